From an optimization exercise on the open Yosys and OpenROAD flow, aimed at small area and a short achievable clock period; shortcuts taken in it are not production practice.
The RTL was checked by simulation tests, not by an equivalence proof against the original design.
Order is by start time. A run may have started before the one above it ended, and the first run may already hold edits.
Some runs may be left out. An edit can pass the tests and still lose a function that they never use.
Power figures rest on the tool's default switching activity, not on a simulated workload. No driver is modelled on the clock port, so clocking that relies on it looks cheaper here than on a real chip.

<file path="constraint.sdc">
create_clock -name core_clock -period 4.4 [get_ports {clk_i}]
set_input_delay 0.8800 -clock core_clock [delete_from_list [all_inputs] [get_ports {clk_i}]]
set_output_delay 0.8800 -clock core_clock [all_outputs]
set_load 0.01 [all_outputs]
</file>
<file path="config.mk">
export PLATFORM = sky130hd
export DESIGN_NAME = any1_alu_queue
export DESIGN_NICKNAME = any1_alu_queue
export VERILOG_FILES = /design/flow/design.v
export SDC_FILE = /design/flow/constraint.sdc
export NUM_CORES = 4
export LEC_CHECK = 0
export CAP_MARGIN = 20
export CORE_MARGIN = 2
export CORE_UTILIZATION = 40
export SLEW_MARGIN = 20
</file>
<file path="run.sh">
#!/bin/bash
# synth_recipe.tcl (not shown) runs the flow's synth.tcl, then flattens the netlist and writes it again
# the make line also repeats each setting of config.mk as NAME=value (left out here)
make -C /OpenROAD-flow-scripts/flow DESIGN_CONFIG=/design/flow/config.mk WORK_HOME=/design/flow/orfs CLKGATE_MAP_FILE= SYNTH_SCRIPT=/design/flow/synth_recipe.tcl finish
</file>
<file path="design.v">
`default_nettype none
package any1_alu_queue_pkg;
   typedef struct packed {
      logic        wr;
      logic [5:0]  rid;
      logic [31:0] ir;
      logic [63:0] a;
      logic [63:0] b;
      logic [63:0] c;
      logic [63:0] d;
      logic [63:0] imm;
   } sALUrec;
endpackage
module any1_alu_queue #(
   parameter int DEPTH        = 8,
   parameter int AFULL_MARGIN = 2
) (
   input  logic                     rst_i,
   input  logic                     clk_i,
   input  logic                     flush_i,
   input  logic [358:0]             rec_i,
   output logic [358:0]             rec_o,
   output logic                     valid_o,
   input  logic                     rdy_i,
   output logic [$clog2(DEPTH):0]   count_o,
   output logic                     full_o,
   output logic                     afull_o,
   output logic                     ovf_o
);
   localparam int AW = $clog2(DEPTH);
   localparam int CW = AW + 1;
   localparam int PW = 359 - 1;    
   localparam logic [CW-1:0] AFULL_LEVEL =
      (AFULL_MARGIN >= DEPTH) ? '0 : CW'(DEPTH - AFULL_MARGIN);
   logic [PW-1:0]  mem [DEPTH];
   logic [AW-1:0]  rptr;
   logic [AW-1:0]  wptr;
   logic [CW-1:0]  count;
   logic           ovf;
   logic           full;
   logic           valid;
   logic           push;
   logic           pop;
   logic [PW-1:0]  payload_in;
   any1_alu_queue_pkg::sALUrec rec_in;
   any1_alu_queue_pkg::sALUrec rec_out;
   assign rec_in = rec_i;
   assign rec_o  = rec_out;
   assign full  = (count == CW'(DEPTH));
   assign valid = (count != '0);
   assign pop  = valid & rdy_i & ~flush_i;
   assign push = rec_in.wr & ~flush_i & (~full | pop);
   assign payload_in = {rec_in.rid, rec_in.ir, rec_in.a, rec_in.b,
                        rec_in.c, rec_in.d, rec_in.imm};
   always_ff @(posedge clk_i or posedge rst_i) begin
      if (rst_i) begin
         rptr  <= '0;
         wptr  <= '0;
         count <= '0;
         ovf   <= 1'b0;
      end else if (flush_i) begin
         rptr  <= '0;
         wptr  <= '0;
         count <= '0;
         ovf   <= 1'b0;
      end else begin
         if (push) begin
            wptr <= wptr + AW'(1);
         end
         if (pop) begin
            rptr <= rptr + AW'(1);
         end
         if (push && !pop) begin
            count <= count + CW'(1);
         end else if (pop && !push) begin
            count <= count - CW'(1);
         end
         if (rec_in.wr && full && !pop) begin
            ovf <= 1'b1;
         end
      end
   end
   always_ff @(posedge clk_i) begin
      if (push) begin
         mem[wptr] <= payload_in;
      end
   end
   always_comb begin
      rec_out    = {1'b0, mem[rptr]};
      rec_out.wr = valid;
   end
   assign valid_o = valid;
   assign count_o = count;
   assign full_o  = full;
   assign afull_o = (count >= AFULL_LEVEL);
   assign ovf_o   = ovf;
endmodule
`default_nettype wire
</file>
==> reports/qor.csv, run 1 <==
metric,value,unit
DR pass1 iterations,5,
RePlAce Congestion,0.747,
PnR worst setup slack,0.0679,ns
crit-path max FO,31,
worst skew pair latency,0.89,ns
Max Freq,231,MHz
# setup viols final,0,
crit path DAT,3.45,ns
final number of max-transition violations,0,
DIE AREA,274000,sq um
DR iter-0 viols,3808,
area grow syn2layout,22.7,%
ratio of cells with drive above 1 in the final layout,0.318,
initial antenna violation count,84,
clk sinks,2875,
DP HPWL,152000,um
RSZ-0062 raised after global routing,yes,
"Hold Vio Cnt, Final",0,
reg-to-reg endpoint,mem[0][153]$_DFFE_PP_,
largest net degree at the start of global routing,82,
area of placed instances,122000,sq um
Vias/cell,5.36,
Netlist cell types,35,
worst hold path type,in2async,
total power,0.0746,W
I/O pin count,730,
Sw Share,0.253,
sequential share of the synthesized area,0.800,
Peak VDD IR,0.390,mV
outcome,no timing/DRC/antenna violations,
Crit. End Element,output pin,
Buffers on Ports,729,
Comb power frac,0.244,
H-tree depth,5,
Reg2Reg Setup Slack,1.38,ns
GR Util All Layers,0.182,
Max Clock Skew,0.0341,ns
crit path kind,reg2out,
wire length per cell,27.7,um
Initial Util,0.402,
CTS Buf Count,307,
Slew @ Worst Pin,0.876,ns
CP Launch Type,flip-flop,
P per Cell Area,563,nW/um^2
CTS tree,done,
placed cell count,8505,
clock buffer depth,4,
fill count,21200,
Finished Cell Area,132000,sq um
mapped cell area,108000,sq um
Yosys warning count,1,
worst path bufs/invs,4,
via count,48900,
Clk pwr share,0.338,
fin crit period,4.33,ns
Internal Power,0.0557,W
post-route ant nets,0,
Crit path depth,6,
dpl ws,0.384,ns
Row Count,190,
GR Overflow Total,0,
die width,523,um
hold_buf cts,0,
"non-filler cells, final",9129,
Synth Register Bits,2875,
worst path cell trace,buf_12 -> buf_16 -> bufbuf_16 -> mux4_2 -> mux2_2 -> clkdlybuf4s50_1,
Post-Synthesis Cells,4229,
vias in the first global route,50700,
Crit path required time,3.52,ns
die height,523,um
max capacitance violation total,0,
nets,5667,
sw power,0.0189,W
R2R Path Start,count[1]$_DFFE_PP0P_,
Clock transition at path regs,0.06,ns
Worst R2R Path Depth,6,
Post-route DRC,0,
CP max stage delay,0.53,ns
final wirelength,253000,um
critical path's top delay family,buffers and inverters,
Setup TNS Final,0,ns
mean post-synth cell area,25.5,sq um
Final period util,0.985,
core area,268000,sq um
Leakage,41.1,nW
syn_nets,4597,
"Max stage delay cell, worst path",clkdlybuf4s50_1,
sequential power share,0.419,
Root Driver,clkbuf_16,
first-pass GRT wire length,363000,um
Rel. slew slack,0.416,
area by class of cell:
class / count / area [sq um] / share of cell area
Inverter: 6 / 22.5 / 0.000170
Clock inverter: 190 / 1770 / 0.0134
Clock buffer: 367 / 8080 / 0.0610
Antenna cell: 30 / 75.1 / 0.000567
Tap cell: 3552 / 4440 / 0.0336
Timing Repair Buffer: 965 / 11000 / 0.0831
Multi-Input combinational cell: 1144 / 20700 / 0.157
Sequential cell: 2875 / 86300 / 0.652
worst register-to-register path: cells and delay by family (launching register included):
kind | cells | cell delay (ns)
AND/OR/NAND/NOR | 4 | 1.48
flip-flops | 1 | 0.50
buffers and inverters | 2 | 0.69
metrics by stage:
stage               hold WS [ns]   util
finish                     0.403  0.494
global placement           0.547  0.454
global route               0.388  0.494
detailed placement         0.526  0.454
CTS                        0.317  0.493
floorplan                  0.526      -
cell usage in the layout (no fill, tap or decap), types with 3 or more instances in the layout:
| cell | instances |
|---|---|
| edfxtp_1 | 2864 |
| mux4_2 | 716 |
| clkdlybuf4s50_1 | 683 |
| mux2_2 | 358 |
| clkbuf_16 | 315 |
| buf_12 | 103 |
| buf_4 | 102 |
| clkinv_1 | 73 |
| clkinv_2 | 59 |
| clkbuf_1 | 52 |
| dlymetal6s2s_1 | 43 |
| diode_2 | 30 |
| bufinv_16 | 26 |
| buf_16 | 18 |
| nor2_1 | 12 |
| inv_6 | 9 |
| dfrtp_1 | 8 |
| clkinvlp_4 | 7 |
| inv_1 | 6 |
| clkinv_8 | 6 |
| bufbuf_16 | 6 |
| a21oi_1 | 5 |
| buf_6 | 5 |
| xnor2_1 | 4 |
| nor2_4 | 4 |
| ha_1 | 4 |
| clkinv_16 | 4 |
| nor3_1 | 3 |
| nand2_1 | 3 |
| clkinv_4 | 3 |
| dlygate4sd2_1 | 3 |
| dfrtp_4 | 3 |
kinds of logic after synthesis:
kind of cell,synth area share
and+or+nand+nor,0.00176
muxes,0.187
adders and majority gates,0.000649
buffers and inverters,0.00940
xor gates and xnor gates,0.000487
AOI/OAI and AO/OA,0.00115
DFF,0.800
cells in the mapped netlist:
master / number / area, sq um
a211oi_1: 2 / 15.0
a21bo_2: 1 / 10.0
a21o_1: 2 / 15.0
a21oi_1: 5 / 25.0
a221oi_2: 1 / 15.0
a31oi_1: 1 / 6.26
and3_1: 2 / 12.5
buf_1: 9 / 33.8
buf_2: 82 / 410
buf_4: 1 / 7.51
buf_6: 16 / 180
clkbuf_1: 96 / 360
dfrtp_1: 11 / 275
edfxtp_1: 2864 / 86000
fa_1: 1 / 20.0
ha_1: 4 / 50.1
inv_1: 6 / 22.5
mux2_2: 358 / 4030
mux2i_1: 2 / 20.0
mux4_2: 716 / 16100
nand2_1: 4 / 15.0
nand2b_1: 4 / 25.0
nand3_1: 2 / 10.0
nand3b_1: 1 / 7.51
nor2_1: 17 / 63.8
nor3_1: 5 / 25.0
nor4_1: 2 / 12.5
o211ai_1: 1 / 7.51
o21ai_0: 2 / 10.0
o221a_2: 1 / 11.3
o31a_1: 1 / 8.76
or2_2: 1 / 6.26
or3_1: 2 / 12.5
xnor2_1: 4 / 35.0
xor2_1: 2 / 17.5
how the worst max path moves through the flow:
stage | start | endpoint
6_report | rptr[0]$_DFFE_PP0P_ | rec_o[147]
3_5_place_dp | rdy_i | mem[0][37]$_DFFE_PP_
4_1_cts | rptr[0]$_DFFE_PP0P_ | rec_o[93]
3_3_place_gp | rdy_i | mem[0][37]$_DFFE_PP_
2_1_floorplan | flush_i | mem[0][0]$_DFFE_PP_
5_1_grt | rptr[0]$_DFFE_PP0P_ | rec_o[147]
what timing repair did:
item	CTS	global route
endpoints found under the setup margin	274	105
hold endpoints to repair	0	0
resized for setup	22	56
setup buffers	19	10
gates cloned	8	0
state kept, by name, summed over array words and instances (netlist names):
name   cells
rptr       3
mem     2864
count      4
wptr       3
ovf        1
metal layers:
layer  GRT usage  part of all wire
met2       0.282              0.47
met1       0.253              0.43
met3      0.0484             0.073
met5           0            0.0020
met4      0.0578             0.029
power groups by stage:
stage	sequential (W)	clock [W]	combinational [W]
global placement	0.0318	0	0.0176
detailed placement	0.0318	0	0.0177
global route	0.0313	0.0269	0.0193
finish	0.0312	0.0252	0.0182
CTS	0.0312	0.0259	0.0185
floorplan	0.0320	0	0.0102
==> run 2, diff against run 1 <==
==> design.v (replaced) <==
`default_nettype none
module any1_alu_queue #(
   parameter int DEPTH        = 8,
   parameter int AFULL_MARGIN = 2
) (
   input  logic                     rst_i,
   input  logic                     clk_i,
   input  logic                     flush_i,
   input  logic [358:0]             rec_i,
   output logic [358:0]             rec_o,
   output logic                     valid_o,
   input  logic                     rdy_i,
   output logic [$clog2(DEPTH):0]   count_o,
   output logic                     full_o,
   output logic                     afull_o,
   output logic                     ovf_o
);
   localparam int PW = 358;            
   localparam int RN = DEPTH - 1;      
   logic [PW-1:0]  head;
   logic [PW-1:0]  ring [RN];
   logic [RN-1:0]  rptr;               
   logic [RN-1:0]  wptr;               
   logic [3:0]     count;
   logic           valid, full, afull, ovf;
   logic           wr;
   logic           pop, push;
   logic           head_in;            
   logic           head_ring;          
   logic           ring_wr;            
   logic [3:0]     count_nx;
   assign wr   = rec_i[358];
   assign pop  = valid & rdy_i & ~flush_i;
   assign push = wr & ~flush_i & (~full | pop);
   assign head_in   = push & ((count == 4'd0) | ((count == 4'd1) & pop));
   assign head_ring = pop & (count > 4'd1);
   assign ring_wr   = push & ~head_in;
   always_comb begin
      count_nx = count;
      if (push & ~pop) count_nx = count + 4'd1;
      else if (pop & ~push) count_nx = count - 4'd1;
   end
   always_ff @(posedge clk_i or posedge rst_i) begin
      if (rst_i) begin
         count <= '0;
         valid <= 1'b0;
         full  <= 1'b0;
         afull <= 1'b0;
         ovf   <= 1'b0;
         rptr  <= RN'(1);
         wptr  <= RN'(1);
      end else if (flush_i) begin
         count <= '0;
         valid <= 1'b0;
         full  <= 1'b0;
         afull <= 1'b0;
         ovf   <= 1'b0;
         rptr  <= RN'(1);
         wptr  <= RN'(1);
      end else begin
         count <= count_nx;
         valid <= (count_nx != 4'd0);
         full  <= (count_nx == 4'(DEPTH));
         afull <= (count_nx >= 4'(DEPTH - AFULL_MARGIN));
         if (wr & full & ~pop) ovf <= 1'b1;
         if (head_ring) rptr <= {rptr[RN-2:0], rptr[RN-1]};
         if (ring_wr)   wptr <= {wptr[RN-2:0], wptr[RN-1]};
      end
   end
   logic           head_hold;
   logic [RN-1:0]  head_sel;
   logic [PW-1:0]  head_nx;
   assign head_hold = ~head_in & ~head_ring;
   assign head_sel  = {RN{head_ring}} & rptr;
   always_comb begin
      head_nx = ({PW{head_hold}} & head) | ({PW{head_in}} & rec_i[PW-1:0]);
      for (int k = 0; k < RN; k++)
         head_nx = head_nx | ({PW{head_sel[k]}} & ring[k]);
   end
   always_ff @(posedge clk_i) head <= head_nx;
   for (genvar k = 0; k < RN; k++) begin : g_ring
      always_ff @(posedge clk_i) begin
         if (ring_wr & wptr[k]) ring[k] <= rec_i[PW-1:0];
      end
   end
   assign rec_o   = {valid, head};
   assign valid_o = valid;
   assign count_o = count;
   assign full_o  = full;
   assign afull_o = afull;
   assign ovf_o   = ovf;
endmodule
`default_nettype wire
==> run 2 against run 1 <==
Net effect: still clean on timing, DRC and antenna; worst setup slack improved by 1.3 ns; clock skew increased by 0.056 ns; sequential cell count up 11; critical path depth decreased by 5; first-iteration DRC count grew 130%; largest power group unchanged.
==> reports/qor.csv, run 2 <==
metric,value,unit
Clock transition at path regs,0.06,ns
Slew @ Worst Pin,1.10,ns
Rel. slew slack,0.269,
largest net degree at the start of global routing,138,
Max Clock Skew,0.0899,ns
first-pass GRT wire length,407000,um
"most common cell after layout, fill and taps aside",edfxtp_1,
reg-to-reg endpoint,ring[0][72]$_DFFE_PP_,
worst hold path type,in2async,
Peak VDD IR,0.435,mV
most frequent cells in the layout,"edfxtp_1 (2506), clkdlybuf4s50_1 (729), a22oi_1 (716)",
Reg2Reg Setup Slack,1.58,ns
clock buffer depth,4,
"top cells by count, synth","edfxtp_1 (2506), a22oi_1 (716), a31oi_1 (360)",
P per Cell Area,511,nW/um^2
Synth area leaders,"edfxtp_1 (75%), dfxtp_1 (7.2%), a22oi_1 (5.4%), a221o_1 (3.6%), a222oi_1 (3.6%)",
setup repair bufs after CTS,0,
sequential share of the synthesized area,0.831,
clk sinks,2886,
GR Overflow Total,0,
RePlAce Congestion,0.789,
critical path's top delay family,buffers and inverters,
DIE AREA,254000,sq um
core area,248000,sq um
initial antenna violation count,46,
via count,58200,
area of placed instances,113000,sq um
H-tree depth,5,
dpl ws,0.749,ns
worst path bufs/invs,1,
GR Util All Layers,0.217,
I/O pin count,730,
CP Launch Type,flip-flop,
Row Count,183,
Buffers on Ports,729,
worst skew pair latency,0.95,ns
nets,6365,
Yosys warning count,2,
post-synth top area share,0.754,
Netlist cell types,42,
CTS tree,done,
R2R Path Start,count[1]$_DFF_PP0_,
RSZ-0062 raised after global routing,no,
DP HPWL,161000,um
vias in the first global route,56900,
fraction of registers with async set/reset,0.00762,
final wirelength,286000,um
"Max stage delay cell, worst path",clkdlybuf4s50_1,
biggest area consumer among synthesized cells,edfxtp_1,
Crit path depth,1,
final core area utilization,0.494,
crit path kind,reg2out,
final number of max-transition violations,0,
Initial Util,0.402,
Largest Register,ring,
Largest regs,"ring: 2506 flops, head: 358 flops",
outcome,no timing/DRC/antenna violations,
syn_nets,5530,
CP max stage delay,0.64,ns
area grow syn2layout,22.8,%
PostCTS Resize Cnt,0,
Max Freq,328,MHz
Root Driver,clkbuf_16,
Post-route DRC,0,
total power,0.0627,W
Crit. End Element,output pin,
hold_buf cts,0,
post-route ant nets,0,
Synth Register Bits,2886,
Post-synth EDFFs,2506,
Vias/cell,6.07,
worst path cell trace,clkdlybuf4s50_1,
die height,504,um
crit-path max FO,2,
"Top FF cell, synth",edfxtp_1,
Finished Cell Area,123000,sq um
crit path DAT,2.17,ns
DR pass1 iterations,10,
# setup viols final,0,
die width,504,um
Post-Synthesis Cells,5163,
max capacitance violation total,0,
Leakage,38.0,nW
CTS Buf Count,315,
ratio of cells with drive above 1 in the final layout,0.106,
Crit path required time,3.52,ns
mean post-synth cell area,19.3,sq um
Worst R2R Path Depth,6,
max reg flops,2506,
"Hold Vio Cnt, Final",0,
worst hold margin,0.473,ns
Final period util,0.693,
most instantiated library cell after synthesis,edfxtp_1,
wire length per cell,29.8,um
DR iter-0 viols,8829,
fin crit period,3.05,ns
PnR worst setup slack,1.35,ns
mapped cell area,99900,sq um
run 2: cell types whose count changed after synthesis, moves of 29 or more:
cell,previous run,this run
a22oi_1,0,716
mux4_2,716,0
a31oi_1,1,360
a221o_1,0,358
a222oi_1,0,358
dfxtp_1,0,358
edfxtp_1,2864,2506
mux2_2,358,0
clkbuf_1,96,341
buf_2,82,53
run 2: metal layers:
metal / vias to the layer above / global-route usage / part of all wire
met4: 38 / 0.0679 / 0.025
li1: 24400 / - / -
met3: 437 / 0.0471 / 0.10
met2: 3228 / 0.332 / 0.46
met1: 30000 / 0.312 / 0.41
met5: - / 0 / 0.00087
run 2: through the flow:
step                setup TNS (ns)  std cells
finish                           0       9584
global route                     0       9580
CTS                              0       9565
detailed placement               0       9011
global placement                 0       9011
floorplan                  -300.53       5163
run 2: how the worst max path moves through the flow:
stage	start	to	slack, ns
6_report	head[7]$_DFF_P_	rec_o[7]	1.35
3_5_place_dp	flush_i	ring[0][71]$_DFFE_PP_	0.75
4_1_cts	head[7]$_DFF_P_	rec_o[7]	1.26
2_1_floorplan	flush_i	ring[6][0]$_DFFE_PP_	-0.13
5_1_grt	head[7]$_DFF_P_	rec_o[7]	1.32
3_3_place_gp	flush_i	ring[0][80]$_DFFE_PP_	0.71
run 2: kinds of logic (layout without fill, tap and decap cells):
family / count (synthesis) / count (layout) / synth area share
compound gates: 1810 / 1810 / 0.150
flops: 2886 / 2886 / 0.831
fa+ha+maj: 4 / 4 / 0.000501
simple gates: 53 / 53 / 0.00274
other cells: 0 / 19 / 0
buf+inv: 407 / 1479 / 0.0160
xor+xnor: 3 / 3 / 0.000263
run 2: power breakdown:
part,leakage (nW),switching (W),total (W),internal [W]
sequential,25.8,0.00104,0.0320,0.0310
combinational,7.36,0.00237,0.00529,0.00292
clock,4.84,0.0104,0.0254,0.0150
total,38.0,0.0138,0.0627,0.0489
run 2: layout make-up:
type,count,area (sq um)
Clock buffer,418,8650
Timing Repair Buffer,920,10200
Tap cell,3330,4170
Fill cell,20100,126000
Sequential cell,2886,83000
Inverter,5,18.8
Antenna cell,19,47.5
Clock inverter,136,1250
Multi-Input combinational cell,1870,15400
==> run 3, diff against run 2 <==
--- a/config.mk
+++ b/config.mk
@@ -9,3 +9,5 @@
 export CORE_MARGIN = 2
-export CORE_UTILIZATION = 40
+export CORE_UTILIZATION = 60
+export PLACE_DENSITY = 0.7
+export SETUP_SLACK_MARGIN = 1.8
 export SLEW_MARGIN = 20
==> run 3 against run 2 <==
Net effect: sequential power barely moved; hold slack worse by 0.0062 ns; non-clock buffer count rose by 7; wire length shrank 5.4%; clock skew down 0.047 ns; cell count decreased by 12%; still clean.
==> reports/qor.csv, run 3 <==
metric,value,unit
syn_nets,5530,
max layer used,met5,
post-route ant nets,0,
H-tree depth,5,
most instantiated library cell after synthesis,edfxtp_1,
Largest regs,"ring: 2506 flops, head: 358 flops",
Final period util,0.598,
Post-Synthesis Cells,5163,
DRT met1 WL,101000,um
nets,6348,
metal3 WL,30000,um
Post-route DRC,0,
"top cells by count, synth","edfxtp_1 (2506), a22oi_1 (716), a31oi_1 (360)",
# setup viols final,0,
Leakage,38.7,nW
"Top FF cell, synth",edfxtp_1,
P per Cell Area,503,nW/um^2
CTS Buf Count,291,
outcome,no timing/DRC/antenna violations,
"most common cell after layout, fill and taps aside",edfxtp_1,
RePlAce Congestion,0.810,
first-pass GRT wire length,387000,um
vias in the first global route,58000,
crit path kind,in2reg,
crit path DAT,3.20,ns
worst hold path type,in2async,
fraction of registers with async set/reset,0.00762,
Finished Cell Area,120000,sq um
crit-path max FO,34,
Crit path required time,4.97,ns
clk sinks,2886,
area occupied by multi-input gates,15400,sq um
die width,412,um
core area,165000,sq um
Max Clock Skew,0.0427,ns
RSZ-0062 raised after global routing,yes,
Peak VDD IR,0.504,mV
Synth area leaders,"edfxtp_1 (75%), dfxtp_1 (7.2%), a22oi_1 (5.4%), a221o_1 (3.6%), a222oi_1 (3.6%)",
fin crit period,2.63,ns
total power,0.0606,W
biggest area consumer among synthesized cells,edfxtp_1,
DR pass1 iterations,8,
CTS tree,done,
Netlist cell types,42,
Buffers on Ports,729,
DR iter-0 viols,9489,
I/O pin count,730,
largest net degree at the start of global routing,118,
clock buffer depth,4,
Largest Register,ring,
Initial Util,0.605,
Row Count,149,
max capacitance violation total,0,
wire length per cell,32.2,um
Yosys warning count,2,
Post-synth EDFFs,2506,
Rel. slew slack,0.395,
most frequent cells in the layout,"edfxtp_1 (2506), a22oi_1 (716), dlygate4sd2_1 (363)",
final number of max-transition violations,0,
mean post-synth cell area,19.3,sq um
CP Launch Point,flush_i,
initial antenna violation count,28,
final wirelength,270000,um
Max Freq,380,MHz
worst skew pair latency,0.90,ns
Slew @ Worst Pin,0.908,ns
Clock transition at path regs,0.06,ns
register area,83100,sq um
area grow syn2layout,20.6,%
sequential share of the synthesized area,0.831,
CP Launch Type,input pin,
PnR worst setup slack,1.77,ns
R2R Path Start,count[1]$_DFF_PP0_,
routed wl met2,130000,um
ratio of cells with drive above 1 in the final layout,0.113,
area of placed instances,111000,sq um
mapped cell area,99900,sq um
"Hold Vio Cnt, Final",0,
DIE AREA,170000,sq um
die height,412,um
Crit. End Element,flip-flop,
DP HPWL,144000,um
final core area utilization,0.729,
GR Util All Layers,0.309,
Setup TNS Final,0,ns
post-synth top area share,0.754,
Root Driver,clkbuf_16,
GR Overflow Total,0,
fill count,9888,
via count,58900,
dpl ws,0.518,ns
Vias/cell,7.02,
Synth Register Bits,2886,
max reg flops,2506,
-- run 3: kinds of logic after synthesis --
| logic type | Yosys count | share of synthesized area |
|---|---|---|
| compound gates | 1810 | 0.150 |
| flops | 2886 | 0.831 |
| buf+inv | 407 | 0.0160 |
| xor+xnor | 3 | 0.000263 |
| simple gates | 53 | 0.00274 |
| fa+ha+maj | 4 | 0.000501 |
-- run 3: final cells by class --
class / count / share of cell area
timing repair buffer: 927 / 0.0827
clock inverter: 114 / 0.00839
multi-input combinational: 1870 / 0.128
antenna: 14 / 0.000291
tap: 2189 / 0.0227
clock buffer: 394 / 0.0681
inverter: 5 / 0.000156
sequential: 2886 / 0.690
-- run 3: path summary, 6_finish.rpt --
check                                          to  slack, ns  cells after the start
setup / recovery           ring[6][198]$_DFFE_PP_       1.77                      6
min in group core_clock         head[246]$_DFF_P_       0.48                      1
max in group asynchronous     rptr[5]$_DFFE_PP0P_       3.29                      2
setup reg to reg           ring[6][198]$_DFFE_PP_       1.82                      7
hold reg to reg                 head[246]$_DFF_P_       0.48                      1
hold / removal                    ovf$_DFFE_PP0P_       0.47                      2
-- run 3: power breakdown --
group          switching, W  total (W)  internal [W]
logic               0.00238    0.00466       0.00228
clock network       0.00982     0.0239        0.0141
registers          0.000994     0.0320        0.0310
-- run 3: critical path, cell delays in order --
cell	delay, ns
clkdlybuf4s50_1	0.72
and4b_1	0.28
o21ai_4	0.30
and3_4	0.40
buf_16	0.27
buf_16	0.27
-- run 3: repair_timing --
| action | in CTS | in global routing |
|---|---|---|
| hold buffers | 0 | 0 |
| setup endpoints to repair | 1201 | 1137 |
| gates resized for setup | 447 | 22 |
| hold endpoints to repair | 0 | 0 |
| pin swaps | 4 | 7 |
| cloned | 4 | 5 |
| setup buffers | 15 | 17 |
-- run 3: per-stage QoR --
step           cells  hold WS, ns
2_1_floorplan   5163        0.485
4_1_cts         8363        0.439
3_5_place_dp    7836        0.467
6_report        8399        0.467
3_3_place_gp    7836        0.471
5_1_grt         8395        0.491
-- run 3: routing by layer --
metal  vias up  track usage
li1      24400            -
met1     30000        0.431
met2      3980        0.490
met3       556       0.0582
met4        20        0.124
met5         -            0
==> run 4, diff against run 3 <==
--- a/config.mk
+++ b/config.mk
@@ -10,2 +10,4 @@
 export CORE_UTILIZATION = 60
+export CTS_CLUSTER_DIAMETER = 80
+export CTS_CLUSTER_SIZE = 30
 export PLACE_DENSITY = 0.7
==> run 4 against run 3 <==
Net effect: combinational power rose by 2%; highest routed layer unchanged; register-to-register slack hardly changed; synthesized area unchanged; largest cell class unchanged; hold slack better by 0.026 ns; non-clock buffer count up 2; critical endpoint is now head[56]$_DFF_P_.
==> reports/qor.csv, run 4 <==
metric,value,unit
sequential share of the synthesized area,0.831,
"Hold Vio Cnt, Final",0,
nets,6178,
met2 usage,0.493,
"Top FF cell, synth",edfxtp_1,
wire length per cell,32.7,um
crit path DAT,3.22,ns
Slew @ Worst Pin,0.936,ns
vias in the first global route,56300,
DIE AREA,170000,sq um
Final period util,0.584,
clock buffer depth,3,
Post-route DRC,0,
DR iter-0 viols,9197,
Reg2Reg Setup Slack,1.83,ns
outcome,no timing/DRC/antenna violations,
CP Launch Type,flip-flop,
"non-filler cells, final",8117,
# setup viols final,0,
mean post-synth cell area,19.3,sq um
met1 usage,0.426,
max capacitance violation total,0,
GR Overflow Total,0,
CP dominant cell by count,buf_4,
Worst R2R Path Depth,10,
Yosys warning count,2,
Finished Cell Area,115000,sq um
Hold Path Origin,head[143]$_DFF_P_,
area grow syn2layout,15.5,%
DR pass1 iterations,7,
Comb power frac,0.094,
Peak VDD IR,0.367,mV
R2R Path Start,count[1]$_DFF_PP0_,
RSZ-0062 raised after global routing,yes,
CTS tree,done,
Netlist cell types,42,
critical path's top delay family,compound AO/OA/AOI/OAI gates,
CTS Buf Count,119,
worst path bufs/invs,4,
CP max stage delay,0.45,ns
reg-to-reg endpoint,head[56]$_DFF_P_,
worst skew pair latency,0.80,ns
"Max stage delay cell, worst path",dfrtp_2,
sequential power share,0.629,
H-tree depth,3,
I/O pin count,730,
PnR worst setup slack,1.83,ns
Post-Synthesis Cells,5163,
final core area utilization,0.698,
post-route ant nets,0,
P per Cell Area,441,nW/um^2
Leakage,36.2,nW
die height,412,um
most instantiated library cell after synthesis,edfxtp_1,
Max Freq,389,MHz
RePlAce Congestion,0.810,
biggest area consumer among synthesized cells,edfxtp_1,
most frequent cells in the layout,"edfxtp_1 (2506), a22oi_1 (716), clkdlybuf4s50_1 (396)",
max reg flops,2506,
area of placed instances,111000,sq um
fin crit period,2.57,ns
crit path kind,reg2reg,
Largest regs,"ring: 2506 flops, head: 358 flops",
syn_nets,5530,
Initial Util,0.605,
DP HPWL,144000,um
Buffers on Ports,729,
worst path cell trace,inv_1 -> ha_1 -> and4b_1 -> o21ai_4 -> a211oi_4 -> buf_4 -> nor2_4 -> buf_4 -> buf_12 -> a221o_1,
ratio of cells with drive above 1 in the final layout,0.0854,
placed cell count,7836,
Vias/cell,7.10,
Sw Share,0.229,
final wirelength,265000,um
Clock transition at path regs,0.11,ns
fill count,10500,
hold path depth,1,
Rel. slew slack,0.368,
mapped cell area,99900,sq um
GR Util All Layers,0.303,
dpl ws,0.518,ns
clk sinks,2886,
core area,165000,sq um
first-pass GRT wire length,379000,um
crit-path max FO,52,
Post-synth EDFFs,2506,
"most common cell after layout, fill and taps aside",edfxtp_1,
largest net degree at the start of global routing,118,
Row Count,149,
sw power,0.0116,W
hold endpoint,head[143]$_DFF_P_,
initial antenna violation count,29,
GR peak layer,met2,
Crit path required time,5.05,ns
Max Clock Skew,0.0486,ns
GR Layer Usage met3,0.0487,
fraction of registers with async set/reset,0.00762,
Internal Power,0.0392,W
Synth Register Bits,2886,
worst hold path type,reg2reg,
post-synth top area share,0.754,
via count,57600,
Synth area leaders,"edfxtp_1 (75%), dfxtp_1 (7.2%), a22oi_1 (5.4%), a221o_1 (3.6%), a222oi_1 (3.6%)",
Crit. End Element,flip-flop,
final number of max-transition violations,0,
"top cells by count, synth","edfxtp_1 (2506), a22oi_1 (716), a31oi_1 (360)",
Largest Register,ring,
Root Driver,clkbuf_16,
die width,412,um
Clk pwr share,0.277,
==> run 4: cell counts after synthesis <==
No cell type changed its count.
==> run 4: power groups by stage <==
stage	registers [W]	clock network (W)	logic, W
2_1_floorplan	0.0326	0	0.00147
3_3_place_gp	0.0325	0	0.00508
3_5_place_dp	0.0325	0	0.00518
4_1_cts	0.0319	0.0142	0.00474
5_1_grt	0.0321	0.0151	0.00503
6_report	0.0320	0.0141	0.00476
==> run 4: routing by layer <==
metal  up-vias  wire length (um)  share of wire
met3       397             27900           0.11
met1     29700            100000           0.38
met5         -               142        0.00054
li1      23900                 -              -
met4        22              7980          0.030
met2      3638            129000           0.49
==> run 4: kinds of logic (layout without fill, tap and decap cells) <==
logic type / count (synthesis) / count (layout) / synth area share
other cells: 0 / 13 / 0
flops: 2886 / 2886 / 0.831
xor+xnor: 3 / 3 / 0.000263
buf+inv: 407 / 1159 / 0.0160
fa+ha+maj: 4 / 4 / 0.000501
compound gates: 1810 / 1810 / 0.150
simple gates: 53 / 53 / 0.00274
==> run 4: worst reg2reg max path: cells and delay by family, from the launching register on <==
family          cells  cell delay (ns)
simple gates        2             0.29
buf+inv             4             0.70
compound gates      3             0.80
flops               1             0.45
fa+ha+maj           1             0.17
==> run 4: stage by stage <==
step / total power [W] / TNS, ns / hold slack, ns
6_report: 0.0508 / 0 / 0.493
5_1_grt: 0.0522 / 0 / 0.506
3_3_place_gp: 0.0376 / 0 / 0.471
2_1_floorplan: 0.0340 / -300.53 / 0.485
3_5_place_dp: 0.0377 / 0 / 0.467
4_1_cts: 0.0509 / 0 / 0.493
==> run 4: area by class of cell <==
cell class | count | area, sq um | share of cell area
diodes | 13 | 32.5 | 0.000282
clock buffers | 176 | 3380 | 0.0293
clock inverters | 49 | 597 | 0.00518
inverters | 5 | 18.8 | 0.000163
multi-input cells | 1870 | 15400 | 0.133
flip-flops and latches | 2886 | 83200 | 0.721
well taps | 2189 | 2740 | 0.0238
repair buffers | 929 | 10000 | 0.0868
==> run 4: repair_timing <==
| item | in CTS | in global routing |
|---|---|---|
| gates resized for setup | 446 | 37 |
| setup buffers | 25 | 9 |
| endpoints found under the setup margin | 1527 | 787 |
| gates cloned | 6 | 3 |
| hold buffers | 0 | 0 |
| pin swaps | 4 | 6 |
==> run 4: worst max-delay path by stage <==
stage | from | endpoint | cells past startpoint
2_1_floorplan | flush_i | ring[6][0]$_DFFE_PP_ | 4
3_3_place_gp | flush_i | head[149]$_DFF_P_ | 7
3_5_place_dp | flush_i | head[155]$_DFF_P_ | 7
4_1_cts | count[0]$_DFF_PP0_ | head[329]$_DFF_P_ | 8
5_1_grt | count[1]$_DFF_PP0_ | ring[2][163]$_DFFE_PP_ | 7
6_report | count[1]$_DFF_PP0_ | head[56]$_DFF_P_ | 10
==> run 5, diff against run 4 <==
--- a/design.v
+++ b/design.v
@@ -21,7 +21,10 @@
    logic [PW-1:0]  ring [RN];
-   logic [RN-1:0]  rptr;               
    logic [RN-1:0]  wptr;               
+   logic [RN-1:0]  rsel;               
    logic [3:0]     count;
    logic           valid, full, afull, ovf;
-   logic           wr;
+   logic           le1;                
+   logic           mid;                
+   logic           one;                
+   logic           wr, go;
    logic           pop, push;
@@ -29,10 +32,20 @@
    logic           head_ring;          
+   logic           head_hold;
+   logic [RN-1:0]  head_sel;
    logic           ring_wr;            
+   logic [RN-1:0]  ring_we;
    logic [3:0]     count_nx;
+   logic [RN-1:0]  rptr_nx;
+   logic [RN-1:0]  rptr;
+   logic [PW-1:0]  head_nx;
    assign wr   = rec_i[358];
-   assign pop  = valid & rdy_i & ~flush_i;
-   assign push = wr & ~flush_i & (~full | pop);
-   assign head_in   = push & ((count == 4'd0) | ((count == 4'd1) & pop));
-   assign head_ring = pop & (count > 4'd1);
-   assign ring_wr   = push & ~head_in;
+   assign go   = ~flush_i;
+   assign pop  = valid & rdy_i & go;
+   assign push = wr & go & (~full | pop);
+   assign head_in   = wr & go & (rdy_i ? le1 : ~valid);
+   assign head_ring = rdy_i & go & ~le1;
+   assign head_sel  = {RN{rdy_i & go}} & rsel;
+   assign head_hold = ~head_in & ~head_ring;
+   assign ring_wr = wr & go & (mid | (rdy_i ? full : one));
+   assign ring_we = {RN{ring_wr}} & wptr;
    always_comb begin
@@ -42,2 +55,3 @@
    end
+   assign rptr_nx = head_ring ? {rptr[RN-2:0], rptr[RN-1]} : rptr;
    always_ff @(posedge clk_i or posedge rst_i) begin
@@ -49,3 +63,7 @@
          ovf   <= 1'b0;
+         le1   <= 1'b1;
+         mid   <= 1'b0;
+         one   <= 1'b0;
          rptr  <= RN'(1);
+         rsel  <= '0;
          wptr  <= RN'(1);
@@ -57,3 +75,7 @@
          ovf   <= 1'b0;
+         le1   <= 1'b1;
+         mid   <= 1'b0;
+         one   <= 1'b0;
          rptr  <= RN'(1);
+         rsel  <= '0;
          wptr  <= RN'(1);
@@ -64,16 +86,26 @@
          afull <= (count_nx >= 4'(DEPTH - AFULL_MARGIN));
+         le1   <= (count_nx <= 4'd1);
+         mid   <= (count_nx >= 4'd2) & (count_nx <= 4'(DEPTH - 1));
+         one   <= (count_nx == 4'd1);
          if (wr & full & ~pop) ovf <= 1'b1;
-         if (head_ring) rptr <= {rptr[RN-2:0], rptr[RN-1]};
-         if (ring_wr)   wptr <= {wptr[RN-2:0], wptr[RN-1]};
+         rptr  <= rptr_nx;
+         rsel  <= (count_nx >= 4'd2) ? rptr_nx : '0;
+         if (ring_wr) wptr <= {wptr[RN-2:0], wptr[RN-1]};
       end
    end
-   logic           head_hold;
-   logic [RN-1:0]  head_sel;
-   logic [PW-1:0]  head_nx;
-   assign head_hold = ~head_in & ~head_ring;
-   assign head_sel  = {RN{head_ring}} & rptr;
-   always_comb begin
-      head_nx = ({PW{head_hold}} & head) | ({PW{head_in}} & rec_i[PW-1:0]);
-      for (int k = 0; k < RN; k++)
-         head_nx = head_nx | ({PW{head_sel[k]}} & ring[k]);
+   for (genvar b = 0; b < PW; b++) begin : g_head
+      logic g0, g1, g2;
+      any1_alu_queue_aoi222 u_g0 (
+         .s0(head_hold),   .d0(head[b]),
+         .s1(head_in),     .d1(rec_i[b]),
+         .s2(head_sel[0]), .d2(ring[0][b]), .y(g0));
+      any1_alu_queue_aoi222 u_g1 (
+         .s0(head_sel[1]), .d0(ring[1][b]),
+         .s1(head_sel[2]), .d1(ring[2][b]),
+         .s2(head_sel[3]), .d2(ring[3][b]), .y(g1));
+      any1_alu_queue_aoi222 u_g2 (
+         .s0(head_sel[4]), .d0(ring[4][b]),
+         .s1(head_sel[5]), .d1(ring[5][b]),
+         .s2(head_sel[6]), .d2(ring[6][b]), .y(g2));
+      any1_alu_queue_nand3 u_n (.a(g0), .b(g1), .c(g2), .y(head_nx[b]));
    end
@@ -82,3 +114,3 @@
       always_ff @(posedge clk_i) begin
-         if (ring_wr & wptr[k]) ring[k] <= rec_i[PW-1:0];
+         if (ring_we[k]) ring[k] <= rec_i[PW-1:0];
       end
@@ -92,2 +124,14 @@
 endmodule
+module any1_alu_queue_aoi222 (
+   input  logic s0, d0, s1, d1, s2, d2,
+   output logic y
+);
+   assign y = ~((s0 & d0) | (s1 & d1) | (s2 & d2));
+endmodule
+module any1_alu_queue_nand3 (
+   input  logic a, b, c,
+   output logic y
+);
+   assign y = ~(a & b & c);
+endmodule
 `default_nettype wire
--- a/config.mk
+++ b/config.mk
@@ -9,7 +9,9 @@
 export CORE_MARGIN = 2
-export CORE_UTILIZATION = 60
-export CTS_CLUSTER_DIAMETER = 80
+export CORE_UTILIZATION = 70
+export CTS_CLUSTER_DIAMETER = 60
 export CTS_CLUSTER_SIZE = 30
-export PLACE_DENSITY = 0.7
-export SETUP_SLACK_MARGIN = 1.8
+export PLACE_DENSITY = 0.8
+export SETUP_SLACK_MARGIN = 2.0
 export SLEW_MARGIN = 20
+export SYNTH_HIERARCHICAL = 1
+export SYNTH_MINIMUM_KEEP_SIZE = 0
==> run 5 against run 4 <==
Net effect: synthesized cell count shrank 14%; register-to-register slack gained 0.14 ns; clock skew grew 0.0019 ns; core utilization grew 14 points; sequential cell count grew 10; sequential share of layout area grew 0.52 points; die area shrank 17%; worst setup slack gained 0.12 ns; first-iteration DRC count grew 45%; combinational power grew 9.0%; via count grew 0.97%; highest routed layer unchanged.
==> reports/qor.csv, run 5 <==
metric,value,unit
final wirelength,264000,um
Slew @ Worst Pin,0.701,ns
worst path cell trace,dlygate4sd2_1,
ratio of cells with drive above 1 in the final layout,0.134,
Initial Util,0.704,
Post-Synthesis Cells,4434,
I/O pin count,730,
# setup viols final,0,
P per Cell Area,467,nW/um^2
worst skew pair latency,0.83,ns
Largest Register,ring,
biggest area consumer among synthesized cells,edfxtp_1,
Netlist cell types,48,
Buffers on Ports,729,
Clock transition at path regs,0.09,ns
final core area utilization,0.838,
total power,0.0537,W
Synth area leaders,"edfxtp_1 (78%), a222oi_1 (11%), dfxtp_1 (7.4%), nand3_1 (1.9%), dfrtp_1 (0.75%)",
CP max stage delay,0.42,ns
DP HPWL,149000,um
DR pass1 iterations,12,
post-synth top area share,0.779,
Yosys warning count,9,
Post-synth EDFFs,2506,
sw power,0.0129,W
clock buffer depth,3,
nets,5921,
Crit path required time,3.52,ns
Rel. slew slack,0.533,
max reg flops,2506,
Leakage,37.3,nW
PnR worst setup slack,1.95,ns
syn_nets,4799,
Root Driver,clkbuf_16,
met1 usage,0.488,
dpl ws,0.758,ns
"Hold Vio Cnt, Final",0,
post-route ant nets,0,
"most common cell after layout, fill and taps aside",edfxtp_1,
met2 usage,0.578,
initial antenna violation count,72,
most frequent cells in the layout,"edfxtp_1 (2506), a222oi_1 (1074), nand3_1 (359), clkdlybuf4s50_1 (359), dfxtp_1 (230)",
max capacitance violation total,0,
CTS Buf Count,141,
"Top FF cell, synth",edfxtp_1,
GR peak layer,met2,
DIE AREA,141000,sq um
vias in the first global route,56700,
crit path DAT,1.57,ns
CP Launch Type,flip-flop,
Peak VDD IR,0.402,mV
Largest regs,"ring: 2506 flops, head: 358 flops",
Final period util,0.556,
critical path's top delay family,flip-flops,
CTS tree,done,
Max Clock Skew,0.0506,ns
worst path bufs/invs,1,
first-pass GRT wire length,375000,um
Comb power frac,0.097,
outcome,no timing/DRC/antenna violations,
hold_buf cts,0,
Vias/cell,7.72,
Clk pwr share,0.304,
most instantiated library cell after synthesis,edfxtp_1,
sequential power share,0.599,
clk sinks,2896,
final number of max-transition violations,0,
Max Freq,409,MHz
Row Count,136,
Internal Power,0.0408,W
"Max stage delay cell, worst path",dfxtp_2,
mapped cell area,96600,sq um
"top cells by count, synth","edfxtp_1 (2506), a222oi_1 (1074), nand3_1 (359), dfxtp_1 (358), dfrtp_1 (29)",
worst hold path type,reg2reg,
mean post-synth cell area,21.8,sq um
die height,375,um
Crit. End Element,output pin,
sequential share of the synthesized area,0.862,
wire length per cell,35.1,um
fraction of registers with async set/reset,0.0110,
H-tree depth,4,
area grow syn2layout,19.0,%
RSZ-0062 raised after global routing,yes,
crit path kind,reg2out,
largest net degree at the start of global routing,94,
via count,58200,
area of placed instances,109000,sq um
RePlAce Congestion,0.823,
worst hold margin,0.473,ns
GR Util All Layers,0.363,
GR Overflow Total,0,
GR Layer Usage met3,0.0804,
Post-route DRC,0,
Sw Share,0.240,
DR iter-0 viols,13300,
fin crit period,2.45,ns
core area,137000,sq um
Synth Register Bits,2896,
die width,375,um
crit-path max FO,2,
Finished Cell Area,115000,sq um
-- run 5: layer usage --
layer | vias up | routed length [um]
met5 | - | 276
li1 | 23100 | -
met1 | 29000 | 85100
met3 | 686 | 37600
met4 | 44 | 12200
met2 | 5323 | 129000
-- run 5: path summary, 6_finish.rpt --
kind	end	cells past startpoint	from	slack [ns]
worst min register to register	head[204]$_DFF_P_	2	ring[2][204]$_DFFE_PP_	0.47
worst max-delay path	rec_o[78]	1	head[78]$_DFF_P_	1.95
worst min-delay path	head[204]$_DFF_P_	2	ring[2][204]$_DFFE_PP_	0.47
max in group asynchronous	valid$_DFF_PP0_	3	rst_i	3.54
min in group asynchronous	wptr[6]$_DFFE_PP0P_	3	rst_i	0.48
worst max register to register	head[154]$_DFF_P_	7	valid$_DFF_PP0_	1.97
-- run 5: worst min-delay path: stages (launching register included) --
cell and delay [ns]:
edfxtp_1 0.33, a222oi_1 0.06, nand3_1 0.08
-- run 5: power by group through the flow --
stage / clock, W / combinational (W) / sequential, W
floorplan: 0 / 0.00164 / 0.0326
global placement: 0 / 0.00533 / 0.0326
detailed placement: 0 / 0.00552 / 0.0326
CTS: 0.0163 / 0.00507 / 0.0321
global route: 0.0172 / 0.00543 / 0.0322
finish: 0.0163 / 0.00519 / 0.0322
-- run 5: area by class of cell --
cell class	count	area, sq um
multi-input cells	1531	13400
fillers	6129	22200
well taps	1794	2240
flip-flops and latches	2896	83500
clock inverters	98	1280
inverters	5	18.8
diodes	61	153
clock buffers	164	3820
repair buffers	981	10500
-- run 5: repair_timing --
item / CTS / global route
gates resized for setup: 772 / 81
setup buffers: 15 / 13
cloned: 4 / 5
pin swaps: 8 / 8
endpoints found under the setup margin: 2746 / 1411
-- run 5: through the flow --
| step | setup TNS, ns | std cells |
|---|---|---|
| 6_report | 0 | 7530 |
| 4_1_cts | 0 | 7451 |
| 5_1_grt | 0 | 7512 |
| 3_3_place_gp | 0 | 7170 |
| 3_5_place_dp | 0 | 7170 |
| 2_1_floorplan | -5031.01 | 4434 |
-- run 5: cells by family (layout without fill, tap and decap cells) --
| group | count (synthesis) | after routing | share of synthesized area |
|---|---|---|---|
| flip-flops | 2896 | 2896 | 0.862 |
| AO/OA/AOI/OAI | 1101 | 1101 | 0.113 |
| AND/OR/NAND/NOR | 410 | 416 | 0.0223 |
| buffers and inverters | 13 | 1248 | 0.000868 |
| multiplexers | 8 | 8 | 0.000868 |
| XOR/XNOR | 4 | 4 | 0.000635 |
| adder cells (fa/ha/maj) | 2 | 2 | 0.000259 |
| other | 0 | 61 | 0 |
-- run 5: Yosys stat by module, one instance, submodules excluded --
module	cells inside	flip-flops and latches	times used
any1_alu_queue	3002	2896	1
any1_alu_queue_aoi222	1	0	1074
any1_alu_queue_nand3	1	0	358
==> run 6, diff against run 5 <==
--- a/config.mk
+++ b/config.mk
@@ -9,7 +9,7 @@
 export CORE_MARGIN = 2
-export CORE_UTILIZATION = 70
-export CTS_CLUSTER_DIAMETER = 60
+export CORE_UTILIZATION = 60
+export CTS_CLUSTER_DIAMETER = 80
 export CTS_CLUSTER_SIZE = 30
-export PLACE_DENSITY = 0.8
-export SETUP_SLACK_MARGIN = 2.0
+export PLACE_DENSITY = 0.7
+export SETUP_SLACK_MARGIN = 1.8
 export SLEW_MARGIN = 20
==> run 6 against run 5 <==
Net effect: clock power decreased by 13%; cell count increased by 3.8%; synthesized area unchanged; hold slack improved by 0.0018 ns; combinational power decreased by 4.2%; via count decreased by 4.6%; sequential share of layout area increased by 0.67 points; design area decreased by 0.99%; first-iteration DRC count decreased by 19%; count of clock-buffer cells in the layout unchanged; power decreased by 4.6%; critical endpoint is now rec_o[331].
==> reports/qor.csv, run 6 <==
metric,value,unit
DR iter-0 viols,10800,
GR Overflow Total,0,
Post-Synthesis Cells,4434,
dpl ws,0.700,ns
reg-to-reg endpoint,head[15]$_DFF_P_,
vias in the first global route,53400,
DP HPWL,146000,um
largest net degree at the start of global routing,87,
clk sinks,2896,
mean post-synth cell area,21.8,sq um
crit path kind,reg2out,
Reg2Reg Setup Slack,1.88,ns
Max Freq,392,MHz
DIE AREA,164000,sq um
Yosys warning count,9,
max reg flops,2506,
ratio of cells with drive above 1 in the final layout,0.104,
Largest Register,ring,
worst path bufs/invs,1,
final wirelength,251000,um
PnR worst setup slack,1.85,ns
"Top FF cell, synth",edfxtp_1,
Post-synth EDFFs,2506,
initial antenna violation count,65,
CTS Buf Count,120,
biggest area consumer among synthesized cells,edfxtp_1,
hold_buf cts,0,
worst hold path type,reg2reg,
die width,405,um
fin crit period,2.55,ns
Max Clock Skew,0.0312,ns
Rel. slew slack,0.442,
P per Cell Area,451,nW/um^2
post-route ant nets,0,
Crit. End Element,output pin,
Vias/cell,7.10,
Peak VDD IR,0.375,mV
crit path DAT,1.67,ns
final core area utilization,0.710,
I/O pin count,730,
post-synth top area share,0.779,
Clock transition at path regs,0.11,ns
"Hold Vio Cnt, Final",0,
hold endpoint,head[139]$_DFF_P_,
Synth area leaders,"edfxtp_1 (78%), a222oi_1 (11%), dfxtp_1 (7.4%), nand3_1 (1.9%), dfrtp_1 (0.75%)",
RePlAce Congestion,0.791,
Hold Path Origin,ring[2][139]$_DFFE_PP_,
wire length per cell,32.1,um
# setup viols final,0,
outcome,no timing/DRC/antenna violations,
fraction of registers with async set/reset,0.0110,
Slew @ Worst Pin,0.837,ns
Initial Util,0.603,
Root Driver,clkbuf_16,
Post-route DRC,0,
total power,0.0513,W
most instantiated library cell after synthesis,edfxtp_1,
Synth Register Bits,2896,
RSZ-0062 raised after global routing,no,
sequential share of the synthesized area,0.862,
Buffers on Ports,729,
CP Launch Type,flip-flop,
via count,55500,
"Max stage delay cell, worst path",clkdlybuf4s50_1,
"most common cell after layout, fill and taps aside",edfxtp_1,
Finished Cell Area,114000,sq um
die height,405,um
Row Count,147,
H-tree depth,3,
hold path depth,2,
nets,5882,
area of placed instances,110000,sq um
Worst R2R Path Depth,7,
first-pass GRT wire length,361000,um
Crit path required time,3.52,ns
mapped cell area,96600,sq um
Largest regs,"ring: 2506 flops, head: 358 flops",
CP max stage delay,0.54,ns
crit-path max FO,2,
Final period util,0.580,
most frequent cells in the layout,"edfxtp_1 (2506), a222oi_1 (1074), clkdlybuf4s50_1 (386)",
worst path cell trace,clkdlybuf4s50_1,
area grow syn2layout,17.8,%
final number of max-transition violations,0,
Netlist cell types,48,
CTS tree,done,
DR pass1 iterations,9,
critical path's top delay family,buffers and inverters,
"top cells by count, synth","edfxtp_1 (2506), a222oi_1 (1074), nand3_1 (359), dfxtp_1 (358), dfrtp_1 (29)",
worst skew pair latency,0.77,ns
R2R Path Start,valid$_DFF_PP0_,
core area,160000,sq um
max capacitance violation total,0,
GR Util All Layers,0.298,
Leakage,36.9,nW
clock buffer depth,3,
syn_nets,4799,
Setup TNS Final,0,ns
## run 6: cell counts after synthesis
Identical to the previous run, type by type.
## run 6: how the worst max path moves through the flow
stage                            from                     to  slack, ns  cells after the start
floorplan                       rdy_i        head[0]$_DFF_P_      -3.41                      6
global placement                rdy_i  ring[6][47]$_DFFE_PP_       0.80                      6
detailed placement              rdy_i       head[85]$_DFF_P_       0.70                      6
CTS                 head[288]$_DFF_P_             rec_o[288]       1.65                      1
global route        head[248]$_DFF_P_             rec_o[248]       1.80                      1
finish              head[331]$_DFF_P_             rec_o[331]       1.85                      1
## run 6: area by class of cell
class | instances | area [sq um]
Clock inverter | 60 | 711
Fill cell | 9953 | 46400
Tap cell | 2160 | 2700
Inverter | 5 | 18.8
Sequential cell | 2896 | 83400
Timing Repair Buffer | 965 | 10100
Antenna cell | 36 | 90.1
Clock buffer | 164 | 3380
Multi-Input combinational cell | 1529 | 13400
## run 6: cells by family after synthesis
group,count (synthesis),synth area share
buffers and inverters,13,0.000868
AND/OR/NAND/NOR,410,0.0223
flip-flops,2896,0.862
adder cells (fa/ha/maj),2,0.000259
AO/OA/AOI/OAI,1101,0.113
multiplexers,8,0.000868
XOR/XNOR,4,0.000635
## run 6: power breakdown
| part | internal, W | total (W) | leakage (nW) | switching, W |
|---|---|---|---|---|
| clock network | 0.00598 | 0.0142 | 1.97 | 0.00821 |
| logic | 0.00227 | 0.00497 | 8.99 | 0.00270 |
| registers | 0.0311 | 0.0321 | 26.0 | 0.000991 |
| total | 0.0394 | 0.0513 | 36.9 | 0.0119 |
## run 6: what timing repair did
action	4_1_cts	5_1_grt
endpoints found under the hold margin	0	0
gates resized for setup	479	11
cloned	4	0
pin swaps	5	0
setup buffers	18	2
setup endpoints to repair	1021	123
## run 6: metrics by stage
| stage | hold slack, ns | std cells |
|---|---|---|
| finish | 0.475 | 7815 |
| floorplan | 0.440 | 4434 |
| global route | 0.501 | 7802 |
| global placement | 0.448 | 7531 |
| CTS | 0.458 | 7777 |
| detailed placement | 0.451 | 7531 |
## run 6: worst register-to-register path, stage by stage (launching register included)
cell      delay, ns
dfrtp_2        0.44
buf_4          0.17
or2b_1         0.37
a21o_4         0.34
buf_12         0.18
buf_12         0.26
a222oi_1       0.47
nand3_1        0.15
## run 6: layer usage
metal / share of wire / global-route usage / vias to the layer above
met1: 0.37 / 0.427 / 28500
met4: 0.027 / 0.0918 / 66
met3: 0.12 / 0.0616 / 375
met2: 0.48 / 0.468 / 3544
met5: 0.0017 / 0 / -
li1: - / - / 23000
## run 6: per-module statistics from Yosys (local to each module, per instance)
module,flops+latches,cells inside
any1_alu_queue_aoi222,0,1
any1_alu_queue,2896,3002
any1_alu_queue_nand3,0,1
==> run 7, diff against run 6 <==
==> flow/run.sh (new file) <==
#!/bin/bash
# Layout flow: the standard ORFS flow (standard.sh), with the port
# buffers made from buf_2 cells instead of the default delay-buffer cell and
# the clock tree built without dummy balancing loads.
set -euo pipefail
export BUFFER_PORTS_ARGS="-buffer_cell sky130_fd_sc_hd__buf_2"
export CTS_ARGS="-sink_clustering_enable -repair_clock_nets -sink_clustering_size 30 -sink_clustering_max_diameter 80 -dont_use_dummy_load"
bash standard.sh > standard.log 2>&1
==> standard.sh (new file) <==
#!/bin/bash
# synth_recipe.tcl (not shown) runs the flow's synth.tcl, then flattens the netlist and writes it again
# the make line also repeats each setting of config.mk as NAME=value (left out here)
make -C /OpenROAD-flow-scripts/flow DESIGN_CONFIG=/design/flow/config.mk WORK_HOME=/design/flow/orfs CLKGATE_MAP_FILE= SYNTH_SCRIPT=/design/flow/synth_recipe.tcl "${@:-finish}"
removed: run.sh
==> run 7 against run 6 <==
Net effect: sequential power barely moved; global-route usage is 0.42 points lower; design area decreased by 4.4%; clock power down 13%; critical path depth increased by 5; register-to-register slack worse by 0.13 ns; still clean on timing, DRC and antenna; largest cell class unchanged.
==> reports/qor.csv, run 7 <==
metric,value,unit
outcome,no timing/DRC/antenna violations,
Peak VDD IR,0.534,mV
Rel. slew slack,0.176,
die width,405,um
mapped cell area,96600,sq um
mean post-synth cell area,21.8,sq um
CTS Buf Count,118,
crit-path max FO,132,
vias in the first global route,53100,
P per Cell Area,447,nW/um^2
Post-synth EDFFs,2506,
Yosys warning count,9,
max capacitance violation total,0,
ratio of cells with drive above 1 in the final layout,0.201,
syn_nets,4799,
area occupied by multi-input gates,13400,sq um
"most common cell after layout, fill and taps aside",edfxtp_1,
max reg flops,2506,
# setup viols final,0,
Slew @ Worst Pin,1.24,ns
worst hold margin,0.256,ns
total power,0.0487,W
met2 usage,0.459,
core area,160000,sq um
worst skew pair latency,0.77,ns
area grow syn2layout,12.6,%
"Top FF cell, synth",edfxtp_1,
crit path DAT,3.38,ns
first-pass GRT wire length,356000,um
wire length per cell,32.2,um
Max Clock Skew,0.0716,ns
final number of max-transition violations,0,
Vias/cell,7.16,
most instantiated library cell after synthesis,edfxtp_1,
worst hold path type,in2async,
I/O pin count,730,
crit path kind,in2reg,
sequential share of the synthesized area,0.862,
final core area utilization,0.679,
Crit path required time,5.09,ns
Largest regs,"ring: 2506 flops, head: 358 flops",
Netlist cell types,48,
GR Layer Usage met3,0.0753,
Crit. End Element,flip-flop,
"Hold Vio Cnt, Final",0,
DR pass1 iterations,9,
Largest Register,ring,
fill count,10200,
Post-route DRC,0,
Setup TNS Final,0,ns
post-synth top area share,0.779,
Final period util,0.611,
DR iter-0 viols,10600,
Buffers on Ports,729,
fin crit period,2.69,ns
DIE AREA,164000,sq um
H-tree depth,3,
Root Driver,clkbuf_16,
clock buffer depth,3,
GR Overflow Total,0,
Synth Register Bits,2896,
RePlAce Congestion,0.803,
most frequent cells in the layout,"edfxtp_1 (2506), a222oi_1 (1074), buf_2 (728)",
largest net degree at the start of global routing,133,
CP Launch Type,input pin,
biggest area consumer among synthesized cells,edfxtp_1,
RSZ-0062 raised after global routing,yes,
Clock transition at path regs,0.11,ns
final wirelength,248000,um
nets,5863,
die height,405,um
fraction of registers with async set/reset,0.0110,
clk sinks,2896,
GR Util All Layers,0.294,
DP HPWL,144000,um
"top cells by count, synth","edfxtp_1 (2506), a222oi_1 (1074), nand3_1 (359), dfxtp_1 (358), dfrtp_1 (29)",
GR peak layer,met2,
Max Freq,372,MHz
CTS tree,done,
Row Count,147,
met1 usage,0.403,
Synth area leaders,"edfxtp_1 (78%), a222oi_1 (11%), dfxtp_1 (7.4%), nand3_1 (1.9%), dfrtp_1 (0.75%)",
via count,55200,
Post-Synthesis Cells,4434,
Leakage,35.6,nW
initial antenna violation count,109,
post-route ant nets,0,
Initial Util,0.603,
register area,83200,sq um
-- run 7: cell counts after synthesis --
No cell type changed its count.
-- run 7: Yosys stat by module, one instance, submodules excluded --
module                 flops+latches  cell area [sq um]  times used
any1_alu_queue_aoi222              0               10.0        1074
any1_alu_queue                  2896              84000           1
any1_alu_queue_nand3               0               5.00         358
-- run 7: where the power goes --
part / switching, W / internal (W)
logic: 0.00284 / 0.00176
clock network: 0.00747 / 0.00479
registers: 0.000801 / 0.0310
-- run 7: repair_timing --
item / CTS / global route
hold buffers: 0 / 0
pin swaps: 4 / 4
setup endpoints to repair: 74 / 293
resized for setup: 3 / 8
gates cloned: 5 / 3
setup buffers: 5 / 0
-- run 7: cell type report --
cell class | count | share of cell area
Inverter | 5 | 0.000173
Antenna cell | 60 | 0.00138
Multi-Input combinational cell | 1533 | 0.123
Clock buffer | 118 | 0.0271
Timing Repair Buffer | 944 | 0.0580
Sequential cell | 2896 | 0.765
Tap cell | 2160 | 0.0248
-- run 7: logic make-up after synthesis --
logic type,after synthesis,share of synthesized area
AO/OA/AOI/OAI,1101,0.113
adder cells (fa/ha/maj),2,0.000259
buffers and inverters,13,0.000868
flip-flops,2896,0.862
XOR/XNOR,4,0.000635
AND/OR/NAND/NOR,410,0.0223
multiplexers,8,0.000868
-- run 7: worst paths after layout --
kind                                             start                     end  slack (ns)  cells after the start
min in group core_clock                     rec_i[141]  ring[0][141]$_DFFE_PP_        0.35                      1
max in group asynchronous                        rst_i     wptr[0]$_DFFE_PP1P_        3.36                      3
worst max-delay path                           flush_i        head[35]$_DFF_P_        1.71                      6
worst min register to register  ring[5][246]$_DFFE_PP_       head[246]$_DFF_P_        0.42                      2
worst min-delay path                             rst_i           mid$_DFF_PP0_        0.26                      2
worst max register to register         valid$_DFF_PP0_        head[35]$_DFF_P_        1.75                      5
-- run 7: worst max-delay path: stages --
cell and delay (ns):
clkbuf_4 0.32, nand2b_4 0.28, nor3_4 0.58, buf_12 0.42, a222oi_1 0.21, nand3_1 0.18
-- run 7: per-layer routing --
metal / vias to the layer above / wire length (um)
li1: 22900 / -
met5: - / 596
met1: 28300 / 89800
met2: 3558 / 119000
met3: 411 / 31100
met4: 92 / 7730
-- run 7: stage by stage --
step	cell area (sq um)	cells	worst slack, ns
after floorplan	96600	4434	-3.41
after global routing	109000	7691	1.76
after detailed placement	106000	7525	1.05
final	109000	7716	1.71
after CTS	109000	7653	1.78
after global placement	106000	7525	1.13
==> run 8, diff against run 7 <==
--- a/design.v
+++ b/design.v
@@ -23,2 +23,4 @@
    logic [RN-1:0]  rsel;               
+   logic [RN-1:0]  wsel_n;             
+   logic [RN-1:0]  wsel_p;             
    logic [3:0]     count;
@@ -26,4 +28,2 @@
    logic           le1;                
-   logic           mid;                
-   logic           one;                
    logic           wr, go;
@@ -39,2 +39,3 @@
    logic [RN-1:0]  rptr;
+   logic [RN-1:0]  wptr_nx;
    logic [PW-1:0]  head_nx;
@@ -48,4 +49,4 @@
    assign head_hold = ~head_in & ~head_ring;
-   assign ring_wr = wr & go & (mid | (rdy_i ? full : one));
-   assign ring_we = {RN{ring_wr}} & wptr;
+   assign ring_we = {RN{wr & go}} & (rdy_i ? wsel_p : wsel_n);
+   assign ring_wr = |ring_we;
    always_comb begin
@@ -56,2 +57,3 @@
    assign rptr_nx = head_ring ? {rptr[RN-2:0], rptr[RN-1]} : rptr;
+   assign wptr_nx = ring_wr ? {wptr[RN-2:0], wptr[RN-1]} : wptr;
    always_ff @(posedge clk_i or posedge rst_i) begin
@@ -64,4 +66,2 @@
          le1   <= 1'b1;
-         mid   <= 1'b0;
-         one   <= 1'b0;
          rptr  <= RN'(1);
@@ -69,2 +69,4 @@
          wptr  <= RN'(1);
+         wsel_n <= '0;
+         wsel_p <= '0;
       end else if (flush_i) begin
@@ -76,4 +78,2 @@
          le1   <= 1'b1;
-         mid   <= 1'b0;
-         one   <= 1'b0;
          rptr  <= RN'(1);
@@ -81,2 +81,4 @@
          wptr  <= RN'(1);
+         wsel_n <= '0;
+         wsel_p <= '0;
       end else begin
@@ -87,4 +89,2 @@
          le1   <= (count_nx <= 4'd1);
-         mid   <= (count_nx >= 4'd2) & (count_nx <= 4'(DEPTH - 1));
-         one   <= (count_nx == 4'd1);
          if (wr & full & ~pop) ovf <= 1'b1;
@@ -92,3 +92,5 @@
          rsel  <= (count_nx >= 4'd2) ? rptr_nx : '0;
-         if (ring_wr) wptr <= {wptr[RN-2:0], wptr[RN-1]};
+         wptr  <= wptr_nx;
+         wsel_n <= ((count_nx >= 4'd1) & (count_nx <= 4'(DEPTH - 1))) ? wptr_nx : '0;
+         wsel_p <= (count_nx >= 4'd2) ? wptr_nx : '0;
       end
--- a/config.mk
+++ b/config.mk
@@ -9,7 +9,7 @@
 export CORE_MARGIN = 2
-export CORE_UTILIZATION = 60
+export CORE_UTILIZATION = 65
 export CTS_CLUSTER_DIAMETER = 80
 export CTS_CLUSTER_SIZE = 30
-export PLACE_DENSITY = 0.7
-export SETUP_SLACK_MARGIN = 1.8
+export PLACE_DENSITY = 0.75
+export SETUP_SLACK_MARGIN = 2.2
 export SLEW_MARGIN = 20
==> run 8 against run 7 <==
Net effect: largest cell class unchanged; critical path type is now reg2out; largest power group unchanged; worst setup slack improved by 0.47 ns; global-route usage rose by 2.3 points; highest routed layer unchanged; via count rose by 1.1%.
==> reports/qor.csv, run 8 <==
metric,value,unit
GR Overflow Total,0,
mux share of post-synthesis cell area,0.00155,
"Top FF cell, synth",edfxtp_1,
final number of max-transition violations,0,
Root Driver,clkbuf_16,
DR iter-0 viols,10200,
register area,83800,sq um
nets,5887,
post-route ant nets,0,
worst path cell trace,buf_6,
CP Launch Type,flip-flop,
crit path DAT,1.34,ns
Synth Register Bits,2908,
syn_nets,4849,
Max Clock Skew,0.0625,ns
"most common cell after layout, fill and taps aside",edfxtp_1,
area grow syn2layout,13.3,%
die height,390,um
Final period util,0.504,
Yosys warning count,9,
Largest Register,ring,
die width,390,um
XOR/XNOR Fraction of Synth Area,0.000258,
CP max stage delay,0.46,ns
fill count,8379,
first-pass GRT wire length,357000,um
mean post-synth cell area,21.6,sq um
Rel. slew slack,0.319,
DIE AREA,152000,sq um
critical path's top delay family,flip-flops,
Leakage,35.9,nW
simple-gate share of the synthesized area,0.0230,
max reg flops,2506,
area occupied by multi-input gates,13600,sq um
hold_buf cts,0,
Post-synth EDFFs,2506,
most instantiated library cell after synthesis,edfxtp_1,
clock buffer depth,3,
CTS Buf Count,115,
fin crit period,2.22,ns
Synth area leaders,"edfxtp_1 (78%), a222oi_1 (11%), dfxtp_1 (7.4%), nand3_1 (1.8%), dfrtp_1 (1.1%)",
ratio of cells with drive above 1 in the final layout,0.231,
Crit path required time,3.52,ns
Post-route DRC,0,
I/O pin count,730,
Largest regs,"ring: 2506 flops, head: 358 flops",
Post-Synthesis Cells,4484,
DP HPWL,138000,um
"Hold Vio Cnt, Final",0,
via count,55900,
Adder-Cell Fraction of Synth Area,0.000258,
sequential share of the synthesized area,0.861,
Row Count,141,
Netlist cell types,43,
crit path kind,reg2out,
Initial Util,0.655,
worst hold path type,in2async,
biggest area consumer among synthesized cells,edfxtp_1,
CP Launch Point,valid$_DFF_PP0_,
fraction of registers with async set/reset,0.0151,
Max Freq,451,MHz
# setup viols final,0,
Crit. End Element,output pin,
vias in the first global route,53400,
Worst R2R Path Depth,8,
R2R Path Start,le1$_DFF_PP1_,
Vias/cell,7.42,
crit-path max FO,5,
most frequent cells in the layout,"edfxtp_1 (2506), a222oi_1 (1074), buf_2 (551)",
DR pass1 iterations,10,
"Max stage delay cell, worst path",dfrtp_2,
worst path bufs/invs,1,
post-synth top area share,0.776,
RSZ-0062 raised after global routing,yes,
reg-to-reg endpoint,head[141]$_DFF_P_,
outcome,no timing/DRC/antenna violations,
Reg2Reg Setup Slack,2.27,ns
RePlAce Congestion,0.807,
P per Cell Area,441,nW/um^2
compound-cell area share of the yosys netlist,0.113,
Peak VDD IR,0.441,mV
H-tree depth,3,
CTS tree,done,
final core area utilization,0.743,
clk sinks,2908,
initial antenna violation count,97,
"top cells by count, synth","edfxtp_1 (2506), a222oi_1 (1074), dfxtp_1 (358), nand3_1 (358), dfrtp_1 (41)",
core area,148000,sq um
Clock transition at path regs,0.11,ns
max capacitance violation total,0,
GR Util All Layers,0.317,
mapped cell area,97000,sq um
largest net degree at the start of global routing,123,
Buffers on Ports,729,
wire length per cell,33.0,um
total power,0.0485,W
Slew @ Worst Pin,1.02,ns
largest family of logic cells by synthesized area,compound AO/OA/AOI/OAI gates,
final wirelength,248000,um
worst skew pair latency,0.77,ns
-- run 8: cell types whose count changed after synthesis, sizes merged, moves of 4 or more --
cell    change
a21boi      -6
nand2      +14
nor2        +5
dfrtp      +12
a21o        -6
a21oi      +14
mux2i       +7
and3        +4
nor3        +6
-- run 8: power breakdown --
part           total, W  leakage (nW)  internal, W  switching, W
combinational   0.00468          8.30      0.00197       0.00270
sequential       0.0317          26.2       0.0311      0.000696
clock            0.0121          1.42      0.00467       0.00743
-- run 8: per-module statistics from Yosys (local to each module, per instance) --
module                 copies in the design  cells inside  area, sq um
any1_alu_queue                            1          3052        84500
any1_alu_queue_nand3                    358             1         5.00
any1_alu_queue_aoi222                  1074             1         10.0
-- run 8: worst max path at each step --
| stage | to | slack, ns | depth (start not counted) |
|---|---|---|---|
| after floorplan | head[100]$_DFF_P_ | -3.42 | 6 |
| after global placement | head[264]$_DFF_P_ | 1.16 | 6 |
| after detailed placement | head[136]$_DFF_P_ | 1.03 | 6 |
| after CTS | rec_o[358] | 2.14 | 1 |
| after global routing | rec_o[358] | 2.14 | 1 |
| final | rec_o[358] | 2.18 | 1 |
-- run 8: cell type report --
class                   count  share of cell area
flip-flops and latches   2908               0.762
multi-input cells        1565               0.123
repair buffers            926              0.0644
clock buffers             115              0.0262
diodes                     74             0.00168
inverters                   6            0.000205
well taps                1930              0.0220
-- run 8: cells by family (layout without fill, tap and decap cells) --
logic type      count (synthesis)  in the layout
compound gates               1103           1104
xor+xnor                        2              2
fa+ha+maj                       2              2
buf+inv                        17           1047
flops                        2908           2908
mux                            15             15
other cells                     0             74
simple gates                  437            442
-- run 8: layer usage --
layer,GRT usage,wire length [um]
met3,0.0752,32800
met2,0.488,118000
met1,0.449,87000
met4,0.123,9790
met5,0,391
-- run 8: timing repair --
item                                    in CTS  in global routing
setup buffers                               32                 11
endpoints found under the setup margin    1101                281
pin swaps                                    9                  5
gates resized for setup                    355                 58
cloned                                       5                  3
-- run 8: worst register-to-register path, delay by kind of cell (launching register included) --
kind                   cells  cell delay (ns)
AO/OA/AOI/OAI              3             0.71
buffers and inverters      4             0.67
flip-flops                 1             0.57
AND/OR/NAND/NOR            1             0.14
-- run 8: through the flow --
step                cell area (sq um)  hold slack [ns]  instances  worst slack [ns]   TNS, ns
finish                         110000            0.234       7524              2.18         0
global route                   110000            0.284       7490              2.14         0
CTS                            109000            0.219       7436              2.14         0
detailed placement             105000            0.450       7284              1.03         0
global placement               105000            0.449       7284              1.16         0
floorplan                       97100            0.440       4484             -3.42  -7811.59
==> run 9, diff against run 8 <==
--- a/design.v
+++ b/design.v
@@ -19,4 +19,6 @@
    localparam int RN = DEPTH - 1;      
+   localparam int NG = 8;              
+   localparam int GB = (PW + NG - 1) / NG;   
    logic [PW-1:0]  head;
-   logic [PW-1:0]  ring [RN];
+   logic [RN-1:0][PW-1:0] ring;
    logic [RN-1:0]  wptr;               
@@ -30,8 +32,4 @@
    logic           pop, push;
-   logic           head_in;            
    logic           head_ring;          
-   logic           head_hold;
-   logic [RN-1:0]  head_sel;
    logic           ring_wr;            
-   logic [RN-1:0]  ring_we;
    logic [3:0]     count_nx;
@@ -45,8 +43,23 @@
    assign push = wr & go & (~full | pop);
-   assign head_in   = wr & go & (rdy_i ? le1 : ~valid);
    assign head_ring = rdy_i & go & ~le1;
-   assign head_sel  = {RN{rdy_i & go}} & rsel;
-   assign head_hold = ~head_in & ~head_ring;
-   assign ring_we = {RN{wr & go}} & (rdy_i ? wsel_p : wsel_n);
-   assign ring_wr = |ring_we;
+   assign ring_wr   = wr & go & |(rdy_i ? wsel_p : wsel_n);
+   logic [NG-1:0]  g_hold, g_in;
+   logic [RN-1:0]  g_sel [NG];
+   logic [RN-1:0]  g_we  [NG];
+   for (genvar g = 0; g < NG; g++) begin : g_ctl
+      any1_alu_queue_ctl u_ctl (
+         .wr_i     (wr),
+         .flush_i  (flush_i),
+         .rdy_i    (rdy_i),
+         .valid_i  (valid),
+         .le1_i    (le1),
+         .rsel_i   (rsel),
+         .wsel_n_i (wsel_n),
+         .wsel_p_i (wsel_p),
+         .hold_o   (g_hold[g]),
+         .in_o     (g_in[g]),
+         .sel_o    (g_sel[g]),
+         .we_o     (g_we[g])
+      );
+   end
    always_comb begin
@@ -98,3 +111,9 @@
    for (genvar b = 0; b < PW; b++) begin : g_head
+      localparam int G = b / GB;
+      logic          head_hold, head_in;
+      logic [RN-1:0] head_sel;
       logic g0, g1, g2;
+      assign head_hold = g_hold[G];
+      assign head_in   = g_in[G];
+      assign head_sel  = g_sel[G];
       any1_alu_queue_aoi222 u_g0 (
@@ -115,4 +134,6 @@
    for (genvar k = 0; k < RN; k++) begin : g_ring
-      always_ff @(posedge clk_i) begin
-         if (ring_we[k]) ring[k] <= rec_i[PW-1:0];
+      for (genvar b = 0; b < PW; b++) begin : g_bit
+         always_ff @(posedge clk_i) begin
+            if (g_we[b / GB][k]) ring[k][b] <= rec_i[b];
+         end
       end
@@ -138,2 +159,24 @@
 endmodule
+module any1_alu_queue_ctl (
+   input  logic       wr_i,
+   input  logic       flush_i,
+   input  logic       rdy_i,
+   input  logic       valid_i,
+   input  logic       le1_i,
+   input  logic [6:0] rsel_i,
+   input  logic [6:0] wsel_n_i,
+   input  logic [6:0] wsel_p_i,
+   output logic       hold_o,
+   output logic       in_o,
+   output logic [6:0] sel_o,
+   output logic [6:0] we_o
+);
+   logic go, ring;
+   assign go     = ~flush_i;
+   assign in_o   = wr_i & go & (rdy_i ? le1_i : ~valid_i);
+   assign ring   = rdy_i & go & ~le1_i;
+   assign sel_o  = {7{rdy_i & go}} & rsel_i;
+   assign hold_o = ~in_o & ~ring;
+   assign we_o   = {7{wr_i & go}} & (rdy_i ? wsel_p_i : wsel_n_i);
+endmodule
 `default_nettype wire
==> run 9 against run 8 <==
Net effect: global-route usage down 0.42 points; die area is 1.6% higher; maximum frequency decreased by 6.0%; sequential cell count did not move; combinational power is 1% lower; core utilization down 0.32 points; wire length increased by 0.52%; critical path depth unchanged; sequential share of layout area is 0.81 points lower; synthesized area up 1.6%; hold slack gained 0.098 ns; sequential power about the same; critical path type unchanged.
==> reports/qor.csv, run 9 <==
metric,value,unit
outcome,no timing/DRC/antenna violations,
Crit. End Element,output pin,
sequential share of the synthesized area,0.847,
Sw Share,0.224,
largest net degree at the start of global routing,50,
first-pass GRT wire length,361000,um
via count,56500,
critical path's top delay family,flip-flops,
CTS tree,done,
DR iter-0 viols,10500,
nets,6038,
fin crit period,2.36,ns
Buffers on Ports,729,
Final period util,0.536,
Comb power frac,0.095,
area grow syn2layout,12.7,%
Rel. slew slack,0.391,
syn_nets,5049,
worst skew pair latency,0.76,ns
Largest regs,"ring: 2506 flops, head: 358 flops",
Root Driver,clkbuf_16,
largest family of logic cells by synthesized area,compound AO/OA/AOI/OAI gates,
wire length per cell,32.2,um
clk sinks,2908,
Crit path depth,1,
final wirelength,250000,um
Max Freq,424,MHz
Post-synth EDFFs,2506,
mux share of post-synthesis cell area,0.00750,
crit path DAT,1.48,ns
clock buffer depth,3,
Yosys warning count,9,
final number of max-transition violations,0,
CP max stage delay,0.58,ns
Clock transition at path regs,0.11,ns
Netlist cell types,48,
Row Count,142,
most frequent cells in the layout,"edfxtp_1 (2506), a222oi_1 (1074), buf_2 (578)",
RSZ-0062 raised after global routing,yes,
sequential power share,0.655,
simple-gate share of the synthesized area,0.0300,
sw power,0.0109,W
Worst R2R Path Depth,7,
worst hold path type,in2async,
Post-route DRC,0,
Synth area leaders,"edfxtp_1 (76%), a222oi_1 (11%), dfxtp_1 (7.3%), nand3_1 (1.8%), dfrtp_1 (1.0%)",
DR pass1 iterations,9,
placed cell count,7537,
total power,0.0486,W
Post-Synthesis Cells,4684,
GR Overflow Total,0,
# setup viols final,0,
reg-to-reg endpoint,wsel_n[6]$_DFF_PP0_,
die width,393,um
die height,393,um
Reg2Reg Setup Slack,2.04,ns
Largest Register,ring,
Vias/cell,7.28,
biggest area consumer among synthesized cells,edfxtp_1,
vias in the first global route,54900,
max capacitance violation total,0,
P per Cell Area,437,nW/um^2
DIE AREA,155000,sq um
"most common cell after layout, fill and taps aside",edfxtp_1,
GR Util All Layers,0.313,
most instantiated library cell after synthesis,edfxtp_1,
RePlAce Congestion,0.770,
worst path cell trace,buf_6,
worst path bufs/invs,1,
mean post-synth cell area,21.1,sq um
initial antenna violation count,114,
Internal Power,0.0377,W
fill count,8774,
mapped cell area,98600,sq um
fraction of registers with async set/reset,0.0151,
I/O pin count,730,
crit-path max FO,4,
Synth Register Bits,2908,
crit path kind,reg2out,
DP HPWL,136000,um
Max Clock Skew,0.0673,ns
H-tree depth,3,
R2R Path Start,valid$_DFF_PP0_,
Peak VDD IR,0.495,mV
"non-filler cells, final",7760,
CTS Buf Count,115,
hold_buf cts,0,
Slew @ Worst Pin,0.913,ns
compound-cell area share of the yosys netlist,0.113,
"Top FF cell, synth",edfxtp_1,
CP Launch Type,flip-flop,
Clk pwr share,0.250,
max reg flops,2506,
core area,150000,sq um
post-synth top area share,0.763,
"Hold Vio Cnt, Final",0,
Leakage,36.1,nW
"top cells by count, synth","edfxtp_1 (2506), a222oi_1 (1074), nand3_1 (360), dfxtp_1 (358), nor2_1 (68)",
ratio of cells with drive above 1 in the final layout,0.249,
"Max stage delay cell, worst path",dfrtp_4,
Initial Util,0.656,
XOR/XNOR Fraction of Synth Area,0.000254,
final core area utilization,0.739,
Adder-Cell Fraction of Synth Area,0.000254,
post-route ant nets,0,
Crit path required time,3.52,ns
Setup TNS Final,0,ns
==> run 9: cell type report <==
cell class                 instances  area [sq um]  area share
inverter                          12          45.0    0.000405
tap                             2016          2520      0.0227
multi-input combinational       1742         15700       0.142
clock buffer                     115          2880      0.0259
antenna                           73           183     0.00164
sequential                      2908         83800       0.754
timing repair buffer             894          5970      0.0537
==> run 9: worst register-to-register path: stages (launching register included) <==
cell	delay, ns
dfrtp_4	0.58
buf_4	0.17
buf_6	0.14
and2_4	0.17
or3_4	0.38
mux2i_4	0.24
a32oi_4	0.36
nor3b_2	0.23
==> run 9: how the worst max path moves through the flow <==
stage	startpoint	end	slack [ns]
final	valid$_DFF_PP0_	rec_o[358]	2.04
after global routing	valid$_DFF_PP0_	wsel_n[0]$_DFF_PP0_	1.99
after CTS	rsel[2]$_DFF_PP0_	head[18]$_DFF_P_	1.93
after detailed placement	rdy_i	wsel_p[0]$_DFF_PP0_	1.01
after global placement	rdy_i	afull$_DFF_PP0_	1.06
after floorplan	rdy_i	head[0]$_DFF_P_	2.06
==> run 9: timing repair <==
action,CTS,global route
setup endpoints to repair,2863,410
cloned,0,1
resized for setup,316,164
pin swaps,7,17
endpoints found under the hold margin,0,0
setup buffers,18,16
==> run 9: metal layers <==
layer  track usage  vias up  wire length (um)
met5             0        -               546
met4         0.132       88             10100
met3        0.0907      514             33300
met2         0.481     3774            118000
met1         0.426    28600             87500
li1              -    23600                 -
==> run 9: logic make-up (layout without fill, tap and decap cells) <==
| kind of cell | after synthesis | in the layout |
|---|---|---|
| AO/OA/AOI/OAI | 1106 | 1106 |
| flip-flops | 2908 | 2908 |
| adder cells (fa/ha/maj) | 2 | 2 |
| AND/OR/NAND/NOR | 559 | 560 |
| XOR/XNOR | 2 | 2 |
| buffers and inverters | 35 | 1021 |
| multiplexers | 72 | 72 |
| other | 0 | 73 |
==> run 9: power groups by stage <==
stage	clock network, W	registers, W	logic (W)
detailed placement	0	0.0323	0.00421
CTS	0.0122	0.0317	0.00446
finish	0.0121	0.0318	0.00462
global placement	0	0.0322	0.00407
global route	0.0131	0.0319	0.00490
floorplan	0	0.0325	0.00154
==> run 9: per-stage QoR <==
step	area (sq um)	hold WS, ns	setup WS (ns)
2_1_floorplan	99500	0.453	2.06
3_3_place_gp	107000	0.458	1.06
3_5_place_dp	107000	0.463	1.01
4_1_cts	110000	0.311	1.93
5_1_grt	111000	0.335	1.99
6_report	111000	0.332	2.04
==> run 9: modules after synthesis (local to each module, per instance) <==
module / cell area (sq um) / cells
any1_alu_queue_ctl: 214 / 30
any1_alu_queue_nand3: 5.00 / 1
any1_alu_queue: 84300 / 3012
any1_alu_queue_aoi222: 10.0 / 1
==> run 10, diff against run 9 <==
==> design.v: back to that of run 8 <==
==> flow/run.sh (replaced) <==
#!/bin/bash
# Layout flow: the standard ORFS flow (standard.sh), with the port
# buffers made from buf_1 cells instead of the default delay-buffer cell and
# the clock tree built without dummy balancing loads.
set -euo pipefail
export BUFFER_PORTS_ARGS="-buffer_cell sky130_fd_sc_hd__buf_1"
export CTS_ARGS="-sink_clustering_enable -repair_clock_nets -sink_clustering_size 30 -sink_clustering_max_diameter 80 -dont_use_dummy_load"
bash standard.sh > standard.log 2>&1
--- a/config.mk
+++ b/config.mk
@@ -13,3 +13,3 @@
 export PLACE_DENSITY = 0.75
-export SETUP_SLACK_MARGIN = 2.2
+export SETUP_SLACK_MARGIN = 2.4
 export SLEW_MARGIN = 20
==> run 10 against run 9 <==
Net effect: still clean; sequential power is essentially flat; hold slack lost 0.090 ns; critical path depth grew 9; critical endpoint is now rsel[5]$_DFF_PP0_; global-route usage grew 2.9 points; combinational power grew about 40%; maximum frequency grew 0.62%; design area grew 3.3%.
==> reports/qor.csv, run 10 <==
metric,value,unit
Post-Synthesis Cells,4484,
worst path cell trace,buf_6 -> buf_4 -> buf_6 -> a21oi_4 -> buf_4 -> a31oi_1 -> o22ai_2 -> o211ai_1 -> buf_4 -> and2_4,
Max Clock Skew,0.0757,ns
Vias/cell,7.60,
Clock transition at path regs,0.11,ns
most instantiated library cell after synthesis,edfxtp_1,
"Top FF cell, synth",edfxtp_1,
Synth area leaders,"edfxtp_1 (78%), a222oi_1 (11%), dfxtp_1 (7.4%), nand3_1 (1.8%), dfrtp_1 (1.1%)",
Buffers on Ports,729,
I/O pin count,730,
Synth Register Bits,2908,
clock buffer depth,3,
max reg flops,2506,
core area,148000,sq um
sequential share of the synthesized area,0.861,
Post-route DRC,0,
Crit. End Element,flip-flop,
CP Launch Type,flip-flop,
CTS tree,done,
die width,390,um
"most common cell after layout, fill and taps aside",edfxtp_1,
RePlAce Congestion,0.795,
worst hold path type,in2async,
largest net degree at the start of global routing,109,
outcome,no timing/DRC/antenna violations,
Row Count,141,
area grow syn2layout,18.4,%
vias in the first global route,55100,
Rel. slew slack,0.425,
die height,390,um
Largest Register,ring,
Max Freq,426,MHz
"Max stage delay cell, worst path",dfrtp_2,
Final period util,0.533,
DR pass1 iterations,13,
P per Cell Area,442,nW/um^2
GR Util All Layers,0.342,
via count,58700,
# setup viols final,0,
final wirelength,280000,um
mean post-synth cell area,21.6,sq um
ratio of cells with drive above 1 in the final layout,0.230,
crit path DAT,2.96,ns
first-pass GRT wire length,380000,um
"Hold Vio Cnt, Final",0,
clk sinks,2908,
fin crit period,2.34,ns
initial antenna violation count,80,
worst hold margin,0.242,ns
H-tree depth,3,
final number of max-transition violations,0,
CP dominant cell by count,buf_4,
Peak VDD IR,0.568,mV
Netlist cell types,43,
crit path kind,reg2reg,
post-synth top area share,0.776,
Setup TNS Final,0,ns
syn_nets,4849,
GR Overflow Total,0,
crit-path max FO,6,
Root Driver,clkbuf_16,
Post-synth EDFFs,2506,
Slew @ Worst Pin,0.862,ns
wire length per cell,36.2,um
RSZ-0062 raised after global routing,yes,
post-route ant nets,0,
Crit path required time,5.01,ns
worst skew pair latency,0.79,ns
"top cells by count, synth","edfxtp_1 (2506), a222oi_1 (1074), dfxtp_1 (358), nand3_1 (358), dfrtp_1 (41)",
mapped cell area,97000,sq um
CTS Buf Count,116,
most frequent cells in the layout,"edfxtp_1 (2506), a222oi_1 (1074), buf_6 (395)",
DIE AREA,152000,sq um
nets,6096,
max capacitance violation total,0,
Leakage,37.1,nW
Largest regs,"ring: 2506 flops, head: 358 flops",
fraction of registers with async set/reset,0.0151,
Initial Util,0.655,
Yosys warning count,9,
CP max stage delay,0.44,ns
DP HPWL,137000,um
DR iter-0 viols,11600,
biggest area consumer among synthesized cells,edfxtp_1,
-- run 10: metal layers --
metal  track usage  vias to the layer above  wire length (um)
li1              -                    23400                 -
met2         0.526                     5026            131000
met4         0.146                       50             13500
met1         0.472                    29500             93200
met5             0                        -               336
met3        0.0899                      652             41500
-- run 10: cell type report --
class,instances,area [sq um]
diodes,66,165
fillers,7544,33200
clock buffers,116,2900
flip-flops and latches,2908,84000
multi-input cells,1574,13800
inverters,6,22.5
well taps,1930,2410
repair buffers,1125,11500
-- run 10: path summary, 6_finish.rpt --
check	cells after the start	slack (ns)	start	to
worst max-delay path	10	2.06	valid$_DFF_PP0_	rsel[5]$_DFF_PP0_
worst min-delay path	3	0.24	rst_i	rsel[0]$_DFF_PP0_
worst max register to register	10	2.06	valid$_DFF_PP0_	rsel[5]$_DFF_PP0_
worst min register to register	2	0.42	ring[2][352]$_DFFE_PP_	head[352]$_DFF_P_
max in group asynchronous	3	3.69	rst_i	count[2]$_DFF_PP0_
min in group core_clock	2	0.42	ring[2][352]$_DFFE_PP_	head[352]$_DFF_P_
-- run 10: kinds of logic after synthesis --
family / count (synthesis) / synth area share
simple gates: 437 / 0.0230
fa+ha+maj: 2 / 0.000258
buf+inv: 17 / 0.000980
flops: 2908 / 0.861
xor+xnor: 2 / 0.000258
compound gates: 1103 / 0.113
mux: 15 / 0.00155
-- run 10: metrics by stage --
| stage | setup slack (ns) | cells | power (W) | util | cell area [sq um] |
|---|---|---|---|---|---|
| after floorplan | -3.42 | 4484 | 0.0340 | - | 97100 |
| after global placement | 1.11 | 7288 | 0.0359 | 0.704 | 104000 |
| after CTS | 2.15 | 7564 | 0.0501 | 0.764 | 113000 |
| final | 2.06 | 7725 | 0.0508 | 0.776 | 115000 |
| after global routing | 2.02 | 7700 | 0.0519 | 0.776 | 115000 |
| after detailed placement | 0.982 | 7288 | 0.0361 | 0.704 | 104000 |
-- run 10: critical path: cells and delay by family (launching register included) --
family	cells	cell delay (ns)
compound gates	4	0.87
simple gates	1	0.15
flops	1	0.44
buf+inv	5	0.74
-- run 10: Yosys stat by module (local to each module, per instance) --
module	flops+latches	cells	cell area, sq um	copies in the design
any1_alu_queue	2908	3052	84500	1
any1_alu_queue_aoi222	0	1	10.0	1074
any1_alu_queue_nand3	0	1	5.00	358
-- run 10: report_power, final --
part           internal [W]  switching (W)  leakage [nW]
Clock               0.00472        0.00759          1.43
Combinational       0.00328        0.00321          9.47
Sequential           0.0312       0.000848          26.2
-- run 10: repair_timing --
item	in CTS	in global routing
pin swaps	224	205
hold buffers	0	0
setup endpoints to repair	2756	1005
cloned	53	32
setup buffers	107	63
resized for setup	1410	108
==> run 11, diff against run 10 <==
==> flow/run.sh (replaced) <==
#!/bin/bash
# Layout flow: the standard ORFS flow (standard.sh), with the port
# buffers made from buf_2 cells instead of the default delay-buffer cell and
# the clock tree built without dummy balancing loads.
set -euo pipefail
export BUFFER_PORTS_ARGS="-buffer_cell sky130_fd_sc_hd__buf_2"
export CTS_ARGS="-sink_clustering_enable -repair_clock_nets -sink_clustering_size 30 -sink_clustering_max_diameter 80 -dont_use_dummy_load"
bash standard.sh > standard.log 2>&1
--- a/config.mk
+++ b/config.mk
@@ -9,7 +9,7 @@
 export CORE_MARGIN = 2
-export CORE_UTILIZATION = 65
+export CORE_UTILIZATION = 70
 export CTS_CLUSTER_DIAMETER = 80
 export CTS_CLUSTER_SIZE = 30
-export PLACE_DENSITY = 0.75
-export SETUP_SLACK_MARGIN = 2.4
+export PLACE_DENSITY = 0.8
+export SETUP_SLACK_MARGIN = 2.2
 export SLEW_MARGIN = 20
==> run 11 against run 10 <==
Net effect: critical endpoint is now rec_o[358]; first-iteration DRC count up 5.4%; count of clock-buffer cells in the layout down 6; worst setup slack better by 0.13 ns; highest routed layer unchanged; power down 5.1%; still clean on timing, DRC and antenna; critical path type is now reg2out; synthesized area unchanged.
==> reports/qor.csv, run 11 <==
metric,value,unit
outcome,no timing/DRC/antenna violations,
Netlist cell types,43,
RePlAce Congestion,0.814,
placed cell count,7169,
area grow syn2layout,13.1,%
max reg flops,2506,
core area,137000,sq um
"Max stage delay cell, worst path",dfrtp_2,
Finished Cell Area,110000,sq um
Post-synth EDFFs,2506,
max capacitance violation total,0,
"Top FF cell, synth",edfxtp_1,
CP Launch Type,flip-flop,
biggest area consumer among synthesized cells,edfxtp_1,
Max Freq,452,MHz
Row Count,136,
crit-path max FO,5,
DR iter-0 viols,12200,
Largest regs,"ring: 2506 flops, head: 358 flops",
met2 usage,0.532,
Slew @ Worst Pin,0.869,ns
clk sinks,2908,
post-synth top area share,0.776,
Root Driver,clkbuf_16,
Leakage,36.0,nW
Max Clock Skew,0.0428,ns
# setup viols final,0,
fraction of registers with async set/reset,0.0151,
clock buffer depth,3,
CP max stage delay,0.46,ns
DR pass1 iterations,13,
Post-Synthesis Cells,4484,
area of placed instances,105000,sq um
Clock transition at path regs,0.11,ns
first-pass GRT wire length,365000,um
syn_nets,4849,
"non-filler cells, final",7437,
Vias/cell,7.72,
fin crit period,2.21,ns
fill count,6845,
GR peak layer,met2,
Worst R2R Path Depth,8,
Final period util,0.503,
ratio of cells with drive above 1 in the final layout,0.223,
most instantiated library cell after synthesis,edfxtp_1,
"Hold Vio Cnt, Final",0,
final wirelength,257000,um
CTS tree,done,
GR Layer Usage met3,0.0904,
Largest Register,ring,
via count,57400,
crit path DAT,1.33,ns
CTS Buf Count,110,
Synth Register Bits,2908,
final core area utilization,0.798,
area occupied by multi-input gates,13600,sq um
worst skew pair latency,0.77,ns
hold_buf cts,0,
die height,376,um
Peak VDD IR,0.527,mV
crit path kind,reg2out,
nets,5919,
register area,83700,sq um
I/O pin count,730,
Rel. slew slack,0.421,
largest net degree at the start of global routing,107,
Initial Util,0.706,
H-tree depth,3,
P per Cell Area,440,nW/um^2
mapped cell area,97000,sq um
worst hold path type,in2async,
vias in the first global route,54700,
Crit. End Element,output pin,
GR Util All Layers,0.350,
DIE AREA,142000,sq um
die width,376,um
GR Overflow Total,0,
final number of max-transition violations,0,
sequential share of the synthesized area,0.861,
Synth area leaders,"edfxtp_1 (78%), a222oi_1 (11%), dfxtp_1 (7.4%), nand3_1 (1.8%), dfrtp_1 (1.1%)",
critical path's top delay family,flip-flops,
Yosys warning count,9,
met1 usage,0.487,
post-route ant nets,0,
Buffers on Ports,729,
mean post-synth cell area,21.6,sq um
wire length per cell,34.5,um
Crit path required time,3.52,ns
Post-route DRC,0,
DP HPWL,140000,um
most frequent cells in the layout,"edfxtp_1 (2506), a222oi_1 (1074), buf_2 (624)",
"top cells by count, synth","edfxtp_1 (2506), a222oi_1 (1074), dfxtp_1 (358), nand3_1 (358), dfrtp_1 (41)",
Crit path depth,1,
"most common cell after layout, fill and taps aside",edfxtp_1,
RSZ-0062 raised after global routing,yes,
initial antenna violation count,108,
worst path cell trace,buf_6,
worst path bufs/invs,1,
## run 11: final timing paths
kind	from	endpoint	slack, ns
max in group asynchronous	rst_i	valid$_DFF_PP0_	3.74
setup / recovery	valid$_DFF_PP0_	rec_o[358]	2.19
hold / removal	rst_i	count[1]$_DFF_PP0_	0.25
hold reg to reg	ring[2][12]$_DFFE_PP_	head[12]$_DFF_P_	0.44
min in group core_clock	rec_i[59]	ring[1][59]$_DFFE_PP_	0.37
setup reg to reg	valid$_DFF_PP0_	head[9]$_DFF_P_	2.20
## run 11: what timing repair did
| item | in CTS | in global routing |
|---|---|---|
| hold endpoints to repair | 0 | 0 |
| pin swaps | 12 | 21 |
| gates resized for setup | 233 | 37 |
| cloned | 10 | 7 |
| setup buffers | 44 | 6 |
| setup endpoints to repair | 1057 | 404 |
## run 11: cell families (layout without fill, tap and decap cells)
family          Yosys count  after routing  synth area share
flops                  2908           2908             0.861
compound gates         1103           1105             0.113
simple gates            437            444            0.0230
buf+inv                  17           1076          0.000980
fa+ha+maj                 2              2          0.000258
mux                      15             15           0.00155
other cells               0             91                 0
xor+xnor                  2              2          0.000258
## run 11: tightest hold or removal path, stage by stage
cell	delay [ns]
buf_2	0.09
inv_1	0.04
buf_4	0.44
## run 11: Yosys stat by module (local to each module, per instance)
| module | flops+latches | cells | area [sq um] | copies in the design |
|---|---|---|---|---|
| any1_alu_queue | 2908 | 3052 | 84500 | 1 |
| any1_alu_queue_nand3 | 0 | 1 | 5.00 | 358 |
| any1_alu_queue_aoi222 | 0 | 1 | 10.0 | 1074 |
## run 11: metal layers
layer  vias to the layer above  part of all wire  routed length [um]
li1                      23100                 -                   -
met1                     28800              0.33               85000
met2                      4866              0.47              121000
met3                       615              0.15               38200
met4                        68             0.048               12200
met5                         -            0.0017                 432
## run 11: report_power, final
part           total (W)  internal (W)  switching (W)
Combinational    0.00464       0.00187        0.00277
Clock             0.0119       0.00449        0.00737
Sequential        0.0317        0.0310       0.000711
Total             0.0482        0.0374         0.0109
## run 11: area by class of cell
| class | count | share of cell area |
|---|---|---|
| Sequential cell | 2908 | 0.763 |
| Multi-Input combinational cell | 1568 | 0.124 |
| Timing Repair Buffer | 960 | 0.0650 |
| Clock buffer | 110 | 0.0251 |
| Tap cell | 1794 | 0.0205 |
| Antenna cell | 91 | 0.00208 |
| Inverter | 6 | 0.000205 |
## run 11: through the flow
stage	setup TNS (ns)	setup WS [ns]	total power [W]	hold WS, ns
floorplan	-7811.59	-3.42	0.0340	0.440
global placement	0	1.13	0.0361	0.446
detailed placement	0	1.06	0.0364	0.455
CTS	0	2.14	0.0480	0.235
global route	0	2.12	0.0494	0.289
finish	0	2.19	0.0482	0.251
==> run 12, diff against run 11 <==
==> flow/run.sh (replaced) <==
#!/bin/bash
# Layout flow: the standard ORFS flow (standard.sh), with the port
# buffers made from buf_1 cells instead of the default delay-buffer cell and
# the clock tree built without dummy balancing loads.
set -euo pipefail
export BUFFER_PORTS_ARGS="-buffer_cell sky130_fd_sc_hd__buf_1"
export CTS_ARGS="-sink_clustering_enable -repair_clock_nets -sink_clustering_size 30 -sink_clustering_max_diameter 80 -dont_use_dummy_load"
bash standard.sh > standard.log 2>&1
--- a/config.mk
+++ b/config.mk
@@ -9,6 +9,6 @@
 export CORE_MARGIN = 2
-export CORE_UTILIZATION = 70
+export CORE_UTILIZATION = 65
 export CTS_CLUSTER_DIAMETER = 80
 export CTS_CLUSTER_SIZE = 30
-export PLACE_DENSITY = 0.8
+export PLACE_DENSITY = 0.75
 export SETUP_SLACK_MARGIN = 2.2
==> run 12 against run 11 <==
Net effect: clock power hardly changed; maximum frequency decreased by 2.6%; sequential power is essentially flat; non-clock buffer count decreased by 38; sequential share of layout area up 0.29 points; cell count increased by 1.0%; count of clock-buffer cells in the layout grew 6; via count down 2.5%; critical path type is now in2reg; largest power group unchanged.
==> reports/qor.csv, run 12 <==
metric,value,unit
XOR/XNOR Fraction of Synth Area,0.000258,
ratio of cells with drive above 1 in the final layout,0.159,
crit path DAT,2.90,ns
# setup viols final,0,
Peak VDD IR,0.529,mV
area grow syn2layout,12.7,%
max capacitance violation total,0,
"most common cell after layout, fill and taps aside",edfxtp_1,
vias in the first global route,53300,
CTS Buf Count,116,
GR Overflow Total,0,
final number of max-transition violations,0,
crit path kind,in2reg,
I/O pin count,730,
Crit. End Element,flip-flop,
Comb power frac,0.095,
Leakage,34.8,nW
Clock transition at path regs,0.10,ns
most frequent cells in the layout,"edfxtp_1 (2506), a222oi_1 (1074), buf_1 (392)",
die height,390,um
core area,148000,sq um
sequential power share,0.654,
Max Clock Skew,0.0728,ns
crit-path max FO,108,
Initial Util,0.655,
mapped cell area,97000,sq um
RePlAce Congestion,0.795,
Post-route DRC,0,
compound-cell area share of the yosys netlist,0.113,
Internal Power,0.0376,W
"top cells by count, synth","edfxtp_1 (2506), a222oi_1 (1074), dfxtp_1 (358), nand3_1 (358), dfrtp_1 (41)",
die width,390,um
simple-gate share of the synthesized area,0.0230,
Row Count,141,
Slew @ Worst Pin,1.03,ns
fin crit period,2.27,ns
Post-synth EDFFs,2506,
Crit path required time,5.03,ns
DP HPWL,137000,um
sw power,0.0109,W
dpl ws,0.982,ns
mean post-synth cell area,21.6,sq um
Sw Share,0.224,
final wirelength,251000,um
nets,5885,
clock buffer depth,3,
placed cell count,7288,
Largest regs,"ring: 2506 flops, head: 358 flops",
Yosys warning count,9,
H-tree depth,3,
CP Launch Type,input pin,
max reg flops,2506,
sequential share of the synthesized area,0.861,
Post-Synthesis Cells,4484,
outcome,no timing/DRC/antenna violations,
largest net degree at the start of global routing,109,
Synth Register Bits,2908,
most instantiated library cell after synthesis,edfxtp_1,
biggest area consumer among synthesized cells,edfxtp_1,
mux share of post-synthesis cell area,0.00155,
Vias/cell,7.45,
fraction of registers with async set/reset,0.0151,
Setup TNS Final,0,ns
Root Driver,clkbuf_16,
DIE AREA,152000,sq um
syn_nets,4849,
DR iter-0 viols,9939,
final core area utilization,0.739,
Synth area leaders,"edfxtp_1 (78%), a222oi_1 (11%), dfxtp_1 (7.4%), nand3_1 (1.8%), dfrtp_1 (1.1%)",
Netlist cell types,43,
CTS tree,done,
RSZ-0062 raised after global routing,yes,
worst hold path type,in2async,
via count,56000,
Adder-Cell Fraction of Synth Area,0.000258,
Largest Register,ring,
first-pass GRT wire length,359000,um
worst hold margin,0.240,ns
P per Cell Area,443,nW/um^2
Final period util,0.516,
worst skew pair latency,0.79,ns
Clk pwr share,0.251,
largest family of logic cells by synthesized area,compound AO/OA/AOI/OAI gates,
PnR worst setup slack,2.13,ns
Max Freq,440,MHz
wire length per cell,33.5,um
"Hold Vio Cnt, Final",0,
hold_buf cts,0,
DR pass1 iterations,12,
"non-filler cells, final",7511,
"Top FF cell, synth",edfxtp_1,
clk sinks,2908,
post-synth top area share,0.776,
post-route ant nets,0,
GR Util All Layers,0.319,
Rel. slew slack,0.315,
Buffers on Ports,729,
initial antenna violation count,86,
run 12: what timing repair did:
| action | CTS | global route |
|---|---|---|
| pin swaps | 8 | 24 |
| resized for setup | 612 | 153 |
| setup buffers | 26 | 2 |
| cloned | 13 | 3 |
| endpoints found under the setup margin | 1523 | 291 |
run 12: path summary, 6_finish.rpt:
path	from	to	slack (ns)	cells past startpoint
setup / recovery	rdy_i	head[315]$_DFF_P_	2.13	7
hold / removal	rst_i	rptr[6]$_DFF_PP0_	0.24	3
setup reg to reg	valid$_DFF_PP0_	head[193]$_DFF_P_	2.20	7
hold reg to reg	ring[2][352]$_DFFE_PP_	head[352]$_DFF_P_	0.41	2
max in group asynchronous	rst_i	count[2]$_DFF_PP0_	3.70	3
min in group core_clock	ring[2][352]$_DFFE_PP_	head[352]$_DFF_P_	0.41	2
run 12: worst max-delay path, stage by stage:
cell	delay [ns]
buf_1	0.07
buf_4	0.28
nor2b_4	0.31
and2_4	0.24
buf_12	0.30
a222oi_1	0.27
nand3_1	0.13
run 12: kinds of logic after synthesis:
| group | count (synthesis) |
|---|---|
| XOR/XNOR | 2 |
| flip-flops | 2908 |
| AO/OA/AOI/OAI | 1103 |
| adder cells (fa/ha/maj) | 2 |
| buffers and inverters | 17 |
| AND/OR/NAND/NOR | 437 |
| multiplexers | 15 |
run 12: through the flow:
step           total power, W  instance area [sq um]
2_1_floorplan          0.0340                  97100
5_1_grt                0.0498                 109000
3_5_place_dp           0.0361                 104000
4_1_cts                0.0483                 109000
3_3_place_gp           0.0359                 104000
6_report               0.0485                 109000
run 12: layout make-up:
cell class              instances  area [sq um]
flip-flops and latches       2908         83800
fillers                      8469         38700
multi-input cells            1566         13600
repair buffers                922          6490
clock buffers                 116          2900
well taps                    1930          2410
diodes                         63           158
inverters                       6          22.5
run 12: power groups by stage:
stage	sequential [W]	clock (W)	combinational [W]
after floorplan	0.0325	0	0.00147
after global placement	0.0321	0	0.00378
after detailed placement	0.0322	0	0.00391
after CTS	0.0316	0.0122	0.00442
after global routing	0.0318	0.0131	0.00486
final	0.0317	0.0122	0.00460
run 12: metal layers:
layer	track usage	vias up	wire (um)
met3	0.0816	466	33200
met1	0.444	28500	87700
met5	0	-	394
met4	0.124	62	10100
li1	-	23000	-
met2	0.494	3994	120000
run 12: modules after synthesis, one instance, submodules excluded:
module	flip-flops and latches	cells
any1_alu_queue	2908	3052
any1_alu_queue_nand3	0	1
any1_alu_queue_aoi222	0	1

port drivers added, routing unchanged:
No port has a modelled driver above. Below, the same layouts with a new extraction and two added sets of constraints.
Step 1 assumes that a clkbuf_16 drives the clock port and a buf_2 every other input.
Step 2 adds t to the input delays and takes it off the output delays; t is the mean of the earliest and latest rising clock arrival at the registers after step 1. Input paths then give back, and output paths get back, about the clock's delay inside the block.
Three values: ideal, step 1, step 2; two values: the first two.
| run | t (ns) | slack for setup (ns) | hold WS [ns] |
|---|---|---|---|
| run 1 | 0.959 | 0.068 / -0.029 / 0.431 | 0.403 / 0.332 / 0.563 |
| run 2 | 0.997 | 1.353 / 1.260 / 0.764 | 0.473 / 0.405 / 0.483 |
| run 3 | 0.973 | 1.770 / 1.772 / 0.858 | 0.467 / 0.405 / 0.482 |
| run 4 | 0.858 | 1.832 / 1.765 / 1.057 | 0.493 / 0.487 / 0.493 |
| run 5 | 0.884 | 1.955 / 1.873 / 1.354 | 0.473 / 0.419 / 0.473 |
| run 6 | 0.847 | 1.848 / 1.762 / 1.088 | 0.475 / 0.423 / 0.475 |
| run 7 | 0.834 | 1.712 / 1.752 / 0.944 | 0.256 / 0.189 / 0.422 |
| run 8 | 0.834 | 2.183 / 2.097 / 1.448 | 0.234 / 0.169 / 0.425 |
| run 9 | 0.819 | 2.041 / 1.956 / 1.334 | 0.332 / 0.304 / 0.428 |
| run 10 | 0.822 | 2.055 / 2.055 / 1.356 | 0.242 / 0.186 / 0.417 |
| run 11 | 0.815 | 2.188 / 2.107 / 1.444 | 0.251 / 0.192 / 0.439 |
| run 12 | 0.817 | 2.129 / 2.112 / 1.367 | 0.240 / 0.184 / 0.414 |
After both steps setup and hold are still met in every run listed. The setup slack of run 3, which loses most, moves by +0.002 ns with the drivers and by -0.912 ns with both steps.
